Context: an optimization exercise on an open-source flow, tuned for small area. The choices shown serve that exercise and are no tape-out recipe. Only simulation tests tie the RTL to the original design; equivalence was not proved. Runs are listed by start time; runs that overlapped did not see each other's results, and the first one shown may already differ from the original design. Some runs may be left out. An edit can pass the tests and still lose a function that they never use. Power and IR drop assume default switching activity.

==> flow/pins.tcl <==
# Pin placement: the ports are laid out around the die edge bit slice by bit
# slice, so the cells of a slice sit next to its pins. Order along the edge
# (counterclockwise from the bottom left corner): the control pins, the
# request slices (bit b of each master's request, then bit b of each slave's
# request; region bits first), then the response slices (bit b of each
# slave's response, then of each master's response).

set pins {}
foreach m {0 1 2} {
  lappend pins "mst_req_vld\[$m\]" "mst_req_rdy\[$m\]" "mst_rsp_vld\[$m\]" "mst_rsp_rdy\[$m\]"
}
lappend pins clk rst_n
foreach s {0 1 2 3} {
  lappend pins "slv_req_vld\[$s\]" "slv_req_rdy\[$s\]" "slv_rsp_vld\[$s\]" "slv_rsp_rdy\[$s\]"
}
set req_bits {67 66 65 64}
for {set b 0} {$b < 64} {incr b} { lappend req_bits $b }
lappend req_bits 68
foreach b $req_bits {
  foreach m {0 1 2} { lappend pins "mst_req\[[expr {$m * 69 + $b}]\]" }
  foreach s {0 1 2 3} { lappend pins "slv_req\[[expr {$s * 69 + $b}]\]" }
}
for {set b 0} {$b < 34} {incr b} {
  foreach s {0 1 2 3} { lappend pins "slv_rsp\[[expr {$s * 34 + $b}]\]" }
  foreach m {0 1 2} { lappend pins "mst_rsp\[[expr {$m * 34 + $b}]\]" }
}

set block [ord::get_db_block]
set die [$block getDieArea]
set W [ord::dbu_to_microns [$die xMax]]
set H [ord::dbu_to_microns [$die yMax]]
set n [llength $pins]

# pins per side in proportion to the side's tracks at two-track spacing:
# met2 (pitch 0.46) on the bottom and top, met3 (pitch 0.68) on the sides
set cap_h [expr {$W / 0.92}]
set cap_v [expr {$H / 1.36}]
set tot [expr {2 * $cap_h + 2 * $cap_v}]
set n_b [expr {int(round($n * $cap_h / $tot))}]
set n_r [expr {int(round($n * $cap_v / $tot))}]
set n_t $n_b
set n_l [expr {$n - $n_b - $n_r - $n_t}]
set margin 4.0

proc snap {pos offset pitch} {
  return [expr {$offset + round(($pos - $offset) / $pitch) * $pitch}]
}

set i 0
foreach p $pins {
  if {$i < $n_b} {
    set k $i
    set x [snap [expr {$margin + ($k + 0.5) * ($W - 2 * $margin) / $n_b}] 0.23 0.46]
    place_pin -pin_name $p -layer met2 -location [list $x 0] -pin_size {0.14 0.485} -force_to_die_boundary
  } elseif {$i < $n_b + $n_r} {
    set k [expr {$i - $n_b}]
    set y [snap [expr {$margin + ($k + 0.5) * ($H - 2 * $margin) / $n_r}] 0.34 0.68]
    place_pin -pin_name $p -layer met3 -location [list $W $y] -pin_size {0.8 0.3} -force_to_die_boundary
  } elseif {$i < $n_b + $n_r + $n_t} {
    set k [expr {$i - $n_b - $n_r}]
    set x [snap [expr {$W - $margin - ($k + 0.5) * ($W - 2 * $margin) / $n_t}] 0.23 0.46]
    place_pin -pin_name $p -layer met2 -location [list $x $H] -pin_size {0.14 0.485} -force_to_die_boundary
  } else {
    set k [expr {$i - $n_b - $n_r - $n_t}]
    set y [snap [expr {$H - $margin - ($k + 0.5) * ($H - 2 * $margin) / $n_l}] 0.34 0.68]
    place_pin -pin_name $p -layer met3 -location [list 0 $y] -pin_size {0.8 0.3} -force_to_die_boundary
  }
  incr i
}
puts "pins.tcl: placed $i pins ($n_b bottom, $n_r right, $n_t top, $n_l left)"
==> design.v <==
`timescale 1ns/1ns
module rr_arbiter (
    input  logic [1:0] p,
    input  logic       held,
    input  logic [2:0] vm,           
    input  logic [2:0] rsp_rdy,      
    input  logic       rsp_vld,      
    output logic [2:0] hold,         
    output logic [2:0] sel,          
    output logic       req_vld,      
    output logic       rsp_rdy_o,    
    output logic [1:0] p_nxt,
    output logic       held_nxt
);
    logic       p00;                 
    logic       rsp_rdy_n, fire_n, busy_n, req_vld_n;
    logic [2:0] r, x, y;
    g_nor2  u_p00 (.a(p[0]), .b(p[1]), .y(p00));
    g_and2  u_h0  (.a(held), .b(p[0]), .y(hold[0]));
    g_and2  u_h1  (.a(held), .b(p[1]), .y(hold[1]));
    g_and2  u_h2  (.a(held), .b(p00),  .y(hold[2]));
    req_bit u_rr  (.sel(hold), .d_n(rsp_rdy), .q(rsp_rdy_n));
    g_inv   u_rri (.a(rsp_rdy_n), .y(rsp_rdy_o));
    g_nand2 u_fir (.a(rsp_vld), .b(rsp_rdy_o), .y(fire_n));
    g_nand2 u_bsy (.a(held), .b(fire_n), .y(busy_n));
    for (genvar m = 0; m < 3; m++) begin : g_r
        g_o21a u_r (.a1(busy_n), .a2(hold[m]), .b1(vm[m]), .y(r[m]));
    end
    g_o21ai u_x0 (.a1(r[1]), .a2(r[2]), .b1(p[0]), .y(x[0]));
    g_nand2 u_y0 (.a(p[1]), .b(r[2]), .y(y[0]));
    g_and3  u_s0 (.a(r[0]), .b(x[0]), .c(y[0]), .y(sel[0]));
    g_o21ai u_x1 (.a1(r[0]), .a2(r[2]), .b1(p[1]), .y(x[1]));
    g_nand2 u_y1 (.a(p00), .b(r[0]), .y(y[1]));
    g_and3  u_s1 (.a(r[1]), .b(x[1]), .c(y[1]), .y(sel[1]));
    g_o21ai u_x2 (.a1(r[0]), .a2(r[1]), .b1(p00), .y(x[2]));
    g_nand2 u_y2 (.a(p[0]), .b(r[1]), .y(y[2]));
    g_and3  u_s2 (.a(r[2]), .b(x[2]), .c(y[2]), .y(sel[2]));
    g_nor3  u_rvn (.a(r[0]), .b(r[1]), .c(r[2]), .y(req_vld_n));
    g_inv   u_rv  (.a(req_vld_n), .y(req_vld));
    g_a21o  u_pn0 (.a1(req_vld_n), .a2(p[0]), .b1(sel[0]), .y(p_nxt[0]));
    g_a21o  u_pn1 (.a1(req_vld_n), .a2(p[1]), .b1(sel[1]), .y(p_nxt[1]));
    g_nand2 u_hn  (.a(req_vld_n), .b(busy_n), .y(held_nxt));
endmodule
`timescale 1ns/1ns
module g_inv (input logic a, output logic y);
    assign y = ~a;
endmodule
module g_and2 (input logic a, b, output logic y);
    assign y = a & b;
endmodule
module g_and3 (input logic a, b, c, output logic y);
    assign y = a & b & c;
endmodule
module g_and3b (input logic a_n, b, c, output logic y);
    assign y = ~a_n & b & c;
endmodule
module g_nand2 (input logic a, b, output logic y);
    assign y = ~(a & b);
endmodule
module g_nand3 (input logic a, b, c, output logic y);
    assign y = ~(a & b & c);
endmodule
module g_nand2b (input logic a_n, b, output logic y);
    assign y = ~(~a_n & b);
endmodule
module g_nor2 (input logic a, b, output logic y);
    assign y = ~(a | b);
endmodule
module g_nor3 (input logic a, b, c, output logic y);
    assign y = ~(a | b | c);
endmodule
module g_nor3b (input logic a, b, c_n, output logic y);
    assign y = ~a & ~b & c_n;
endmodule
module g_o21a (input logic a1, a2, b1, output logic y);
    assign y = (a1 | a2) & b1;
endmodule
module g_o21ai (input logic a1, a2, b1, output logic y);
    assign y = ~((a1 | a2) & b1);
endmodule
module g_a21o (input logic a1, a2, b1, output logic y);
    assign y = (a1 & a2) | b1;
endmodule
`timescale 1ns/1ns
module req_bit (
    input  logic [2:0] sel,
    input  logic [2:0] d_n,
    output logic       q
);
    assign q = ~(|(sel & d_n));
endmodule
`timescale 1ns/1ns
module rsp_bit (
    input  logic [3:0] sel,
    input  logic [3:0] d,
    input  logic       f_n,
    output logic       q
);
    logic lo_n, hi_n;
    req_bit u_lo (.sel(sel[2:0]), .d_n(d[2:0]), .q(lo_n));
    g_nand2 u_hi (.a(sel[3]), .b(d[3]), .y(hi_n));
    g_nand3 u_or (.a(lo_n), .b(hi_n), .c(f_n), .y(q));
endmodule
module rsp_bit2 (
    input  logic [3:0] sel,
    input  logic [3:0] d,
    output logic       q
);
    logic lo_n, hi_n;
    req_bit u_lo (.sel(sel[2:0]), .d_n(d[2:0]), .q(lo_n));
    g_nand2 u_hi (.a(sel[3]), .b(d[3]), .y(hi_n));
    g_nand2 u_or (.a(lo_n), .b(hi_n), .y(q));
endmodule
`timescale 1ns/1ns
module bus_fab_top #(
    parameter int MST_NUM = 3,
    parameter int SLV_NUM = 4
) (
    input  logic                  clk,
    input  logic                  rst_n,
    input  logic [MST_NUM-1:0]    mst_req_vld,
    output logic [MST_NUM-1:0]    mst_req_rdy,
    input  logic [MST_NUM*69-1:0] mst_req,
    output logic [MST_NUM-1:0]    mst_rsp_vld,
    input  logic [MST_NUM-1:0]    mst_rsp_rdy,
    output logic [MST_NUM*34-1:0] mst_rsp,
    output logic [SLV_NUM-1:0]    slv_req_vld,
    input  logic [SLV_NUM-1:0]    slv_req_rdy,
    output logic [SLV_NUM*69-1:0] slv_req,
    input  logic [SLV_NUM-1:0]    slv_rsp_vld,
    output logic [SLV_NUM-1:0]    slv_rsp_rdy,
    input  logic [SLV_NUM*34-1:0] slv_rsp
);
    localparam int REQ_W = 69;
    localparam int RSP_W = 34;
    localparam int REG_LSB = 36 + 28;
    logic [2*SLV_NUM-1:0] ptr;       
    logic [SLV_NUM-1:0]   held;
    logic [MST_NUM-1:0]   fault_r;
    logic [2*SLV_NUM-1:0] ptr_nxt;
    logic [SLV_NUM-1:0]   held_nxt;
    logic [MST_NUM-1:0]   fault_nxt;
    logic [SLV_NUM*MST_NUM-1:0] hold;   
    logic [SLV_NUM*MST_NUM-1:0] sel;    
    logic [SLV_NUM*MST_NUM-1:0] vm;     
    logic [MST_NUM-1:0] mapped_vld, mapped_n, fault_n, fault_set_n;
    for (genvar m = 0; m < MST_NUM; m++) begin : g_mc
        localparam int A = m*REQ_W + REG_LSB;
        logic [SLV_NUM-1:0] sel_m, hold_m;
        for (genvar s = 0; s < SLV_NUM; s++) begin : g_t
            assign sel_m[s]  = sel[s*MST_NUM + m];
            assign hold_m[s] = hold[s*MST_NUM + m];
        end
        g_nor3b u_mv  (.a(mst_req[A+3]), .b(mst_req[A+2]), .c_n(mst_req_vld[m]), .y(mapped_vld[m]));
        g_nor3b u_vm0 (.a(mst_req[A+1]), .b(mst_req[A+0]), .c_n(mapped_vld[m]), .y(vm[0*MST_NUM + m]));
        g_and3b u_vm1 (.a_n(mst_req[A+1]), .b(mst_req[A+0]), .c(mapped_vld[m]), .y(vm[1*MST_NUM + m]));
        g_and3b u_vm2 (.a_n(mst_req[A+0]), .b(mst_req[A+1]), .c(mapped_vld[m]), .y(vm[2*MST_NUM + m]));
        g_and3  u_vm3 (.a(mst_req[A+1]), .b(mst_req[A+0]), .c(mapped_vld[m]), .y(vm[3*MST_NUM + m]));
        g_nor2  u_mn  (.a(mst_req[A+3]), .b(mst_req[A+2]), .y(mapped_n[m]));
        rsp_bit u_rdy (.sel(sel_m), .d(slv_req_rdy), .f_n(mapped_n[m]), .q(mst_req_rdy[m]));
        g_inv   u_fn  (.a(fault_r[m]), .y(fault_n[m]));
        rsp_bit u_vld (.sel(hold_m), .d(slv_rsp_vld), .f_n(fault_n[m]), .q(mst_rsp_vld[m]));
        g_nand2b u_fs (.a_n(mapped_n[m]), .b(mst_req_vld[m]), .y(fault_set_n[m]));
        g_o21ai  u_fx (.a1(fault_n[m]), .a2(mst_rsp_rdy[m]), .b1(fault_set_n[m]), .y(fault_nxt[m]));
        for (genvar b = 0; b < RSP_W; b++) begin : g_b
            if (b == 32) begin : g_f
                rsp_bit u_bit (
                    .sel (hold_m),
                    .d   ({slv_rsp[3*RSP_W + b], slv_rsp[2*RSP_W + b],
                           slv_rsp[1*RSP_W + b], slv_rsp[b]}),
                    .f_n (fault_n[m]),
                    .q   (mst_rsp[m*RSP_W + b])
                );
            end else begin : g_d
                rsp_bit2 u_bit (
                    .sel (hold_m),
                    .d   ({slv_rsp[3*RSP_W + b], slv_rsp[2*RSP_W + b],
                           slv_rsp[1*RSP_W + b], slv_rsp[b]}),
                    .q   (mst_rsp[m*RSP_W + b])
                );
            end
        end
    end
    for (genvar s = 0; s < SLV_NUM; s++) begin : g_arb
        rr_arbiter u_arb (
            .p         (ptr[2*s +: 2]),
            .held      (held[s]),
            .vm        (vm[s*MST_NUM +: MST_NUM]),
            .rsp_rdy   (mst_rsp_rdy),
            .rsp_vld   (slv_rsp_vld[s]),
            .hold      (hold[s*MST_NUM +: MST_NUM]),
            .sel       (sel[s*MST_NUM +: MST_NUM]),
            .req_vld   (slv_req_vld[s]),
            .rsp_rdy_o (slv_rsp_rdy[s]),
            .p_nxt     (ptr_nxt[2*s +: 2]),
            .held_nxt  (held_nxt[s])
        );
    end
    logic [MST_NUM*REQ_W-1:0] mst_req_n;
    for (genvar i = 0; i < MST_NUM*REQ_W; i++) begin : g_inv
        if (i % REQ_W < REG_LSB || i % REQ_W >= REG_LSB + 4) begin : g_b
            g_inv u_inv (.a(mst_req[i]), .y(mst_req_n[i]));
        end else begin : g_r
            assign mst_req_n[i] = 1'b0;
        end
    end
    for (genvar s = 0; s < SLV_NUM; s++) begin : g_slv
        for (genvar b = 0; b < REQ_W; b++) begin : g_b
            if (b >= REG_LSB && b < REG_LSB + 4) begin : g_reg
                assign slv_req[s*REQ_W + b] = 1'(s >> (b - REG_LSB));
            end else begin : g_mux
                req_bit u_bit (
                    .sel (sel[s*MST_NUM +: MST_NUM]),
                    .d_n ({mst_req_n[2*REQ_W + b], mst_req_n[1*REQ_W + b], mst_req_n[b]}),
                    .q   (slv_req[s*REQ_W + b])
                );
            end
        end
    end
    always_ff @(posedge clk or negedge rst_n) begin
        if (!rst_n) begin
            ptr     <= '0;
            held    <= '0;
            fault_r <= '0;
        end else begin
            ptr     <= ptr_nxt;
            held    <= held_nxt;
            fault_r <= fault_nxt;
        end
    end
endmodule
==> standard.sh <==
#!/bin/bash
# synth_recipe.tcl (not shown) runs the flow's synth.tcl, then flattens the netlist and writes it again
# the make line also repeats each setting of config.mk as NAME=value (left out here)
make -C /OpenROAD-flow-scripts/flow DESIGN_CONFIG=/design/flow/config.mk WORK_HOME=/design/flow/orfs CLKGATE_MAP_FILE= SYNTH_SCRIPT=/design/flow/synth_recipe.tcl "${@:-finish}"
==> constraint.sdc <==
create_clock -name core_clock -period 10.0 [get_ports {clk}]
set_input_delay 2.0000 -clock core_clock [delete_from_list [all_inputs] [get_ports {clk}]]
set_output_delay 2.0000 -clock core_clock [all_outputs]
set_load 0.01 [all_outputs]
==> flow/run.sh <==
#!/bin/bash
# The standard layout, with every port buffered by a buf_1 instead of the
# default delay buffer, and the pins placed bit slice by bit slice around
# the die (flow/pins.tcl).
set -euo pipefail
export BUFFER_PORTS_ARGS="-buffer_cell sky130_fd_sc_hd__buf_1"
export IO_CONSTRAINTS="$PWD/flow/pins.tcl"
bash standard.sh > standard.log 2>&1
==> config.mk <==
export PLATFORM = sky130hd
export DESIGN_NAME = bus_fab_top
export DESIGN_NICKNAME = bus_fab_top
export VERILOG_FILES = /design/flow/design.v
export SDC_FILE = /design/flow/constraint.sdc
export NUM_CORES = 4
export LEC_CHECK = 0
export CAP_MARGIN = 20
export CELL_PAD_IN_SITES_DETAIL_PLACEMENT = 1
export CORE_AREA = 5 5 225 225
export DIE_AREA = 0 0 230 230
export PLACE_DENSITY = 0.45
export SLEW_MARGIN = 20
export SYNTH_HIERARCHICAL = 1
==> results by group, run 1 <==
Run status
  • Outcome: finished clean

Clock network
  • CTS-repair resized insts: 0
  • Clk latency of the worst-skew pair: 0.25 ns
  • CTS Buf Count: 3
  • Clock Pin Slew Worst Setup and Hold Paths: 0.05 ns
  • Hold_buf cts: 0
  • TritonCTS clock tree: built
  • Clk Tree Root Cell: clkbuf_16
  • Clock Sinks: 15
  • H-tree depth: 1
  • Clock Path Buffers: 2
  • Post-CTS Setup Bufs: 0

Routing
  • Via Count: 13,032
  • Initial DRC Count: 2,024
  • Antenna Nets Post-Route: 0
  • Via density: 5.63
  • DRT Pass-1 Iters: 13
  • Routed WL per cell: 20.8 µm
  • Post-route DRC: 0
  • Detailed Route WL: 48.2 mm

Global routing
  • Vias in the first global route: 13,685
  • Grt ovf: 0
  • Largest net degree at the start of global routing: 68
  • First-pass GRT wire length: 71.9 mm
  • Initial antenna violation count: 0
  • Total GRT Usage: 15.7%

Setup path
  • Cell chain of the critical path: buf_1 -> a222oi_1 -> inv_1 -> nand2_1 -> nand2_1 -> o21a_1 -> o21ai_1 -> and3_2 -> buf_4 -> a222oi_1 -> buf_1
  • CP Launch Type: input pin
  • CP peak stage delay: 0.66 ns
  • Crit path max-delay family: buffers and inverters
  • Worst path bufs/invs: 4
  • Critical Path End Type: primary output
  • CP max FO: 67
  • CP max-delay cell: buf_4
  • Worst EP arrival: 4.63 ns
  • Critical path required time: 8.00 ns
  • Setup CP Type: input pin to primary output

Logic synthesis
  • Xor and xnor area share after synthesis: 0%
  • Syn avg cell area: 6.94 µm²
  • Register area share after synthesis: 5.76%
  • Synth top area cells: a222oi_1 57%, nand2_1 13%, inv_1 12%
  • Largest family of logic cells by synthesized area: compound AO/OA/AOI/OAI gates
  • Netlist Area Pre-Place: 0.00652 mm²
  • Seq cells post-synth: 15
  • Post-synthesis adder-cell area fraction: 0%
  • Simple-Gate Fraction of Synth Area: 19.8%
  • Post-synthesis compound-gate area fraction: 60.6%
  • Post-synthesis mux area share: 0%
  • Synth top area share: 57.1%
  • Yosys top cell by area: a222oi_1
  • Syn Inst Count: 939
  • Synth unique cells: 17
  • Synth warn: 7

Floorplan
  • Initial core utilization: 13.6%
  • Io pins: 751
  • Die ar.: 0.0529 mm²
  • Die W: 230 µm
  • Vert. Die Dim: 230 µm
  • Rows: 80
  • Core ar.: 0.0478 mm²

Place
  • Post-DP Area: 0.0102 mm²
  • Final HPWL DP: 34.9 mm
  • Port Buf Inserts: 734
  • GPL Wtd Cong: 0.861

STA
  • Slew @ Worst Pin: 0.966 ns
  • TNS Setup: 0 ns
  • WHS: 0.525 ns
  • Max Slew Vio Count: 0
  • Fin crit share: 66.3%
  • Final setup vio count: 0
  • Max Freq: 0.151 GHz
  • Fin crit period: 6.63 ns
  • RSZ-0062 raised after global routing: false
  • Worst clock skew: 0.00956 ns
  • Hold Vio Cnt, Final: 0
  • Relative slew margins: 35.6%

Finish
  • Layout Nets: 2,059
  • Fill cells: 6,303
  • Final design utilization: 21.4%
  • Fraction of layout cells with a size suffix above 1: 3.00%
  • Area taken by multi-input logic gates: 0.00532 mm²
  • Storage element area: 375 µm²
  • Area added between synthesis and finish: 57.3%
  • Layout Cell Area excl Fill: 0.0103 mm²
  • Number of diodes: 0

Min path
  • Hold Crit Class: register to register

Pwr
  • Pwr Total: 1.51 mW
  • Switching Share: 62.0%
  • NetSw: 0.936 mW
  • Power Internal: 0.574 mW
  • Leakage: 3.93 nW
  • Sequential share of power: 7.5%
  • Pwr/cell area: 147 mW/mm²
  • Clk pwr share: 5.3%
  • Gate power share: 87.2%
  • IR drop worst, VDD: 0.136 mV

Job
  • Max Cap Viol: 0
-- cells in the mapped netlist, drive strengths merged --
cell type  count
a222oi       372
nand2        231
inv          206
buf           16
and3          15
dfrtp         15
o21ai         15
and2          12
o21a          12
nand3          9
a21o           8
nor2           7
and3b          6
nor3b          6
nor3           4
nand2b         3
conb           2
-- stage by stage --
stage | instances | setup WS, ns
floorplan | 953 | 3.34
global placement | 2310 | 3.46
detailed placement | 2310 | 3.39
CTS | 2314 | 3.40
global route | 2314 | 3.17
finish | 2314 | 3.37
-- worst paths after layout --
check                               start           end  slack [ns]  depth (start not counted)
max                        mst_rsp_rdy[0]  slv_req[249]        3.37                         11
min                            fault_r[1]    fault_r[1]        0.52                          2
max reg2reg                        ptr[1]        ptr[1]        7.03                         12
min reg2reg                    fault_r[1]    fault_r[1]        0.52                          2
max in group asynchronous           rst_n        ptr[3]        7.96                          1
min in group asynchronous           rst_n    fault_r[2]        1.70                          1
-- cell usage in the layout (no fill, tap or decap) --
cell	instances
conb_1	16
nor2_1	7
dfrtp_1	15
clkbuf_2	1
nor3_2	4
and2_1	12
buf_1	733
o21ai_1	15
nand2b_1	3
and3_2	12
clkinv_2	1
nand2_1	231
and3b_1	6
and3_1	3
inv_1	206
nand3_1	9
clkbuf_16	3
o21a_1	12
nor3b_2	6
a222oi_1	372
a21o_1	8
buf_4	24
-- power by group through the flow --
stage | combinational [mW] | clock [mW] | sequential (mW)
after floorplan | 0.764 | 0 | 0.103
after global placement | 1.28 | 0 | 0.111
after detailed placement | 1.30 | 0 | 0.113
after CTS | 1.31 | 0.0826 | 0.113
after global routing | 1.42 | 0.0846 | 0.117
final | 1.32 | 0.0795 | 0.113
-- cells by family (layout without fill, tap and decap cells) --
group                  count (synthesis)  count (layout)
AO/OA/AOI/OAI                        407             407
buffers and inverters                222             968
flip-flops                            15              15
other                                  2              16
AND/OR/NAND/NOR                      293             293
-- cell type report --
cell class,count,share of cell area [%]
multi-input cells,716,51.9
repair buffers,758,28.6
inverters,206,7.54
well taps,615,7.51
flip-flops and latches,15,3.66
clock buffers,3,0.732
clock inverters,1,0.0488
-- state kept, by name, summed over array words and instances, names as in the netlist --
register	flops
ptr	8
fault_r	3
held	4
-- Yosys stat by module (local to each module, per instance), a selection --
module / copies in the design / cells inside / cell area, µm²
g_nor3: 4 / 1 / 10.0
g_a21o: 8 / 1 / 7.51
g_inv: 206 / 1 / 3.75
g_nand2: 231 / 1 / 3.75
g_and2: 12 / 1 / 6.26
g_nand2b: 3 / 1 / 6.26
bus_fab_top: 1 / 33 / 503
req_bit: 372 / 1 / 10.0
g_nor2: 7 / 1 / 3.75
g_o21a: 12 / 1 / 7.51
g_nor3b: 6 / 1 / 12.5
g_nand3: 9 / 1 / 5.00
g_and3b: 6 / 1 / 8.76
g_o21ai: 15 / 1 / 5.00
g_and3: 15 / 1 / 6.26
-- worst register-to-register path, delay by kind of cell (launching register included) --
family,cells,cell delay (ns)
flops,1,0.41
buf+inv,3,0.95
compound gates,4,0.95
simple gates,5,0.60
-- routing by layer --
| metal | global-route usage [%] | share of wire (%) |
|---|---|---|
| met4 | 5.57 | 2.7 |
| met5 | 0 | 0 |
| met2 | 31.0 | 53 |
| met3 | 2.36 | 8.7 |
| met1 | 16.8 | 36 |
==> inputs of run 2 (changes only) <==
--- a/config.mk
+++ b/config.mk
@@ -6,9 +6,8 @@
 export NUM_CORES = 4
 export LEC_CHECK = 0
 export CAP_MARGIN = 20
-export CELL_PAD_IN_SITES_DETAIL_PLACEMENT = 1
 export CORE_AREA = 5 5 225 225
 export DIE_AREA = 0 0 230 230
-export PLACE_DENSITY = 0.45
+export PLACE_DENSITY = 0.6
 export SLEW_MARGIN = 20
 export SYNTH_HIERARCHICAL = 1
==> run 2 against run 1 <==
Effect of this change: still clean; utilization hardly changed; synthesized cell count stayed put; sequential share of layout area hardly changed; cell count stayed put; global-route usage is 4.1 points lower; non-clock buffer count stayed put; first-iteration DRC count is 24% higher.
==> results by group, run 2 <==
Run status
  • Outcome: finished clean

Place
  • DP Worst Slack: 3.49 ns (+0.106 ns)
  • GPL Wtd Cong: 0.846 (-1.8%)
  • Port Buf Inserts: 734 (unchanged)
  • Final HPWL DP: 27.6 mm (-21%)

Job
  • Max Cap Viol: 0 (unchanged)

Clock network
  • CTS Buf Count: 3 (unchanged)
  • Clk Tree Root Cell: clkbuf_16
  • CTS-repair resized insts: 0 (unchanged)
  • Clock Pin Slew Worst Setup and Hold Paths: 0.05 ns (about the same)
  • Post-CTS Setup Bufs: 0 (unchanged)
  • Hold_buf cts: 0 (unchanged)
  • TritonCTS clock tree: built
  • H-tree depth: 1 (unchanged)
  • Clk latency of the worst-skew pair: 0.25 ns (about the same)
  • Clock Path Buffers: 2 (unchanged)
  • Clock Sinks: 15 (unchanged)

Setup path
  • CP max FO: 67 (unchanged)
  • CP max-delay cell: buf_4
  • Worst EP arrival: 4.53 ns (-0.10 ns)
  • CP Launch Type: input pin
  • FF-to-FF setup slack: 7.15 ns (+0.12 ns)
  • Crit path launch: mst_rsp_rdy[0]
  • Critical Path End Type: primary output
  • Critical path required time: 8.00 ns (about the same)
  • CP peak stage delay: 0.56 ns (-0.10 ns)
  • Crit path capture: mst_req_rdy[0]
  • Cell chain of the critical path: buf_1 -> a222oi_1 -> inv_1 -> nand2_1 -> nand2_1 -> o21a_1 -> o21ai_1 -> and3_2 -> buf_4 -> a222oi_1 -> nand3_1 -> buf_1
  • Setup CP Type: input pin to primary output
  • Reg2Reg Depth: 12 (unchanged)
  • Worst path bufs/invs: 4 (unchanged)
  • Reg-to-reg critical path endpoint: ptr[5]
  • Worst reg2reg startpoint: ptr[5]
  • Crit path max-delay family: compound AO/OA/AOI/OAI gates
  • Total stage count of the critical path: 12 (+1)

STA
  • RSZ-0062 raised after global routing: false
  • Fin crit share: 65.3% (-0.94 points)
  • Max Freq: 0.153 GHz (+1.4%)
  • Max Slew Vio Count: 0 (unchanged)
  • TNS Setup: 0 ns (unchanged)
  • Hold Vio Cnt, Final: 0 (unchanged)
  • Relative slew margins: 40.1% (+4.5 points)
  • Fin crit period: 6.53 ns (-0.0944 ns)
  • Slew @ Worst Pin: 0.898 ns (-0.0675 ns)
  • Setup WS post-layout: 3.47 ns (+0.0944 ns)
  • Worst clock skew: 0.00575 ns (-0.00381 ns)
  • Final setup vio count: 0 (unchanged)

Global routing
  • Total GRT Usage: 11.6% (-4.1 points)
  • First-pass GRT wire length: 55.6 mm (-23%)
  • Vias in the first global route: 11,374 (-17%)
  • Largest net degree at the start of global routing: 68 (unchanged)
  • Grt ovf: 0 (unchanged)
  • Initial antenna violation count: 0 (unchanged)

Floorplan
  • Io pins: 751 (unchanged)
  • Core ar.: 0.0478 mm² (unchanged)
  • Rows: 80 (unchanged)
  • Initial core utilization: 13.6% (unchanged)
  • Die W: 230 µm (unchanged)
  • Vert. Die Dim: 230 µm (unchanged)
  • Die ar.: 0.0529 mm² (unchanged)

Logic synthesis
  • Seq cells post-synth: 15 (unchanged)
  • Yosys top cell by area: a222oi_1
  • Syn avg cell area: 6.94 µm² (unchanged)
  • Commonest cells post-synth: 372 x a222oi_1, 231 x nand2_1, 206 x inv_1
  • Synth unique cells: 17 (unchanged)
  • Post-synthesis compound-gate area fraction: 60.6% (unchanged)
  • Cell with the most instances after synthesis: a222oi_1
  • Syn Inst Count: 939 (unchanged)
  • Main synth FF type: dfrtp_1
  • Simple-Gate Fraction of Synth Area: 19.8% (unchanged)
  • Xor and xnor area share after synthesis: 0% (unchanged)
  • EDFF count, synth: 0 (unchanged)
  • Largest family of logic cells by synthesized area: compound AO/OA/AOI/OAI gates
  • Netlist Area Pre-Place: 0.00652 mm² (unchanged)
  • Synth top area cells: a222oi_1 57%, nand2_1 13%, inv_1 12%
  • Ys async rst share: 100% (unchanged)
  • Post-synthesis adder-cell area fraction: 0% (unchanged)
  • Synth warn: 7 (unchanged)
  • Synth top area share: 57.1% (unchanged)
  • Post-synthesis mux area share: 0% (unchanged)
  • Register area share after synthesis: 5.76% (unchanged)

Pwr
  • Power Internal: 0.574 mW (+0.12%)
  • Leakage: 3.93 nW (-0.14%)
  • Pwr Total: 1.44 mW (-4.6%)
  • IR drop worst, VDD: 0.148 mV (+9.0%)
  • Pwr/cell area: 141 mW/mm² (-4.6%)
  • Switching Share: 60.1% (-1.9 points)
  • Gate power share: 86.8% (-0.4 points)
  • Clk pwr share: 5.5% (+0.2 points)
  • NetSw: 0.866 mW (-7.5%)
  • Sequential share of power: 7.8% (+0.3 points)

Finish
  • Fraction of layout cells with a size suffix above 1: 2.88% (-0.12 points)
  • Fill cells: 5,509 (-13%)
  • Number of diodes: 0 (unchanged)
  • Most common cell after layout, fill and taps aside: buf_1
  • Max reg flops: 8 (unchanged)
  • Most frequent cells in the layout: 734 x buf_1, 372 x a222oi_1, 231 x nand2_1, 206 x inv_1, 24 x buf_4
  • Top flop regs: ptr x8, held x4, fault_r x3
  • Storage element area: 375 µm² (unchanged)
  • Area taken by multi-input logic gates: 0.00532 mm² (unchanged)
  • Top reg by flops: ptr
  • Area added between synthesis and finish: 57.2% (about the same)
  • Layout Nets: 2,059 (unchanged)

Min path
  • Hold_sp: fault_r[1]
  • Hold Crit Class: register to register

Routing
  • Post-route DRC: 0 (unchanged)
  • Via density: 5.39 (-4.4%)
  • Antenna Nets Post-Route: 0 (unchanged)
  • Routed WL per cell: 16.0 µm (-23%)
  • Initial DRC Count: 2,511 (+24%)
  • DRT Pass-1 Iters: 14 (+1)
  • Via Count: 12,464 (-4.4%)
  • Detailed Route WL: 37.1 mm (-23%)
run 2: through the flow:
step | cell area, µm² | util (%) | hold slack (ns) | std cells
after floorplan | 6570 | - | 0.485 | 953
after global placement | 10200 | 21.3 | 0.512 | 2310
after detailed placement | 10200 | 21.3 | 0.525 | 2310
after CTS | 10200 | 21.4 | 0.539 | 2314
after global routing | 10200 | 21.4 | 0.557 | 2314
final | 10200 | 21.4 | 0.537 | 2314
run 2: kinds of logic (layout without fill, tap and decap cells):
logic type / after synthesis / after routing
other: 2 / 16
buffers and inverters: 222 / 968
DFF: 15 / 15
AOI/OAI and AO/OA: 407 / 407
and+or+nand+nor: 293 / 293
run 2: power by group through the flow:
stage	Clock [mW]	Sequential, mW	Combinational, mW
final	0.0789	0.112	1.25
after global routing	0.0832	0.114	1.35
after CTS	0.0805	0.111	1.24
after detailed placement	0	0.111	1.23
after global placement	0	0.112	1.24
after floorplan	0	0.103	0.764
run 2: area by class of cell:
| class | instances | area share (%) |
|---|---|---|
| multi-input cells | 716 | 51.9 |
| repair buffers | 758 | 28.6 |
| inverters | 206 | 7.54 |
| well taps | 615 | 7.51 |
| flip-flops and latches | 15 | 3.66 |
| clock buffers | 4 | 0.769 |
run 2: per-module statistics from Yosys, one instance, submodules excluded, a selection:
module       area [µm²]  flip-flops and latches  cells
bus_fab_top         503                      15     33
g_nor3b            12.5                       0      1
g_nor3             10.0                       0      1
g_o21a             7.51                       0      1
g_a21o             7.51                       0      1
g_nand2b           6.26                       0      1
g_o21ai            5.00                       0      1
g_nand3            5.00                       0      1
g_inv              3.75                       0      1
g_nand2            3.75                       0      1
g_nor2             3.75                       0      1
run 2: layer usage:
metal  track usage (%)  vias up  wire [µm]
met2              22.5      962      19200
li1                  -     5678          -
met1              13.7     5775      13200
met5                 0        -          0
met4              2.78        0        506
met3              1.17       49       4180
run 2: how the worst min path moves through the flow:
stage | endpoint | slack, ns | depth (start not counted)
after floorplan | fault_r[0] | 0.49 | 2
after global placement | fault_r[0] | 0.51 | 2
after detailed placement | fault_r[1] | 0.53 | 2
after CTS | fault_r[1] | 0.54 | 2
after global routing | fault_r[1] | 0.56 | 2
final | fault_r[1] | 0.54 | 2
run 2: tightest hold or removal path, stage by stage, from the launching register on:
cell and delay, ns:
dfrtp_1 0.32, inv_1 0.06, o21ai_1 0.11
==> inputs of run 3 (changes only) <==
--- a/design.v
+++ b/design.v
@@ -68,9 +68,6 @@
 endmodule
 module g_nor3 (input logic a, b, c, output logic y);
     assign y = ~(a | b | c);
-endmodule
-module g_nor3b (input logic a, b, c_n, output logic y);
-    assign y = ~a & ~b & c_n;
 endmodule
 module g_o21a (input logic a1, a2, b1, output logic y);
     assign y = (a1 | a2) & b1;
@@ -143,7 +140,7 @@
     logic [SLV_NUM*MST_NUM-1:0] hold;   
     logic [SLV_NUM*MST_NUM-1:0] sel;    
     logic [SLV_NUM*MST_NUM-1:0] vm;     
-    logic [MST_NUM-1:0] mapped_vld, mapped_n, fault_n, fault_set_n;
+    logic [MST_NUM-1:0] mapped, mapped_vld, region0, fault_n, fault_set_n;
     for (genvar m = 0; m < MST_NUM; m++) begin : g_mc
         localparam int A = m*REQ_W + REG_LSB;
         logic [SLV_NUM-1:0] sel_m, hold_m;
@@ -151,16 +148,17 @@
             assign sel_m[s]  = sel[s*MST_NUM + m];
             assign hold_m[s] = hold[s*MST_NUM + m];
         end
-        g_nor3b u_mv  (.a(mst_req[A+3]), .b(mst_req[A+2]), .c_n(mst_req_vld[m]), .y(mapped_vld[m]));
-        g_nor3b u_vm0 (.a(mst_req[A+1]), .b(mst_req[A+0]), .c_n(mapped_vld[m]), .y(vm[0*MST_NUM + m]));
+        g_nor2  u_mn  (.a(mst_req[A+3]), .b(mst_req[A+2]), .y(mapped[m]));
+        g_and2  u_mv  (.a(mst_req_vld[m]), .b(mapped[m]), .y(mapped_vld[m]));
+        g_nor2  u_r0  (.a(mst_req[A+1]), .b(mst_req[A+0]), .y(region0[m]));
+        g_and2  u_vm0 (.a(region0[m]), .b(mapped_vld[m]), .y(vm[0*MST_NUM + m]));
         g_and3b u_vm1 (.a_n(mst_req[A+1]), .b(mst_req[A+0]), .c(mapped_vld[m]), .y(vm[1*MST_NUM + m]));
         g_and3b u_vm2 (.a_n(mst_req[A+0]), .b(mst_req[A+1]), .c(mapped_vld[m]), .y(vm[2*MST_NUM + m]));
         g_and3  u_vm3 (.a(mst_req[A+1]), .b(mst_req[A+0]), .c(mapped_vld[m]), .y(vm[3*MST_NUM + m]));
-        g_nor2  u_mn  (.a(mst_req[A+3]), .b(mst_req[A+2]), .y(mapped_n[m]));
-        rsp_bit u_rdy (.sel(sel_m), .d(slv_req_rdy), .f_n(mapped_n[m]), .q(mst_req_rdy[m]));
+        rsp_bit u_rdy (.sel(sel_m), .d(slv_req_rdy), .f_n(mapped[m]), .q(mst_req_rdy[m]));
         g_inv   u_fn  (.a(fault_r[m]), .y(fault_n[m]));
         rsp_bit u_vld (.sel(hold_m), .d(slv_rsp_vld), .f_n(fault_n[m]), .q(mst_rsp_vld[m]));
-        g_nand2b u_fs (.a_n(mapped_n[m]), .b(mst_req_vld[m]), .y(fault_set_n[m]));
+        g_nand2b u_fs (.a_n(mapped[m]), .b(mst_req_vld[m]), .y(fault_set_n[m]));
         g_o21ai  u_fx (.a1(fault_n[m]), .a2(mst_rsp_rdy[m]), .b1(fault_set_n[m]), .y(fault_nxt[m]));
         for (genvar b = 0; b < RSP_W; b++) begin : g_b
             if (b == 32) begin : g_f
--- a/config.mk
+++ b/config.mk
@@ -6,8 +6,10 @@
 export NUM_CORES = 4
 export LEC_CHECK = 0
 export CAP_MARGIN = 20
+export CELL_PAD_IN_SITES_DETAIL_PLACEMENT = 1
 export CORE_AREA = 5 5 225 225
+export CTS_BUF_LIST = sky130_fd_sc_hd__clkbuf_8
 export DIE_AREA = 0 0 230 230
-export PLACE_DENSITY = 0.6
+export PLACE_DENSITY = 0.45
 export SLEW_MARGIN = 20
 export SYNTH_HIERARCHICAL = 1
==> run 3 against run 2 <==
Effect of this change: still clean on timing, DRC and antenna; worst hold slack gained 0.0042 ns; power rose by 2.5%; die area unchanged; sequential cell count did not move; sequential share of layout area hardly changed; maximum frequency shrank 1.4%; critical path type unchanged.
==> results by group, run 3 <==
STA
  • Fin crit period: 6.63 ns (+0.0922 ns)
  • Setup WS post-layout: 3.37 ns (-0.0922 ns)
  • TNS Setup: 0 ns (unchanged)
  • Final setup vio count: 0 (unchanged)
  • Max Freq: 0.151 GHz (-1.4%)
  • Slew @ Worst Pin: 0.950 ns (+0.0520 ns)
  • Max Slew Vio Count: 0 (unchanged)
  • Fin crit share: 66.3% (+0.92 points)
  • WHS: 0.541 ns (+0.00422 ns)
  • RSZ-0062 raised after global routing: false
  • Hold Vio Cnt, Final: 0 (unchanged)
  • Relative slew margins: 36.7% (-3.5 points)
  • Worst clock skew: 0.00236 ns (-0.00339 ns)

Setup path
  • Critical Path End Type: primary output
  • CP max FO: 66 (-1.5%)
  • CP Launch Type: input pin
  • Critical path required time: 8.00 ns (about the same)
  • Setup CP Type: input pin to primary output
  • Worst EP arrival: 4.63 ns (+0.10 ns)

Routing
  • Via Count: 13,038 (+4.6%)
  • DRT Pass-1 Iters: 15 (+1)
  • Routed WL per cell: 20.4 µm (+27%)
  • Post-route DRC: 0 (unchanged)
  • Detailed Route WL: 47.3 mm (+28%)
  • Initial DRC Count: 2,170 (-14%)
  • Via density: 5.62 (+4.4%)
  • Antenna Nets Post-Route: 0 (unchanged)

Pwr
  • Pwr Total: 1.48 mW (+2.5%)
  • Switching Share: 62.9% (+2.8 points)
  • Leakage: 3.93 nW (about the same)
  • IR drop worst, VDD: 0.115 mV (-22%)
  • Clk pwr share: 3.5% (-2.0 points)
  • NetSw: 0.928 mW (+7.2%)
  • Pwr/cell area: 145 mW/mm² (+2.9%)
  • Gate power share: 89.0% (+2.2 points)
  • Sequential share of power: 7.5% (-0.3 points)
  • Power Internal: 0.548 mW (-4.7%)

Logic synthesis
  • Netlist Area Pre-Place: 0.00649 mm² (-0.40%)
  • Register area share after synthesis: 5.78% (+0.023 points)
  • Ys async rst share: 100% (unchanged)
  • Synth top area share: 57.4% (+0.23 points)
  • Main synth FF type: dfrtp_1
  • Syn Inst Count: 942 (+0.32%)
  • Synth top area cells: a222oi_1 57%, nand2_1 13%, inv_1 12%
  • Syn avg cell area: 6.89 µm² (-0.72%)
  • EDFF count, synth: 0 (unchanged)
  • Synth unique cells: 16 (-1)
  • Commonest cells post-synth: 372 x a222oi_1, 231 x nand2_1, 206 x inv_1
  • Seq cells post-synth: 15 (unchanged)
  • Cell with the most instances after synthesis: a222oi_1
  • Yosys top cell by area: a222oi_1
  • Synth warn: 7 (unchanged)

Min path
  • Hold Crit Class: register to register

Finish
  • Final design utilization: 21.3% (-0.094 points)
  • Layout Cell Area excl Fill: 0.0102 mm² (-0.44%)
  • Area added between synthesis and finish: 57.2% (about the same)
  • Top reg by flops: ptr
  • Top flop regs: ptr x8, held x4, fault_r x3
  • Most common cell after layout, fill and taps aside: buf_1
  • Finished Layout Cells: 2,318 (+0.17%)
  • Max reg flops: 8 (unchanged)
  • Number of diodes: 0 (unchanged)
  • Fraction of layout cells with a size suffix above 1: 2.58% (-0.30 points)
  • Most frequent cells in the layout: 734 x buf_1, 372 x a222oi_1, 231 x nand2_1, 207 x inv_1, 24 x buf_4
  • Layout Nets: 2,063 (+0.19%)

Floorplan
  • Vert. Die Dim: 230 µm (unchanged)
  • Rows: 80 (unchanged)
  • Initial core utilization: 13.6% (-0.055 points)
  • Die W: 230 µm (unchanged)
  • Io pins: 751 (unchanged)
  • Die ar.: 0.0529 mm² (unchanged)
  • Core ar.: 0.0478 mm² (unchanged)

Job
  • Max Cap Viol: 0 (unchanged)

Clock network
  • Clock Path Buffers: 2 (unchanged)
  • Clock Pin Slew Worst Setup and Hold Paths: 0.07 ns (+0.02 ns)
  • Clk Tree Root Cell: clkbuf_8
  • Clk latency of the worst-skew pair: 0.25 ns (about the same)
  • Clock Sinks: 15 (unchanged)
  • CTS-repair resized insts: 0 (unchanged)
  • CTS Buf Count: 3 (unchanged)
  • Hold_buf cts: 0 (unchanged)
  • TritonCTS clock tree: built
  • Post-CTS Setup Bufs: 0 (unchanged)
  • H-tree depth: 1 (unchanged)

Global routing
  • First-pass GRT wire length: 71.4 mm (+28%)
  • Largest net degree at the start of global routing: 68 (unchanged)
  • Vias in the first global route: 13,700 (+20%)
  • Total GRT Usage: 15.6% (+4.0 points)
  • Initial antenna violation count: 0 (unchanged)
  • Grt ovf: 0 (unchanged)

Place
  • Final HPWL DP: 34.7 mm (+25%)
  • Port Buf Inserts: 734 (unchanged)
  • DP Worst Slack: 3.32 ns (-0.170 ns)
  • DP Cell Count: 2,313 (+0.13%)
  • Post-DP Area: 0.0101 mm² (-0.26%)
  • GPL Wtd Cong: 0.862 (+1.9%)

Run status
  • Outcome: finished clean
==> run 3: cell count changes after synthesis, sizes merged <==
cell,previous run,this run
and2,12,18
nor2,7,10
nor3b,6,0
==> run 3: final cells by class <==
class,instances,area [µm²]
fillers,6315,37600
multi-input cells,719,5290
repair buffers,759,2950
inverters,206,773
well taps,615,769
flip-flops and latches,15,375
clock buffers,3,41.3
clock inverters,1,3.75
==> run 3: modules after synthesis, one instance, submodules excluded, excerpt <==
| module | flip-flops and latches | times used | cells inside |
|---|---|---|---|
| bus_fab_top | 15 | 1 | 33 |
| g_a21o | 0 | 8 | 1 |
| g_and3 | 0 | 15 | 1 |
| g_nand3 | 0 | 9 | 1 |
| g_nand2 | 0 | 231 | 1 |
| g_o21ai | 0 | 15 | 1 |
| g_nand2b | 0 | 3 | 1 |
| g_inv | 0 | 206 | 1 |
| g_o21a | 0 | 12 | 1 |
| g_and2 | 0 | 18 | 1 |
| g_nor2 | 0 | 10 | 1 |
| g_and3b | 0 | 6 | 1 |
| g_nor3 | 0 | 4 | 1 |
| req_bit | 0 | 372 | 1 |
==> run 3: per-layer routing <==
metal,up-vias,GRT usage (%),routed length [µm]
li1,5674,-,-
met1,6283,16.8,16500
met2,974,30.6,25100
met3,107,2.06,4480
met4,0,6.26,1160
met5,-,0,0
==> run 3: path summary, 6_finish.rpt <==
path                           startpoint  cells past startpoint        endpoint  slack (ns)
max reg2reg                        ptr[5]                     11          ptr[5]        7.23
max                        mst_rsp_rdy[0]                     12  mst_req_rdy[2]        3.37
min in group asynchronous           rst_n                      1      fault_r[0]        1.65
min reg2reg                    fault_r[1]                      2      fault_r[1]        0.54
max in group asynchronous           rst_n                      2         held[2]        7.92
min                            fault_r[1]                      2      fault_r[1]        0.54
==> run 3: cell families after synthesis <==
group	synth area share, %
compound gates	60.8
other cells	0.116
buf+inv	13.8
simple gates	19.5
flops	5.78
==> run 3: power by group through the flow <==
stage | Sequential, mW | Combinational, mW | Clock [mW]
after global placement | 0.111 | 1.28 | 0
after floorplan | 0.103 | 0.764 | 0
final | 0.111 | 1.31 | 0.0519
after CTS | 0.111 | 1.31 | 0.0534
after global routing | 0.116 | 1.42 | 0.0562
after detailed placement | 0.112 | 1.30 | 0
==> run 3: critical path: stages <==
cell and delay, ns:
buf_1 0.14, a222oi_1 0.36, inv_1 0.10, nand2_1 0.11
nand2_1 0.11, o21a_1 0.24, o21ai_1 0.13, and3_2 0.17
buf_4 0.66, a222oi_1 0.24, nand3_1 0.16, buf_1 0.18
==> inputs of run 4 (changes only) <==
--- a/config.mk
+++ b/config.mk
@@ -8,7 +8,7 @@
 export CAP_MARGIN = 20
 export CELL_PAD_IN_SITES_DETAIL_PLACEMENT = 1
 export CORE_AREA = 5 5 225 225
-export CTS_BUF_LIST = sky130_fd_sc_hd__clkbuf_8
+export CTS_BUF_LIST = sky130_fd_sc_hd__clkbuf_4
 export DIE_AREA = 0 0 230 230
 export PLACE_DENSITY = 0.45
 export SLEW_MARGIN = 20
==> run 4 against run 3 <==
Effect of this change: sequential share of layout area barely moved; clock skew increased by 0.0023 ns; clock power is 21% lower; critical endpoint is now mst_req_rdy[0]; sequential cell count did not move; worst hold slack gained 0.0048 ns; global-route usage is essentially flat; sequential power is essentially flat; still clean on timing, DRC and antenna; die area unchanged; via count decreased by 0.48%; register-to-register slack improved by 0.02 ns; setup slack better by 0.0091 ns.
==> results by group, run 4 <==
Run status
  • Outcome: finished clean

STA
  • Slew @ Worst Pin: 0.952 ns (+0.00216 ns)
  • Final setup vio count: 0 (unchanged)
  • Setup WS post-layout: 3.38 ns (+0.00913 ns)
  • Worst clock skew: 0.00467 ns (+0.00231 ns)
  • WHS: 0.546 ns (+0.00479 ns)
  • RSZ-0062 raised after global routing: false
  • Max Freq: 0.151 GHz (+0.14%)
  • Relative slew margins: 36.5% (-0.14 points)
  • Fin crit period: 6.62 ns (-0.00913 ns)
  • Fin crit share: 66.2% (-0.091 points)
  • TNS Setup: 0 ns (unchanged)
  • Hold Vio Cnt, Final: 0 (unchanged)
  • Max Slew Vio Count: 0 (unchanged)

Pwr
  • Leakage: 3.92 nW (-0.22%)
  • Pwr/cell area: 144 mW/mm² (-0.49%)
  • IR drop worst, VDD: 0.114 mV (-0.86%)
  • Pwr Total: 1.47 mW (-0.64%)

Routing
  • Via density: 5.60 (-0.48%)
  • Initial DRC Count: 2,101 (-3.2%)
  • Detailed Route WL: 47.1 mm (-0.37%)
  • Routed WL per cell: 20.3 µm (-0.37%)
  • Post-route DRC: 0 (unchanged)
  • Via Count: 12,976 (-0.48%)
  • Antenna Nets Post-Route: 0 (unchanged)
  • DRT Pass-1 Iters: 14 (-1)

Logic synthesis
  • Synth top area share: 57.4% (unchanged)
  • EDFF count, synth: 0 (unchanged)
  • Commonest cells post-synth: 372 x a222oi_1, 231 x nand2_1, 206 x inv_1
  • Cell with the most instances after synthesis: a222oi_1
  • Register area share after synthesis: 5.78% (unchanged)
  • Yosys top cell by area: a222oi_1
  • Synth warn: 7 (unchanged)
  • Syn avg cell area: 6.89 µm² (unchanged)
  • Main synth FF type: dfrtp_1
  • Syn Inst Count: 942 (unchanged)
  • Synth top area cells: a222oi_1 57%, nand2_1 13%, inv_1 12%
  • Ys async rst share: 100% (unchanged)
  • Seq cells post-synth: 15 (unchanged)
  • Netlist Area Pre-Place: 0.00649 mm² (unchanged)
  • Synth unique cells: 16 (unchanged)

Setup path
  • Critical path required time: 8.00 ns (about the same)
  • Crit path max-delay family: buffers and inverters
  • Setup CP Type: input pin to primary output
  • FF-to-FF setup slack: 7.25 ns (+0.02 ns)
  • CP max FO: 67 (+1.5%)
  • Worst path bufs/invs: 4 (unchanged)
  • Worst reg2reg startpoint: ptr[5]
  • Reg-to-reg critical path endpoint: ptr[5]
  • Total stage count of the critical path: 12 (unchanged)
  • Critical Path End Type: primary output
  • Crit path capture: mst_req_rdy[0]
  • Worst EP arrival: 4.62 ns (about the same)
  • CP max-delay cell: buf_4
  • Cell chain of the critical path: buf_1 -> a222oi_1 -> inv_1 -> nand2_1 -> nand2_1 -> o21a_1 -> o21ai_1 -> and3_2 -> buf_4 -> a222oi_1 -> nand3_1 -> buf_1
  • CP peak stage delay: 0.61 ns (-0.05 ns)
  • CP Launch Type: input pin
  • Crit path launch: mst_rsp_rdy[0]
  • Reg2Reg Depth: 11 (unchanged)

Floorplan
  • Die W: 230 µm (unchanged)
  • Die ar.: 0.0529 mm² (unchanged)
  • Initial core utilization: 13.6% (unchanged)
  • Core ar.: 0.0478 mm² (unchanged)
  • Rows: 80 (unchanged)
  • Vert. Die Dim: 230 µm (unchanged)
  • Io pins: 751 (unchanged)

Clock network
  • Clk Tree Root Cell: clkbuf_4
  • Post-CTS Setup Bufs: 0 (unchanged)
  • TritonCTS clock tree: built
  • Clock Path Buffers: 2 (unchanged)
  • H-tree depth: 1 (unchanged)
  • CTS-repair resized insts: 0 (unchanged)
  • Clk latency of the worst-skew pair: 0.29 ns (+0.04 ns)
  • Clock Pin Slew Worst Setup and Hold Paths: 0.10 ns (+0.03 ns)
  • CTS Buf Count: 3 (unchanged)
  • Clock Sinks: 15 (unchanged)
  • Hold_buf cts: 0 (unchanged)

Finish
  • Fill cells: 6,320 (+0.079%)
  • Most frequent cells in the layout: 734 x buf_1, 372 x a222oi_1, 231 x nand2_1, 206 x inv_1, 24 x buf_4
  • Fraction of layout cells with a size suffix above 1: 2.64% (+0.059 points)
  • Number of diodes: 0 (unchanged)
  • Final design utilization: 21.3% (-0.031 points)
  • Max reg flops: 8 (unchanged)
  • Layout Nets: 2,063 (unchanged)
  • Area added between synthesis and finish: 56.9%
  • Top flop regs: ptr x8, held x4, fault_r x3
  • Top reg by flops: ptr
  • Most common cell after layout, fill and taps aside: buf_1

Place
  • Port Buf Inserts: 734 (unchanged)
  • Final HPWL DP: 34.7 mm (unchanged)
  • GPL Wtd Cong: 0.862 (unchanged)
  • DP Worst Slack: 3.32 ns (unchanged)

Min path
  • Hold Crit Class: register to register
  • Hold_sp: fault_r[1]

Global routing
  • Total GRT Usage: 15.6% (about the same)
  • Initial antenna violation count: 0 (unchanged)
  • Largest net degree at the start of global routing: 68 (unchanged)
  • Grt ovf: 0 (unchanged)
  • First-pass GRT wire length: 71.3 mm (about the same)
  • Vias in the first global route: 13,698 (-0.015%)

Job
  • Max Cap Viol: 0 (unchanged)
-- run 4: Yosys stat by module, one instance, submodules excluded, excerpt --
module | times used | cells
g_nand2 | 231 | 1
g_nand3 | 9 | 1
g_and3 | 15 | 1
g_nor3 | 4 | 1
g_a21o | 8 | 1
g_nor2 | 10 | 1
g_o21ai | 15 | 1
req_bit | 372 | 1
-- run 4: layer usage --
layer	global-route usage (%)	wire, µm	up-vias
li1	-	-	5672
met1	16.8	16700	6272
met2	30.6	25100	933
met3	2.08	4220	99
met4	6.16	1090	0
met5	0	0	-
-- run 4: cell type report --
class / count / area, µm² / share of cell area [%]
clock buffer: 4 / 30.0 / 0.295
inverter: 206 / 773 / 7.59
multi-input combinational: 719 / 5290 / 51.9
sequential: 15 / 375 / 3.68
tap: 615 / 769 / 7.55
timing repair buffer: 759 / 2950 / 29.0
-- run 4: cell families (layout without fill, tap and decap cells) --
family | after synthesis | in the layout | synth area share, %
buffers and inverters | 222 | 969 | 13.8
other | 2 | 16 | 0.116
DFF | 15 | 15 | 5.78
AOI/OAI and AO/OA | 407 | 407 | 60.8
and+or+nand+nor | 296 | 296 | 19.5
-- run 4: where the power goes --
part	internal [mW]	total [mW]	switching [mW]
sequential	0.0841	0.111	0.0273
clock	0.0182	0.0412	0.0230
combinational	0.436	1.31	0.878
-- run 4: per-stage QoR --
stage	area [µm²]	std cells
after floorplan	6550	956
after global placement	10100	2313
after detailed placement	10100	2313
after CTS	10200	2317
after global routing	10200	2318
final	10200	2318
-- run 4: how the worst min path moves through the flow --
stage | slack (ns) | cells after the start | endpoint
floorplan | 0.49 | 2 | fault_r[0]
global placement | 0.52 | 2 | fault_r[1]
detailed placement | 0.52 | 2 | fault_r[1]
CTS | 0.55 | 2 | fault_r[1]
global route | 0.59 | 2 | fault_r[1]
finish | 0.55 | 2 | fault_r[1]
-- run 4: worst min-delay path, stage by stage, from the launching register on --
cell and delay, ns:
dfrtp_1 0.33, inv_1 0.07, o21ai_1 0.11
==> inputs of run 5 (changes only) <==
--- a/design.v
+++ b/design.v
@@ -78,6 +78,9 @@
 module g_a21o (input logic a1, a2, b1, output logic y);
     assign y = (a1 & a2) | b1;
 endmodule
+module g_o211ai (input logic a1, a2, b1, c1, output logic y);
+    assign y = ~((a1 | a2) & b1 & c1);
+endmodule
 `timescale 1ns/1ns
 module req_bit (
     input  logic [2:0] sel,
@@ -98,15 +101,28 @@
     g_nand2 u_hi (.a(sel[3]), .b(d[3]), .y(hi_n));
     g_nand3 u_or (.a(lo_n), .b(hi_n), .c(f_n), .y(q));
 endmodule
-module rsp_bit2 (
-    input  logic [3:0] sel,
-    input  logic [3:0] d,
-    output logic       q
-);
-    logic lo_n, hi_n;
-    req_bit u_lo (.sel(sel[2:0]), .d_n(d[2:0]), .q(lo_n));
-    g_nand2 u_hi (.a(sel[3]), .b(d[3]), .y(hi_n));
-    g_nand2 u_or (.a(lo_n), .b(hi_n), .y(q));
+module rsp_dbit (
+    input  logic [2:0] sel,
+    input  logic [2:0] d,
+    input  logic       sel3_n,
+    input  logic       d3_n,
+    output logic       q
+);
+    logic lo_n;
+    req_bit  u_lo (.sel(sel), .d_n(d), .q(lo_n));
+    g_o21ai  u_or (.a1(sel3_n), .a2(d3_n), .b1(lo_n), .y(q));
+endmodule
+module rsp_dbit_f (
+    input  logic [2:0] sel,
+    input  logic [2:0] d,
+    input  logic       sel3_n,
+    input  logic       d3_n,
+    input  logic       f_n,
+    output logic       q
+);
+    logic lo_n;
+    req_bit  u_lo (.sel(sel), .d_n(d), .q(lo_n));
+    g_o211ai u_or (.a1(sel3_n), .a2(d3_n), .b1(lo_n), .c1(f_n), .y(q));
 endmodule
 `timescale 1ns/1ns
 module bus_fab_top #(
@@ -140,6 +156,10 @@
     logic [SLV_NUM*MST_NUM-1:0] hold;   
     logic [SLV_NUM*MST_NUM-1:0] sel;    
     logic [SLV_NUM*MST_NUM-1:0] vm;     
+    logic [RSP_W-1:0] slv_rsp3_n;
+    for (genvar b = 0; b < RSP_W; b++) begin : g_r3n
+        g_inv u_inv (.a(slv_rsp[3*RSP_W + b]), .y(slv_rsp3_n[b]));
+    end
     logic [MST_NUM-1:0] mapped, mapped_vld, region0, fault_n, fault_set_n;
     for (genvar m = 0; m < MST_NUM; m++) begin : g_mc
         localparam int A = m*REQ_W + REG_LSB;
@@ -160,21 +180,25 @@
         rsp_bit u_vld (.sel(hold_m), .d(slv_rsp_vld), .f_n(fault_n[m]), .q(mst_rsp_vld[m]));
         g_nand2b u_fs (.a_n(mapped[m]), .b(mst_req_vld[m]), .y(fault_set_n[m]));
         g_o21ai  u_fx (.a1(fault_n[m]), .a2(mst_rsp_rdy[m]), .b1(fault_set_n[m]), .y(fault_nxt[m]));
+        logic hold3_n;
+        g_inv u_h3n (.a(hold_m[3]), .y(hold3_n));
         for (genvar b = 0; b < RSP_W; b++) begin : g_b
             if (b == 32) begin : g_f
-                rsp_bit u_bit (
-                    .sel (hold_m),
-                    .d   ({slv_rsp[3*RSP_W + b], slv_rsp[2*RSP_W + b],
-                           slv_rsp[1*RSP_W + b], slv_rsp[b]}),
-                    .f_n (fault_n[m]),
-                    .q   (mst_rsp[m*RSP_W + b])
+                rsp_dbit_f u_bit (
+                    .sel    (hold_m[2:0]),
+                    .d      ({slv_rsp[2*RSP_W + b], slv_rsp[1*RSP_W + b], slv_rsp[b]}),
+                    .sel3_n (hold3_n),
+                    .d3_n   (slv_rsp3_n[b]),
+                    .f_n    (fault_n[m]),
+                    .q      (mst_rsp[m*RSP_W + b])
                 );
             end else begin : g_d
-                rsp_bit2 u_bit (
-                    .sel (hold_m),
-                    .d   ({slv_rsp[3*RSP_W + b], slv_rsp[2*RSP_W + b],
-                           slv_rsp[1*RSP_W + b], slv_rsp[b]}),
-                    .q   (mst_rsp[m*RSP_W + b])
+                rsp_dbit u_bit (
+                    .sel    (hold_m[2:0]),
+                    .d      ({slv_rsp[2*RSP_W + b], slv_rsp[1*RSP_W + b], slv_rsp[b]}),
+                    .sel3_n (hold3_n),
+                    .d3_n   (slv_rsp3_n[b]),
+                    .q      (mst_rsp[m*RSP_W + b])
                 );
             end
         end
==> run 5 against run 4 <==
Effect of this change: still clean; synthesized cell count decreased by 6.9%; register-to-register slack lost 0.26 ns; power decreased by 2.7%; largest cell class unchanged.
==> results by group, run 5 <==
Run status
  • Outcome: finished clean

Global routing
  • Grt ovf: 0 (unchanged)
  • Vias in the first global route: 13,339 (-2.6%)
  • Largest net degree at the start of global routing: 68 (unchanged)
  • Initial antenna violation count: 0 (unchanged)
  • Total GRT Usage: 15.0% (-0.69 points)
  • First-pass GRT wire length: 68.1 mm (-4.5%)

Routing
  • Post-route DRC: 0 (unchanged)
  • DR top layer: met4
  • Met3 WL: 3.96 mm (-6.3%)
  • Detailed Route WL: 45.5 mm (-3.5%)
  • Antenna Nets Post-Route: 0 (unchanged)
  • Initial DRC Count: 2,188 (+4.1%)
  • Via Count: 12,687 (-2.2%)
  • DR WL met2: 23.8 mm (-5.3%)
  • Via density: 5.63 (+0.64%)
  • Routed WL per cell: 20.2 µm (-0.66%)
  • DRT Pass-1 Iters: 12 (-2)
  • Post-Route M1 WL: 16.5 mm (-1.5%)

Pwr
  • Leakage: 3.60 nW (-8.2%)
  • IR drop worst, VDD: 0.121 mV (+5.9%)
  • Pwr/cell area: 142 mW/mm² (-1.6%)

Setup path
  • Critical path required time: 8.00 ns (about the same)
  • FF-to-FF setup slack: 6.99 ns (-0.26 ns)
  • CP max FO: 67 (unchanged)
  • Crit path launch: mst_rsp_rdy[0]
  • Worst EP arrival: 4.58 ns (-0.04 ns)
  • Critical Path End Type: primary output
  • CP max-delay cell: buf_4
  • CP Launch Type: input pin
  • Reg-to-reg critical path endpoint: ptr[3]
  • Worst reg2reg startpoint: ptr[3]
  • CP peak stage delay: 0.62 ns (about the same)
  • Setup CP Type: input pin to primary output
  • Cell chain of the critical path: buf_1 -> a222oi_1 -> inv_1 -> nand2_1 -> nand2_1 -> o21a_1 -> o21ai_1 -> and3_2 -> buf_4 -> a222oi_1 -> nand3_1 -> buf_1
  • Reg2Reg Depth: 12 (+1)

STA
  • Max Slew Vio Count: 0 (unchanged)
  • Final setup vio count: 0 (unchanged)
  • Max Freq: 0.152 GHz (+0.55%)
  • Relative slew margins: 36.7% (+0.23 points)
  • Hold Vio Cnt, Final: 0 (unchanged)
  • Slew @ Worst Pin: 0.949 ns (-0.00342 ns)
  • Worst clock skew: 0.0257 ns (+0.0210 ns)
  • WHS: 0.579 ns (+0.0333 ns)
  • TNS Setup: 0 ns (unchanged)
  • RSZ-0062 raised after global routing: false
  • Fin crit share: 65.8% (-0.36 points)
  • Fin crit period: 6.58 ns (-0.0364 ns)

Floorplan
  • Core ar.: 0.0478 mm² (unchanged)
  • Io pins: 751 (unchanged)
  • Die W: 230 µm (unchanged)
  • Vert. Die Dim: 230 µm (unchanged)
  • Die ar.: 0.0529 mm² (unchanged)
  • Initial core utilization: 13.4% (-0.20 points)
  • Rows: 80 (unchanged)

Place
  • Final HPWL DP: 33.6 mm (-3.1%)
  • GPL Wtd Cong: 0.866 (+0.46%)
  • Port Buf Inserts: 734 (unchanged)

Logic synthesis
  • EDFF count, synth: 0 (unchanged)
  • Ys async rst share: 100% (unchanged)
  • Commonest cells post-synth: 372 x a222oi_1, 243 x inv_1, 114 x o21ai_1
  • Main synth FF type: dfrtp_1
  • Syn Inst Count: 877 (-6.9%)
  • Syn avg cell area: 7.29 µm² (+5.8%)
  • Seq cells post-synth: 15 (unchanged)
  • Synth warn: 7 (unchanged)
  • Netlist Area Pre-Place: 0.00639 mm² (-1.5%)
  • Synth unique cells: 17 (+1)
  • Synth top area share: 58.2% (+0.88 points)
  • Synth top area cells: a222oi_1 58%, inv_1 14%, o21ai_1 8.9%
  • Yosys top cell by area: a222oi_1
  • Cell with the most instances after synthesis: a222oi_1
  • Register area share after synthesis: 5.87% (+0.088 points)

Min path
  • Hold path depth: 2 (unchanged)
  • Hold_sp: fault_r[1]
  • Hold Crit Class: register to register
  • Hold path endpoint: fault_r[1]

Finish
  • Fraction of layout cells with a size suffix above 1: 2.93% (+0.29 points)
  • Top reg by flops: ptr
  • Layout Nets: 1,997 (-3.2%)
  • Number of diodes: 0 (unchanged)
  • Fill cells: 6,221 (-1.6%)
  • Most common cell after layout, fill and taps aside: buf_1
  • Area added between synthesis and finish: 57.6%
  • Top flop regs: ptr x8, held x4, fault_r x3
  • Most frequent cells in the layout: 733 x buf_1, 372 x a222oi_1, 243 x inv_1, 114 x o21ai_1, 30 x nand2_1
  • Max reg flops: 8 (unchanged)

Clock network
  • CTS-repair resized insts: 0 (unchanged)
  • Post-CTS Setup Bufs: 0 (unchanged)
  • Clk latency of the worst-skew pair: 0.31 ns (+0.02 ns)
  • Clock Path Buffers: 2 (unchanged)
  • Clock Pin Slew Worst Setup and Hold Paths: 0.12 ns (+0.02 ns)
  • CTS Buf Count: 3 (unchanged)
  • H-tree depth: 1 (unchanged)
  • TritonCTS clock tree: built
  • Clk Tree Root Cell: clkbuf_4
  • Clock Sinks: 15 (unchanged)
  • Hold_buf cts: 0 (unchanged)

Job
  • Max Cap Viol: 0 (unchanged)
## run 5: critical path, delay by kind of cell
kind | cells | cell delay (ns)
AO/OA/AOI/OAI | 4 | 1.00
buffers and inverters | 4 | 1.06
AND/OR/NAND/NOR | 4 | 0.50
## run 5: worst max-delay path by stage
stage                                 to  slack (ns)  depth (start not counted)
after global routing      mst_req_rdy[1]        3.16                         12
after floorplan           mst_req_rdy[1]        3.34                          9
final                     mst_req_rdy[1]        3.42                         12
after global placement    mst_req_rdy[1]        3.49                         12
after detailed placement  mst_req_rdy[2]        3.40                         12
after CTS                 mst_req_rdy[0]        3.39                         12
## run 5: modules after synthesis (local to each module, per instance), a selection
module / times used / area (µm²) / flip-flops and latches / cells inside
g_nand2: 30 / 3.75 / 0 / 1
g_nand2b: 3 / 6.26 / 0 / 1
g_and2: 18 / 6.26 / 0 / 1
g_o21a: 12 / 7.51 / 0 / 1
bus_fab_top: 1 / 503 / 15 / 33
g_nor3: 4 / 10.0 / 0 / 1
g_o211ai: 3 / 12.5 / 0 / 1
g_inv: 243 / 3.75 / 0 / 1
g_nor2: 10 / 3.75 / 0 / 1
g_o21ai: 114 / 5.00 / 0 / 1
## run 5: kinds of logic (layout without fill, tap and decap cells)
group                  after synthesis  count (layout)  share of synthesized area [%]
and+or+nand+nor                     92              92                           7.79
AOI/OAI and AO/OA                  509             509                           70.1
DFF                                 15              15                           5.87
buffers and inverters              259            1005                           16.1
other                                2              16                          0.117
## run 5: cell type report
class	instances	area, µm²	area share [%]
Tap cell	615	769	7.64
Sequential cell	15	375	3.73
Inverter	243	912	9.05
Clock buffer	3	22.5	0.224
Clock inverter	1	5.00	0.0497
Timing Repair Buffer	758	2940	29.1
Multi-Input combinational cell	617	5050	50.2
## run 5: routing by layer
metal	vias up	track usage [%]
met5	-	0
met4	0	6.09
li1	5553	-
met1	6110	16.0
met2	907	29.2
met3	117	2.11
## run 5: stage by stage
step / utilization, % / cell area [µm²] / total power, mW / std cells / worst slack (ns)
4_1_cts: 21.1 / 10100 / 1.42 / 2252 / 3.39
3_3_place_gp: 21.0 / 10000 / 1.36 / 2248 / 3.49
3_5_place_dp: 21.0 / 10000 / 1.37 / 2248 / 3.40
2_1_floorplan: - / 6450 / 0.852 / 891 / 3.34
5_1_grt: 21.1 / 10100 / 1.53 / 2252 / 3.16
6_report: 21.1 / 10100 / 1.43 / 2252 / 3.42
## run 5: power breakdown
| group | internal (mW) | switching [mW] |
|---|---|---|
| sequential | 0.0841 | 0.0286 |
| clock | 0.0149 | 0.0236 |
| combinational | 0.433 | 0.843 |
| total | 0.532 | 0.896 |
==> inputs of run 6 (changes only) <==
--- a/config.mk
+++ b/config.mk
@@ -8,7 +8,7 @@
 export CAP_MARGIN = 20
 export CELL_PAD_IN_SITES_DETAIL_PLACEMENT = 1
 export CORE_AREA = 5 5 225 225
-export CTS_BUF_LIST = sky130_fd_sc_hd__clkbuf_4
+export CTS_BUF_LIST = sky130_fd_sc_hd__clkbuf_4 sky130_fd_sc_hd__clkbuf_8
 export DIE_AREA = 0 0 230 230
 export PLACE_DENSITY = 0.45
 export SLEW_MARGIN = 20
==> run 6 against run 5 <==
Effect of this change: still clean on timing, DRC and antenna; worst hold slack lost 0.011 ns; maximum frequency grew 0.18%; area after synthesis is the same; global-route usage is essentially flat; final area grew 0.19%; clock power grew 34%; sequential cell count is the same; critical path type unchanged; largest cell class unchanged.
==> results by group, run 6 <==
Pwr
  • Pwr Total: 1.44 mW (+0.60%)
  • Leakage: 3.61 nW (+0.22%)
  • Pwr/cell area: 142 mW/mm² (+0.42%)
  • IR drop worst, VDD: 0.120 mV (-0.93%)

Routing
  • Post-route DRC: 0 (unchanged)
  • Via Count: 12,564 (-0.97%)
  • Via density: 5.58 (-0.97%)
  • Initial DRC Count: 2,255 (+3.1%)
  • DRT Pass-1 Iters: 11 (-1)
  • Detailed Route WL: 45.4 mm (-0.26%)
  • Antenna Nets Post-Route: 0 (unchanged)
  • Routed WL per cell: 20.2 µm (-0.26%)

Logic synthesis
  • Commonest cells post-synth: 372 x a222oi_1, 243 x inv_1, 114 x o21ai_1
  • Synth top area cells: a222oi_1 58%, inv_1 14%, o21ai_1 8.9%
  • Cell with the most instances after synthesis: a222oi_1
  • Synth warn: 7 (unchanged)
  • Synth top area share: 58.2% (unchanged)
  • Synth unique cells: 17 (unchanged)
  • Register area share after synthesis: 5.87% (unchanged)
  • Netlist Area Pre-Place: 0.00639 mm² (unchanged)
  • Syn avg cell area: 7.29 µm² (unchanged)
  • EDFF count, synth: 0 (unchanged)
  • Seq cells post-synth: 15 (unchanged)
  • Yosys top cell by area: a222oi_1
  • Syn Inst Count: 877 (unchanged)
  • Main synth FF type: dfrtp_1
  • Ys async rst share: 100% (unchanged)

Clock network
  • CTS-repair resized insts: 0 (unchanged)
  • CTS Buf Count: 3 (unchanged)
  • Clk Tree Root Cell: clkbuf_8
  • Hold_buf cts: 0 (unchanged)
  • Clk latency of the worst-skew pair: 0.26 ns (-0.05 ns)
  • Post-CTS Setup Bufs: 0 (unchanged)
  • TritonCTS clock tree: built
  • Clock Path Buffers: 2 (unchanged)
  • Clock Sinks: 15 (unchanged)
  • Clock Pin Slew Worst Setup and Hold Paths: 0.07 ns (-0.05 ns)
  • H-tree depth: 1 (unchanged)

Floorplan
  • Vert. Die Dim: 230 µm (unchanged)
  • Io pins: 751 (unchanged)
  • Initial core utilization: 13.4% (unchanged)
  • Rows: 80 (unchanged)
  • Die ar.: 0.0529 mm² (unchanged)
  • Die W: 230 µm (unchanged)
  • Core ar.: 0.0478 mm² (unchanged)

Global routing
  • Vias in the first global route: 13,315 (-0.18%)
  • Initial antenna violation count: 0 (unchanged)
  • Total GRT Usage: 15.0% (about the same)
  • Grt ovf: 0 (unchanged)
  • GRT Max-Usage Layer: met2
  • Largest net degree at the start of global routing: 68 (unchanged)
  • Met2 GRT Util: 29.2% (+0.037 points)
  • Met1 Use GR: 16.0% (unchanged)
  • First-pass GRT wire length: 68.1 mm (about the same)
  • GR Util met3: 2.13% (+0.025 points)

Job
  • Max Cap Viol: 0 (unchanged)

STA
  • WHS: 0.568 ns (-0.0106 ns)
  • RSZ-0062 raised after global routing: false
  • Max Slew Vio Count: 0 (unchanged)
  • Final setup vio count: 0 (unchanged)
  • Fin crit share: 65.7% (-0.12 points)
  • Fin crit period: 6.57 ns (-0.0115 ns)
  • Setup WS post-layout: 3.43 ns (+0.0115 ns)
  • TNS Setup: 0 ns (unchanged)
  • Worst clock skew: 0.0111 ns (-0.0146 ns)
  • Slew @ Worst Pin: 0.929 ns (-0.0196 ns)
  • Relative slew margins: 38.0% (+1.3 points)
  • Max Freq: 0.152 GHz (+0.18%)
  • Hold Vio Cnt, Final: 0 (unchanged)

Place
  • GPL Wtd Cong: 0.866 (unchanged)
  • Port Buf Inserts: 734 (unchanged)
  • DP Cell Count: 2,248 (unchanged)
  • DP Worst Slack: 3.40 ns (unchanged)
  • Final HPWL DP: 33.6 mm (unchanged)

Finish
  • Area added between synthesis and finish: 57.9%
  • Number of diodes: 0 (unchanged)
  • Max reg flops: 8 (unchanged)
  • Top flop regs: ptr x8, held x4, fault_r x3
  • Most frequent cells in the layout: 733 x buf_1, 372 x a222oi_1, 243 x inv_1, 114 x o21ai_1, 30 x nand2_1
  • Storage element area: 375 µm² (unchanged)
  • Area taken by multi-input logic gates: 0.00505 mm² (unchanged)
  • Layout Nets: 1,997 (unchanged)
  • Most common cell after layout, fill and taps aside: buf_1
  • Finished Layout Cells: 2,252 (unchanged)
  • Fill cells: 6,217 (-0.064%)
  • Fraction of layout cells with a size suffix above 1: 2.93% (unchanged)
  • Top reg by flops: ptr

Run status
  • Outcome: finished clean

Setup path
  • Critical path required time: 8.00 ns (about the same)
  • Setup CP Type: input pin to primary output
  • Critical Path End Type: primary output
  • Worst EP arrival: 4.57 ns (about the same)
  • CP Launch Type: input pin
  • CP max FO: 67 (unchanged)

Min path
  • Hold Crit Class: register to register
## run 6: cell counts after synthesis
Identical to the previous run, type by type.
## run 6: final timing paths
kind / slack [ns] / to / cells after the start / from
min: 0.57 / fault_r[1] / 2 / fault_r[1]
max in group asynchronous: 8.00 / ptr[2] / 1 / rst_n
max reg2reg: 7.00 / ptr[3] / 12 / ptr[3]
max: 3.43 / mst_req_rdy[1] / 12 / mst_rsp_rdy[0]
min in group asynchronous: 1.67 / fault_r[0] / 1 / rst_n
min reg2reg: 0.57 / fault_r[1] / 2 / fault_r[1]
## run 6: layout make-up
cell class	count	share of cell area, %
well taps	615	7.62
flip-flops and latches	15	3.72
inverters	243	9.04
clock inverters	1	0.0496
repair buffers	758	29.1
multi-input cells	617	50.1
clock buffers	3	0.409
## run 6: layer usage
| layer | wire (µm) | share of wire, % |
|---|---|---|
| met1 | 16400 | 36 |
| met4 | 1250 | 2.8 |
| met5 | 0 | 0 |
| met3 | 3910 | 8.6 |
| met2 | 23800 | 52 |
## run 6: stage by stage
step / instance area (µm²) / util, %
after floorplan: 6450 / -
after CTS: 10100 / 21.1
after global routing: 10100 / 21.1
after global placement: 10000 / 21.0
final: 10100 / 21.1
after detailed placement: 10000 / 21.0
## run 6: Yosys stat by module, one instance, submodules excluded, excerpt
module,flops+latches,cell area [µm²],cells,times used
g_o211ai,0,12.5,1,3
g_nor3,0,10.0,1,4
g_and2,0,6.26,1,18
g_nand2b,0,6.26,1,3
g_and3,0,6.26,1,15
g_nand3,0,5.00,1,6
g_o21ai,0,5.00,1,114
g_nor2,0,3.75,1,10
g_inv,0,3.75,1,243
## run 6: critical path, cell delays in order
cell,delay [ns]
buf_1,0.13
a222oi_1,0.33
inv_1,0.10
nand2_1,0.09
nand2_1,0.11
o21a_1,0.25
o21ai_1,0.14
and3_2,0.17
buf_4,0.62
a222oi_1,0.27
nand3_1,0.13
buf_1,0.21
## run 6: cells by family (layout without fill, tap and decap cells)
family / after synthesis / after routing / synth area share, %
AO/OA/AOI/OAI: 509 / 509 / 70.1
flip-flops: 15 / 15 / 5.87
buffers and inverters: 259 / 1005 / 16.1
AND/OR/NAND/NOR: 92 / 92 / 7.79
other: 2 / 16 / 0.117
## run 6: power breakdown
part           total [mW]  internal, mW  switching, mW
Sequential          0.112        0.0843         0.0281
Combinational        1.27         0.433          0.839
Clock              0.0517        0.0277         0.0240
==> inputs of run 7 (changes only) <==
--- a/config.mk
+++ b/config.mk
@@ -8,7 +8,7 @@
 export CAP_MARGIN = 20
 export CELL_PAD_IN_SITES_DETAIL_PLACEMENT = 1
 export CORE_AREA = 5 5 225 225
-export CTS_BUF_LIST = sky130_fd_sc_hd__clkbuf_4 sky130_fd_sc_hd__clkbuf_8
+export CTS_BUF_LIST = sky130_fd_sc_hd__clkbuf_8
 export DIE_AREA = 0 0 230 230
 export PLACE_DENSITY = 0.45
 export SLEW_MARGIN = 20
==> run 7 against run 6 <==
Effect of this change: still clean; power did not move; critical path depth unchanged; wire length is the same; combinational power barely moved; clock skew did not move; utilization unchanged; clock-buffer cell count is the same; sequential power barely moved; area after synthesis unchanged; worst hold slack unchanged; cell count did not move; non-clock buffer count unchanged; critical path type unchanged.
==> results by group, run 7 <==
Run status
  • Outcome: finished clean

Place
  • DP Cell Count: 2,248 (unchanged)
  • Final HPWL DP: 33.6 mm (unchanged)
  • GPL Wtd Cong: 0.866 (unchanged)
  • Post-DP Area: 0.0100 mm² (unchanged)
  • DP Worst Slack: 3.40 ns (unchanged)
  • Port Buf Inserts: 734 (unchanged)

Logic synthesis
  • Synth unique cells: 17 (unchanged)
  • Synth top area share: 58.2% (unchanged)
  • Yosys top cell by area: a222oi_1
  • Cell with the most instances after synthesis: a222oi_1
  • Synth warn: 7 (unchanged)
  • Syn Inst Count: 877 (unchanged)
  • Ys async rst share: 100% (unchanged)
  • Seq cells post-synth: 15 (unchanged)
  • Main synth FF type: dfrtp_1
  • Syn avg cell area: 7.29 µm² (unchanged)
  • Netlist Area Pre-Place: 0.00639 mm² (unchanged)
  • EDFF count, synth: 0 (unchanged)
  • Register area share after synthesis: 5.87% (unchanged)
  • Synth top area cells: a222oi_1 58%, inv_1 14%, o21ai_1 8.9%
  • Commonest cells post-synth: 372 x a222oi_1, 243 x inv_1, 114 x o21ai_1

Finish
  • Most common cell after layout, fill and taps aside: buf_1
  • Layout Cell Area excl Fill: 0.0101 mm² (unchanged)
  • Fraction of layout cells with a size suffix above 1: 2.93% (unchanged)
  • Max reg flops: 8 (unchanged)
  • Layout Nets: 1,997 (unchanged)
  • Number of diodes: 0 (unchanged)
  • Finished Layout Cells: 2,252 (unchanged)
  • Most frequent cells in the layout: 733 x buf_1, 372 x a222oi_1, 243 x inv_1, 114 x o21ai_1, 30 x nand2_1
  • Top reg by flops: ptr
  • Area added between synthesis and finish: 57.9% (unchanged)
  • Top flop regs: ptr x8, held x4, fault_r x3

Setup path
  • Worst EP arrival: 4.57 ns (about the same)
  • Crit path max-delay family: buffers and inverters
  • CP max FO: 67 (unchanged)
  • Critical Path End Type: primary output
  • Critical path required time: 8.00 ns (about the same)
  • CP peak stage delay: 0.62 ns (about the same)
  • Setup CP Type: input pin to primary output
  • CP Launch Type: input pin
  • CP max-delay cell: buf_4
  • Cell chain of the critical path: buf_1 -> a222oi_1 -> inv_1 -> nand2_1 -> nand2_1 -> o21a_1 -> o21ai_1 -> and3_2 -> buf_4 -> a222oi_1 -> nand3_1 -> buf_1
  • FF-to-FF setup slack: 7.00 ns (about the same)
  • Worst path bufs/invs: 4 (unchanged)

STA
  • Hold Vio Cnt, Final: 0 (unchanged)
  • TNS Setup: 0 ns (unchanged)
  • Fin crit period: 6.57 ns (unchanged)
  • Max Slew Vio Count: 0 (unchanged)
  • RSZ-0062 raised after global routing: false
  • Max Freq: 0.152 GHz (unchanged)
  • Worst clock skew: 0.0111 ns (unchanged)
  • Relative slew margins: 38.0% (unchanged)
  • Setup WS post-layout: 3.43 ns (unchanged)
  • Fin crit share: 65.7% (unchanged)
  • Slew @ Worst Pin: 0.929 ns (unchanged)
  • Final setup vio count: 0 (unchanged)

Clock network
  • Clock Pin Slew Worst Setup and Hold Paths: 0.07 ns (about the same)
  • Clock Sinks: 15 (unchanged)
  • Clk latency of the worst-skew pair: 0.26 ns (about the same)
  • CTS-repair resized insts: 0 (unchanged)
  • Post-CTS Setup Bufs: 0 (unchanged)
  • Hold_buf cts: 0 (unchanged)
  • Clock Path Buffers: 2 (unchanged)
  • H-tree depth: 1 (unchanged)
  • TritonCTS clock tree: built
  • Clk Tree Root Cell: clkbuf_8
  • CTS Buf Count: 3 (unchanged)

Floorplan
  • Io pins: 751 (unchanged)
  • Vert. Die Dim: 230 µm (unchanged)
  • Initial core utilization: 13.4% (unchanged)
  • Die ar.: 0.0529 mm² (unchanged)
  • Die W: 230 µm (unchanged)
  • Rows: 80 (unchanged)
  • Core ar.: 0.0478 mm² (unchanged)

Global routing
  • Largest net degree at the start of global routing: 68 (unchanged)
  • Total GRT Usage: 15.0% (unchanged)
  • Grt ovf: 0 (unchanged)
  • Initial antenna violation count: 0 (unchanged)
  • Vias in the first global route: 13,315 (unchanged)
  • First-pass GRT wire length: 68.1 mm (unchanged)

Routing
  • Via Count: 12,564 (unchanged)
  • Initial DRC Count: 2,255 (unchanged)
  • DRT Pass-1 Iters: 11 (unchanged)
  • Via density: 5.58 (unchanged)
  • Post-route DRC: 0 (unchanged)
  • Routed WL per cell: 20.2 µm (unchanged)
  • Detailed Route WL: 45.4 mm (unchanged)
  • Antenna Nets Post-Route: 0 (unchanged)

Pwr
  • Gate power share: 88.6% (about the same)
  • IR drop worst, VDD: 0.120 mV (unchanged)
  • Sequential share of power: 7.8% (about the same)
  • Leakage: 3.61 nW (unchanged)
  • NetSw: 0.891 mW (unchanged)
  • Pwr/cell area: 142 mW/mm² (unchanged)
  • Switching Share: 62.1% (unchanged)
  • Power Internal: 0.545 mW (unchanged)
  • Clk pwr share: 3.6% (about the same)
  • Pwr Total: 1.44 mW (unchanged)

Min path
  • Hold Crit Class: register to register

Job
  • Max Cap Viol: 0 (unchanged)
run 7: cell families (layout without fill, tap and decap cells):
group | Yosys count | count (layout) | share of synthesized area, %
other cells | 2 | 16 | 0.117
flops | 15 | 15 | 5.87
simple gates | 92 | 92 | 7.79
compound gates | 509 | 509 | 70.1
buf+inv | 259 | 1005 | 16.1
run 7: final cells by class:
class	count	area (µm²)
Clock buffer	3	41.3
Clock inverter	1	5.00
Fill cell	6217	37800
Inverter	243	912
Multi-Input combinational cell	617	5050
Sequential cell	15	375
Tap cell	615	769
Timing Repair Buffer	758	2940
run 7: metrics by stage:
stage	hold slack, ns	utilization (%)
detailed placement	0.545	21.0
global route	0.598	21.1
finish	0.568	21.1
global placement	0.533	21.0
floorplan	0.495	-
CTS	0.566	21.1
run 7: Yosys stat by module (local to each module, per instance), a selection:
module / flops+latches / cell area [µm²] / times used
g_nand2: 0 / 3.75 / 30
g_nor2: 0 / 3.75 / 10
g_and2: 0 / 6.26 / 18
g_o21a: 0 / 7.51 / 12
g_inv: 0 / 3.75 / 243
g_and3b: 0 / 8.76 / 6
run 7: worst paths after layout:
check,endpoint,from,depth (start not counted)
setup reg to reg,ptr[3],ptr[3],12
min in group asynchronous,fault_r[0],rst_n,1
max in group asynchronous,ptr[2],rst_n,1
hold reg to reg,fault_r[1],fault_r[1],2
hold / removal,fault_r[1],fault_r[1],2
setup / recovery,mst_req_rdy[1],mst_rsp_rdy[0],12
run 7: power by group through the flow:
stage               Combinational, mW  Sequential [mW]  Clock, mW
global route                     1.37            0.117     0.0570
detailed placement               1.26            0.112          0
global placement                 1.25            0.111          0
finish                           1.27            0.112     0.0517
CTS                              1.27            0.112     0.0546
floorplan                       0.749            0.103          0
run 7: layer usage:
metal / up-vias / part of all wire (%) / global-route usage, %
met5: - / 0 / 0
met4: 0 / 2.8 / 6.03
met3: 107 / 8.6 / 2.13
met2: 867 / 52 / 29.2
met1: 6035 / 36 / 16.0
li1: 5555 / - / -
run 7: tightest hold or removal path, delay by kind of cell (launching register included):
kind	cells	cell delay (ns)
DFF	1	0.32
buffers and inverters	1	0.07
AOI/OAI and AO/OA	1	0.13
==> inputs of run 8 (changes only) <==
--- a/config.mk
+++ b/config.mk
@@ -5,11 +5,11 @@
 export SDC_FILE = /design/flow/constraint.sdc
 export NUM_CORES = 4
 export LEC_CHECK = 0
-export CAP_MARGIN = 20
+export CAP_MARGIN = 5
 export CELL_PAD_IN_SITES_DETAIL_PLACEMENT = 1
 export CORE_AREA = 5 5 225 225
 export CTS_BUF_LIST = sky130_fd_sc_hd__clkbuf_8
 export DIE_AREA = 0 0 230 230
 export PLACE_DENSITY = 0.45
-export SLEW_MARGIN = 20
+export SLEW_MARGIN = 5
 export SYNTH_HIERARCHICAL = 1
==> run 8 against run 7 <==
Effect of this change: sequential share of layout area about the same; clock skew about the same; via count about the same; register-to-register slack about the same; sequential power about the same; power about the same; final area about the same; maximum frequency down 0.28%; non-clock buffer count unchanged; global-route usage unchanged; critical path depth unchanged; largest power group unchanged; highest routed layer unchanged.
==> results by group, run 8 <==
Clock network
  • Post-CTS Setup Bufs: 0 (unchanged)
  • Clk latency of the worst-skew pair: 0.26 ns (about the same)
  • Clock Path Buffers: 2 (unchanged)
  • TritonCTS clock tree: built
  • H-tree depth: 1 (unchanged)
  • Clock Pin Slew Worst Setup and Hold Paths: 0.07 ns (about the same)
  • Clk Tree Root Cell: clkbuf_8
  • Clock Sinks: 15 (unchanged)
  • CTS-repair resized insts: 0 (unchanged)
  • CTS Buf Count: 3 (unchanged)
  • Hold_buf cts: 0 (unchanged)

Pwr
  • IR drop worst, VDD: 0.121 mV (+0.72%)
  • Pwr/cell area: 142 mW/mm² (+0.11%)
  • Leakage: 3.60 nW (about the same)

Global routing
  • Total GRT Usage: 15.0% (unchanged)
  • Met2 GRT Util: 29.2% (unchanged)
  • Met1 Use GR: 16.0% (unchanged)
  • GR Util met3: 2.13% (unchanged)
  • Vias in the first global route: 13,315 (unchanged)
  • Initial antenna violation count: 0 (unchanged)
  • Grt ovf: 0 (unchanged)
  • First-pass GRT wire length: 68.1 mm (unchanged)
  • GRT Max-Usage Layer: met2
  • Largest net degree at the start of global routing: 68 (unchanged)

Setup path
  • CP max FO: 67 (unchanged)
  • FF-to-FF setup slack: 7.00 ns (about the same)
  • CP Launch Type: input pin
  • Setup CP Type: input pin to primary output
  • Critical Path End Type: primary output
  • Critical path required time: 8.00 ns (about the same)
  • Worst EP arrival: 4.59 ns (+0.02 ns)

Place
  • Final HPWL DP: 33.6 mm (unchanged)
  • GPL Wtd Cong: 0.866 (unchanged)
  • Port Buf Inserts: 734 (unchanged)
  • DP Worst Slack: 3.40 ns (unchanged)
  • DP Cell Count: 2,248 (unchanged)
  • Post-DP Area: 0.0100 mm² (unchanged)

Routing
  • Initial DRC Count: 2,223 (-1.4%)
  • Detailed Route WL: 45.5 mm (+0.25%)
  • Via Count: 12,567 (+0.024%)
  • Routed WL per cell: 20.2 µm (+0.25%)
  • Post-route DRC: 0 (unchanged)
  • DRT Pass-1 Iters: 11 (unchanged)
  • Antenna Nets Post-Route: 0 (unchanged)
  • Via density: 5.58 (about the same)

Finish
  • Number of diodes: 0 (unchanged)
  • Layout Nets: 1,997 (unchanged)
  • Most frequent cells in the layout: 734 x buf_1, 372 x a222oi_1, 243 x inv_1, 114 x o21ai_1, 30 x nand2_1
  • Top reg by flops: ptr
  • Fill cells: 6,215 (-0.032%)
  • Max reg flops: 8 (unchanged)
  • Fraction of layout cells with a size suffix above 1: 2.87% (-0.061 points)
  • Layout Cell Area excl Fill: 0.0101 mm² (about the same)
  • Area added between synthesis and finish: 57.8% (about the same)
  • Finished Layout Cells: 2,252 (unchanged)
  • Most common cell after layout, fill and taps aside: buf_1
  • Top flop regs: ptr x8, held x4, fault_r x3

Logic synthesis
  • Register area share after synthesis: 5.87% (unchanged)
  • Commonest cells post-synth: 372 x a222oi_1, 243 x inv_1, 114 x o21ai_1
  • Main synth FF type: dfrtp_1
  • Syn Inst Count: 877 (unchanged)
  • Cell with the most instances after synthesis: a222oi_1
  • Netlist Area Pre-Place: 0.00639 mm² (unchanged)
  • Ys async rst share: 100% (unchanged)
  • EDFF count, synth: 0 (unchanged)
  • Syn avg cell area: 7.29 µm² (unchanged)
  • Yosys top cell by area: a222oi_1
  • Synth top area share: 58.2% (unchanged)
  • Synth unique cells: 17 (unchanged)
  • Synth top area cells: a222oi_1 58%, inv_1 14%, o21ai_1 8.9%
  • Synth warn: 7 (unchanged)
  • Seq cells post-synth: 15 (unchanged)

STA
  • Hold Vio Cnt, Final: 0 (unchanged)
  • Fin crit period: 6.59 ns (+0.0182 ns)
  • TNS Setup: 0 ns (unchanged)
  • Setup WS post-layout: 3.41 ns (-0.0182 ns)
  • Final setup vio count: 0 (unchanged)
  • Max Slew Vio Count: 0 (unchanged)
  • Worst clock skew: 0.0108 ns (-0.000326 ns)
  • Slew @ Worst Pin: 1.01 ns (+0.0824 ns)
  • RSZ-0062 raised after global routing: false
  • Fin crit share: 65.9% (+0.18 points)
  • Relative slew margins: 32.5% (-5.5 points)
  • Max Freq: 0.152 GHz (-0.28%)

Floorplan
  • Io pins: 751 (unchanged)
  • Die ar.: 0.0529 mm² (unchanged)
  • Initial core utilization: 13.4% (unchanged)
  • Rows: 80 (unchanged)
  • Die W: 230 µm (unchanged)
  • Core ar.: 0.0478 mm² (unchanged)
  • Vert. Die Dim: 230 µm (unchanged)

Run status
  • Outcome: finished clean

Min path
  • Hold Crit Class: register to register

Job
  • Max Cap Viol: 0 (unchanged)
-- run 8: cell counts after synthesis --
No cell type changed its count.
-- run 8: per-stage QoR --
step | power, mW | utilization, % | hold WS [ns]
finish | 1.44 | 21.1 | 0.567
global route | 1.55 | 21.1 | 0.598
CTS | 1.43 | 21.1 | 0.566
detailed placement | 1.37 | 21.0 | 0.545
global placement | 1.36 | 21.0 | 0.533
floorplan | 0.852 | - | 0.495
-- run 8: cells by family (layout without fill, tap and decap cells) --
kind of cell | after synthesis | in the layout | share of synthesized area (%)
DFF | 15 | 15 | 5.87
buffers and inverters | 259 | 1005 | 16.1
AOI/OAI and AO/OA | 509 | 509 | 70.1
and+or+nand+nor | 92 | 92 | 7.79
other | 2 | 16 | 0.117
-- run 8: worst max-delay path, stage by stage --
cell	delay (ns)
buf_1	0.13
a222oi_1	0.34
inv_1	0.10
nand2_1	0.10
nand2_1	0.11
o21a_1	0.25
o21ai_1	0.14
and3_2	0.17
buf_4	0.61
a222oi_1	0.27
nand3_1	0.13
buf_1	0.23
-- run 8: routing by layer --
layer	vias up	wire, µm
li1	5558	-
met1	6040	16600
met2	852	23900
met3	117	3720
met4	0	1290
met5	-	0
-- run 8: worst paths after layout --
path / start / to / depth (start not counted)
worst max-delay path: mst_rsp_rdy[0] / mst_req_rdy[1] / 12
worst min-delay path: fault_r[1] / fault_r[1] / 2
worst max register to register: ptr[3] / ptr[3] / 12
worst min register to register: fault_r[1] / fault_r[1] / 2
max in group asynchronous: rst_n / ptr[2] / 1
min in group asynchronous: rst_n / fault_r[2] / 1
-- run 8: cell type report --
type | instances | area (µm²) | share of cell area (%)
Sequential cell | 15 | 375 | 3.72
Multi-Input combinational cell | 617 | 5050 | 50.1
Timing Repair Buffer | 758 | 2940 | 29.1
Tap cell | 615 | 769 | 7.62
Inverter | 243 | 912 | 9.04
Clock buffer | 3 | 41.3 | 0.409
Clock inverter | 1 | 5.00 | 0.0496
-- run 8: report_power, final --
part / internal, mW / leakage, nW / switching (mW)
Sequential: 0.0843 / 0.186 / 0.0282
Combinational: 0.433 / 3.39 / 0.841
Clock: 0.0277 / 0.0255 / 0.0238
Total: 0.545 / 3.60 / 0.893
-- run 8: Yosys stat by module, one instance, submodules excluded, a selection --
module / flops+latches / area [µm²]
g_nor2: 0 / 3.75
g_and3b: 0 / 8.76
g_a21o: 0 / 7.51
g_nor3: 0 / 10.0
g_inv: 0 / 3.75
bus_fab_top: 15 / 503
g_nand2b: 0 / 6.26
req_bit: 0 / 10.0
g_o21ai: 0 / 5.00
g_and2: 0 / 6.26

[port drivers added, routing unchanged]
No port has a modelled driver above. Below, the same layouts with a new extraction and two added sets of constraints.
Step 1, drivers: a clkbuf_16 drives clk and a buf_2 each remaining input, both assumed.
Step 2 adds t to the input delays and takes it off the output delays; t is the mean of the earliest and latest rising clock arrival at the registers after step 1. Input paths then give back, and output paths get back, about the clock's delay inside the block.
Three values: ideal, step 1, step 2; two values: the first two.
run	shift t [ns]	setup slack, ns	worst setup path after step 2	clock arrival spread, ns	slew at the worst register clock pin (ns)
run 1	0.283	3.372 / 3.324 / 3.324	input to output	0.010 / 0.009	0.05 / 0.05
run 2	0.282	3.466 / 3.443 / 3.443	input to output	0.006 / 0.006	0.05 / 0.05
run 3	0.283	3.374 / 3.329 / 3.329	input to output	0.003 / 0.004	0.07 / 0.07
run 4	0.322	3.383 / 3.338 / 3.338	input to output	0.005 / 0.006	0.11 / 0.11
run 5	0.330	3.420 / 3.374 / 3.374	input to output	0.026 / 0.026	0.12 / 0.12
run 6	0.285	3.431 / 3.386 / 3.386	input to output	0.011 / 0.011	0.07 / 0.07
run 7	0.285	3.431 / 3.386 / 3.386	input to output	0.011 / 0.011	0.07 / 0.07
run 8	0.286	3.413 / 3.365 / 3.365	input to output	0.011 / 0.011	0.07 / 0.07
After both steps setup and hold are still met in every run listed.
